Source: an optimization exercise on an open RTL-to-GDS flow (aim: small area). Production flows keep margins and buffers that such runs may drop.
Where RTL was checked, it was by simulation tests only, not by an equivalence proof against the original.
The runs stand in the order in which they began. Some may have run side by side, so a run need not build on the results above it, and the first need not be the original design.
Not every run is shown, and edits may drop behaviour that the tests do not exercise.
Function not checked in runs 2 and 3: the RTL went through the layout flow alone.

File: flow/run.sh
#!/bin/bash
# synth_recipe.tcl (not shown) runs the flow's synth.tcl, then flattens the netlist and writes it again
# the make line also repeats each setting of config.mk as NAME=value (left out here)
make -C /OpenROAD-flow-scripts/flow DESIGN_CONFIG=/design/flow/config.mk WORK_HOME=/design/flow/orfs CLKGATE_MAP_FILE= SYNTH_SCRIPT=/design/flow/synth_recipe.tcl finish
File: flow/config.mk
export PLATFORM = sky130hd
export DESIGN_NAME = reverse_impact_detector_unit
export DESIGN_NICKNAME = reverse_impact_detector_unit
export VERILOG_FILES = /design/flow/design.v
export SDC_FILE = /design/flow/constraint.sdc
export NUM_CORES = 4
export LEC_CHECK = 0
export CAP_MARGIN = 20
export CORE_MARGIN = 2
export CORE_UTILIZATION = 40
export SLEW_MARGIN = 20
File: flow/constraint.sdc
create_clock -name core_clock -period 10.0 [get_ports {clk_i}]
set_input_delay 2.0000 -clock core_clock [delete_from_list [all_inputs] [get_ports {clk_i}]]
set_output_delay 2.0000 -clock core_clock [all_outputs]
set_load 0.01 [all_outputs]
File: flow/design.v
package rid_pkg;
  localparam int unsigned SPEED_DEPTH_DEF = 10;
  localparam int unsigned ACCEL_DEPTH_DEF = 100;
  localparam int unsigned IN_DATA_W  = 80;
  localparam int unsigned OUT_DATA_W = 56;
  localparam int unsigned CMD_W      = 2;
  localparam int unsigned REG_IDX_W  = 2;
  localparam int unsigned REG_DATA_W = 32;
  localparam logic signed [15:0] SPEED_LIMIT_RST = -16'sd256;
  function automatic logic [15:0] scale(input logic [15:0] g);
    logic        s;
    logic [15:0] m;
    logic [20:0] n;
    logic [16:0] t;
    logic [2:0]  r;
    logic [3:0]  r4;
    logic [16:0] q;
    s = g[15];
    m = s ? 16'(-g) : g;
    n = (21'(m) << 5) + (21'(m) << 4) + 21'(m) + 21'd40;
    t = n[20:4];
    r = 3'd0;
    for (int i = 16; i >= 0; i--) begin
      r4 = {r, t[i]};
      if (r4 >= 4'd5) begin
        q[i] = 1'b1;
        r    = 3'(r4 - 4'd5);
      end else begin
        q[i] = 1'b0;
        r    = r4[2:0];
      end
    end
    scale = s ? 16'(-q[15:0]) : q[15:0];
  endfunction
endpackage
module rid_ram #(
  parameter int unsigned WIDTH = 32,
  parameter int unsigned DEPTH = 100
) (
  input  logic             clk_i,
  input  logic             we_i,
  input  logic             clr_i,
  input  logic [WIDTH-1:0] wdata_i,
  output logic [WIDTH-1:0] tail_o
);
  logic [WIDTH*DEPTH-1:0] ring_q;
  logic [WIDTH-1:0]       in_d;
  assign tail_o = ring_q[WIDTH*DEPTH-1 -: WIDTH];
  assign in_d   = we_i ? wdata_i : (clr_i ? '0 : tail_o);
  always_ff @(posedge clk_i) begin
    ring_q <= {ring_q[WIDTH*(DEPTH-1)-1:0], in_d};
  end
endmodule
module rid_scan (
  input  logic               clk_i,
  input  logic               first_i,    
  input  logic               upd_i,      
  input  logic               spd_i,      
  input  logic [2:0]         conv_i,     
  input  logic signed [15:0] x_i,
  input  logic signed [15:0] z_i,
  input  logic signed [15:0] v_i,
  output logic signed [19:0] sum_o,
  output logic signed [15:0] xmax_o,
  output logic signed [15:0] zmax_o,
  output logic signed [15:0] zmin_o
);
  logic signed [19:0] sum_q;
  logic signed [15:0] xmax_q, zmax_q, zmin_q;
  logic [15:0]        cin, cout;
  assign cin  = conv_i[0] ? xmax_q : (conv_i[1] ? zmax_q : zmin_q);
  assign cout = rid_pkg::scale(cin);
  always_ff @(posedge clk_i) begin
    if (first_i) begin
      sum_q  <= 20'(v_i);
      xmax_q <= x_i;
      zmax_q <= z_i;
      zmin_q <= z_i;
    end else if (upd_i) begin
      if (spd_i) sum_q <= sum_q + 20'(v_i);
      if (x_i > xmax_q) xmax_q <= x_i;
      if (z_i > zmax_q) zmax_q <= z_i;
      if (z_i < zmin_q) zmin_q <= z_i;
    end else begin
      if (conv_i[0]) xmax_q <= cout;
      if (conv_i[1]) zmax_q <= cout;
      if (conv_i[2]) zmin_q <= cout;
    end
  end
  assign sum_o  = sum_q;
  assign xmax_o = xmax_q;
  assign zmax_o = zmax_q;
  assign zmin_o = zmin_q;
endmodule
module reverse_impact_detector_unit #(
  parameter int unsigned SPEED_DEPTH = rid_pkg::SPEED_DEPTH_DEF,
  parameter int unsigned ACCEL_DEPTH = rid_pkg::ACCEL_DEPTH_DEF
) (
  input  logic                            clk_i,
  input  logic                            rst_ni,
  input  logic                            s_axis_tvalid,
  output logic                            s_axis_tready,
  input  logic [rid_pkg::IN_DATA_W-1:0]   s_axis_tdata,
  input  logic [rid_pkg::CMD_W-1:0]       s_axis_tuser,
  output logic                            m_axis_tvalid,
  input  logic                            m_axis_tready,
  output logic [rid_pkg::OUT_DATA_W-1:0]  m_axis_tdata,
  input  logic                            cfg_we_i,
  input  logic [rid_pkg::REG_IDX_W-1:0]   cfg_idx_i,
  input  logic [rid_pkg::REG_DATA_W-1:0]  cfg_data_i
);
  localparam int unsigned AW = $clog2(ACCEL_DEPTH);
  localparam int unsigned SW = $clog2(SPEED_DEPTH);
  typedef enum logic [2:0] {
    ST_IDLE,
    ST_SCAN,
    ST_CX,
    ST_CZH,
    ST_CZL,
    ST_DONE
  } state_e;
  logic signed [15:0] peak_thr_q;
  logic [15:0]        zspread_thr_q;
  logic [31:0]        hold_q;
  logic signed [15:0] limit_q;
  state_e             state_q, state_d;
  logic               clr_q;
  logic [AW-1:0]      da_q;
  logic [SW-1:0]      dv_q;
  logic               detected_q;
  logic [31:0]        onset_q;
  logic               m_valid_q;
  logic               s_acc, a_wr, v_wr, start, take;
  logic [1:0]         cmd;
  logic [31:0]        a_tail;
  logic [15:0]        v_tail;
  logic signed [19:0] sum;
  logic signed [15:0] xmax, zmax, zmin;
  logic [15:0]        spread;
  logic signed [19:0] lim10;
  logic               cond;
  logic [31:0]        now, elapsed;
  assign cmd   = s_axis_tuser;
  assign s_acc = s_axis_tvalid & s_axis_tready;
  assign a_wr  = s_acc & (cmd == 2'd1);
  assign v_wr  = s_acc & (cmd == 2'd0);
  assign start = (state_q == ST_IDLE) & !clr_q & s_axis_tvalid & (cmd == 2'd2) &
                 !m_valid_q & (da_q == '0);
  assign take  = (state_q == ST_DONE);
  always_comb begin
    s_axis_tready = 1'b0;
    if (state_q == ST_DONE) begin
      s_axis_tready = 1'b1;
    end else if (state_q == ST_IDLE && !clr_q) begin
      case (cmd)
        2'd0:    s_axis_tready = (dv_q == '0);
        2'd1:    s_axis_tready = (da_q == '0);
        2'd2:    s_axis_tready = 1'b0;
        default: s_axis_tready = 1'b1;
      endcase
    end
  end
  always_comb begin
    state_d = state_q;
    case (state_q)
      ST_IDLE: if (start) state_d = ST_SCAN;
      ST_SCAN: if (da_q == AW'(1)) state_d = ST_CX;
      ST_CX:   state_d = ST_CZH;
      ST_CZH:  state_d = ST_CZL;
      ST_CZL:  state_d = ST_DONE;
      default: state_d = ST_IDLE;
    endcase
  end
  always_ff @(posedge clk_i or negedge rst_ni) begin
    if (!rst_ni) begin
      state_q <= ST_IDLE;
      clr_q   <= 1'b1;
      da_q    <= '0;
      dv_q    <= '0;
    end else begin
      state_q <= state_d;
      if (da_q == AW'(1)) clr_q <= 1'b0;
      if (!a_wr) da_q <= (da_q == '0) ? AW'(ACCEL_DEPTH - 1) : da_q - 1'b1;
      if (!v_wr) dv_q <= (dv_q == '0) ? SW'(SPEED_DEPTH - 1) : dv_q - 1'b1;
    end
  end
  always_ff @(posedge clk_i or negedge rst_ni) begin
    if (!rst_ni) begin
      peak_thr_q    <= '0;
      zspread_thr_q <= '0;
      hold_q        <= '0;
      limit_q       <= rid_pkg::SPEED_LIMIT_RST;
    end else if (cfg_we_i) begin
      case (cfg_idx_i)
        2'd0: peak_thr_q    <= cfg_data_i[15:0];
        2'd1: zspread_thr_q <= cfg_data_i[15:0];
        2'd2: hold_q        <= cfg_data_i;
        2'd3: limit_q       <= cfg_data_i[15:0];
        default: ;
      endcase
    end
  end
  rid_ram #(.WIDTH(32), .DEPTH(ACCEL_DEPTH)) u_accel (
    .clk_i   (clk_i),
    .we_i    (a_wr),
    .clr_i   (clr_q),
    .wdata_i (s_axis_tdata[47:16]),
    .tail_o  (a_tail)
  );
  rid_ram #(.WIDTH(16), .DEPTH(SPEED_DEPTH)) u_speed (
    .clk_i   (clk_i),
    .we_i    (v_wr),
    .clr_i   (clr_q),
    .wdata_i (s_axis_tdata[15:0]),
    .tail_o  (v_tail)
  );
  rid_scan u_scan (
    .clk_i   (clk_i),
    .first_i (start),
    .upd_i   (state_q == ST_SCAN),
    .spd_i   (da_q > AW'(ACCEL_DEPTH - SPEED_DEPTH)),
    .conv_i  ({state_q == ST_CZL, state_q == ST_CZH, state_q == ST_CX}),
    .x_i     (a_tail[15:0]),
    .z_i     (a_tail[31:16]),
    .v_i     (v_tail),
    .sum_o   (sum),
    .xmax_o  (xmax),
    .zmax_o  (zmax),
    .zmin_o  (zmin)
  );
  assign spread  = zmax - zmin;
  assign lim10   = (20'(limit_q) <<< 3) + (20'(limit_q) <<< 1);
  assign now     = s_axis_tdata[79:48];
  assign elapsed = now - onset_q;
  assign cond    = sum[19] && (sum > lim10) && (xmax > peak_thr_q) && (spread > zspread_thr_q);
  always_ff @(posedge clk_i or negedge rst_ni) begin
    if (!rst_ni) begin
      detected_q <= 1'b0;
      onset_q    <= '0;
      m_valid_q  <= 1'b0;
    end else begin
      if (take) begin
        if (cond) begin
          if (!detected_q) begin
            detected_q <= 1'b1;
            onset_q    <= now;
          end
        end else if (detected_q && elapsed > hold_q) begin
          detected_q <= 1'b0;
        end
        m_valid_q <= 1'b1;
      end else if (m_axis_tready) begin
        m_valid_q <= 1'b0;
      end
    end
  end
  assign m_axis_tvalid = m_valid_q;
  assign m_axis_tdata  = {3'b000, sum, spread, xmax, detected_q};
endmodule
==> out/qor.txt, run 1 <==
status - complete, but fails checks
Failing Checks - setup timing
clk slew on worst S/H paths - 0.06 ns
Mapped Area - 0.0867 mm2
port bufs - 175
min cycle time layout - 16.98 ns
Worst EP required - 10.61 ns
layout cell share with drive strength beyond 1 - 19.3%
hold depth - 0
Clock Tree Root - clkbuf_16
total number of vias - 39.9k
max cap viols - 0
die height - 469 um
Mapped Cells - 5602
drt wl/cell - 15.4 um
CTS max path bufs - 4
crit end category - flop
drt total wl - 146 mm
# H-tree levels - 5
Slew @ Worst Pin - 0.967 ns
initial antenna violation count - 10
CTS tree - done
CTS Sinks - 3557
critical-path maximum fanout - 8
DR iter-0 viols - 1829
Main synth FF type - dfxtp_1
die width - 469 um
area grow syn2layout - 24.1%
FMAX - 58.9 MHz
Critical Path AT - 17.59 ns
sequential fraction of the synthesis area - 83.7%
Fin Clk Skew - 0.0829 ns
Via density - 4.19
setup ws final - -6.98 ns
die area - 0.220 mm2
warnings from Yosys - 4
setup violators final - 48
slew margin rel. - 35.0%
synthesized area per cell - 15.5 um2
Final ANT Viol Nets - 0
CP delay by family, top - compound AO/OA/AOI/OAI gates
FF-to-FF setup slack - -6.98 ns
Post-DP HPWL - 93.7 mm
# DRC - 0
aggregate global routing overflow - 0
vias in the first global route - 40.1k
multi-input logic area - 0.0146 mm2
Rows - 170
FF-to-FF End - u_scan.zmax_q[10]
fin cells - 9532
CP Launch Type - flop
reg2reg start - state_q[2]
Num CTS Buffers - 340
GPL Wtd Cong - 0.849
commonest non-fill, non-tap cell in the layout - dfxtp_1
area of the core - 0.215 mm2
final hold violations - 0
Tcrit/Tclk final - 170%
Worst Hold Launch - u_accel.ring_q[2535]
Hold EP - u_accel.ring_q[2567]
register area - 0.0725 mm2
Post-synth EDFFs - 68
WS Path Type - flop to flop
Layout Nets - 6848
largest net degree at the start of global routing - 71
most frequent cells in the layout - dfxtp_1, buf_4, clkbuf_16, inv_1, ha_1
flops & latches, synth - 3557
Worst Hold Class - flop to flop
Reg2Reg Depth - 99
placed cells - 8882
number of I/O pins - 179
async set-reset flop share out of synthesis - 3.63%
Worst-Skew Late Latency - 0.94 ns
Crit-path slowest cell - or4_4
unrepaired setup endpoints after global routing - true
GRT Overall Usage - 13.2%
number of buffers and inverters on the critical path - 14
CP max stage delay - 0.56 ns
DRT Pass-1 Iters - 4
Cell variety after synth - 100
fill count - 17.9k
max-slew violation count - 0
initial core utilization - 40.3%
first-pass GRT wire length - 228 mm
how the worst max path moves through the flow:
stage | from | endpoint | slack (ns) | cells after the start
2_1_floorplan | state_q[1] | u_scan.zmax_q[6] | -7.38 | 105
3_3_place_gp | state_q[0] | u_scan.zmax_q[6] | -6.94 | 98
3_5_place_dp | state_q[0] | u_scan.zmax_q[6] | -7.27 | 96
4_1_cts | state_q[0] | u_scan.zmax_q[6] | -6.74 | 100
5_1_grt | state_q[0] | u_scan.zmin_q[10] | -7.80 | 99
6_report | state_q[2] | u_scan.zmax_q[10] | -6.98 | 99
area by class of cell:
type | instances | area share (%)
antenna | 4 | 0.00931
clock buffer | 478 | 9.15
clock inverter | 107 | 1.16
inverter | 262 | 0.922
multi-input combinational | 1718 | 13.6
sequential | 3557 | 67.5
tap | 2838 | 3.30
timing repair buffer | 568 | 4.43
flip-flops by register name, summed over array words and instances, names as in the netlist:
register and cells:
da_q 7, limit_q 16, hold_q 32, u_scan.zmax_q 16, clr_q 1, dv_q 4
zspread_thr_q 16, u_scan.xmax_q 16, u_scan.sum_q 20, u_scan.zmin_q 16, detected_q 1, onset_q 32
u_accel.ring_q 3200, peak_thr_q 16, m_valid_q 1, state_q 3, u_speed.ring_q 160
worst reg2reg max path: cells and delay by family, from the launching register on:
family,cells,cell delay (ns)
adder cells (fa/ha/maj),18,3.88
XOR/XNOR,9,1.43
AO/OA/AOI/OAI,30,5.43
flip-flops,1,0.38
AND/OR/NAND/NOR,25,3.59
buffers and inverters,14,1.39
multiplexers,3,0.61
kinds of logic after synthesis:
| kind of cell | synth area share, % |
|---|---|
| flip-flops | 83.7 |
| AO/OA/AOI/OAI | 4.02 |
| other | 0.00433 |
| XOR/XNOR | 1.22 |
| adder cells (fa/ha/maj) | 4.14 |
| multiplexers | 1.86 |
| buffers and inverters | 1.46 |
| AND/OR/NAND/NOR | 3.58 |
what timing repair did:
item / in CTS / in global routing
pin swaps: 50 / 95
endpoints found under the setup margin: 48 / 48
setup buffers: 43 / 27
hold buffers: 0 / 0
gates resized for setup: 90 / 84
endpoints found under the hold margin: 0 / 0
routing by layer:
layer	share of wire, %	vias up	track usage (%)
met2	43	753	19.7
li1	-	20001	-
met5	0.014	-	0
met3	4.9	256	3.30
met4	4.0	4	6.47
met1	48	18929	18.0
cell usage after synthesis, drive strengths merged, types with 68 or more instances:
| master | n | area share, % |
|---|---|---|
| nand2 | 164 | 0.71 |
| xnor2 | 88 | 0.89 |
| dfrtp | 120 | 3.5 |
| edfxtp | 68 | 2.4 |
| ha | 274 | 4.0 |
| mux2 | 111 | 1.5 |
| o21ai | 188 | 1.1 |
| inv | 262 | 1.1 |
| a21oi | 161 | 0.93 |
| nor2 | 140 | 0.61 |
| dfxtp | 3360 | 78 |
| nand2b | 93 | 0.67 |
metrics by stage:
step	setup TNS [ns]	hold WS [ns]	setup WS, ns	area (um2)	utilization, %
2_1_floorplan	-311.99	0.310	-7.38	87700	-
3_3_place_gp	-300.77	0.310	-6.94	95000	44.2
3_5_place_dp	-312.51	0.312	-7.27	95000	44.2
4_1_cts	-289.53	0.248	-6.74	107000	49.7
5_1_grt	-339.96	0.253	-7.80	108000	50.0
6_report	-301.41	0.247	-6.98	108000	50.0
Power of run 1 is not shown: the default activity estimate is doubtful for this run.
==> run 2, diff against run 1 <==
--- a/flow/design.v
+++ b/flow/design.v
@@ -53,23 +53,112 @@
 endmodule
 module rid_scan (
   input  logic               clk_i,
+  input  logic               rst_ni,
   input  logic               first_i,    
   input  logic               upd_i,      
   input  logic               spd_i,      
-  input  logic [2:0]         conv_i,     
+  input  logic               conv_i,     
+  output logic               busy_o,     
+  input  logic signed [15:0] peak_thr_i,
+  input  logic [15:0]        zspread_thr_i,
+  input  logic [31:0]        hold_i,
+  input  logic signed [15:0] limit_i,
+  input  logic [31:0]        now_i,
+  input  logic [31:0]        onset_i,
+  output logic               cond_o,     
+  output logic               late_o,     
   input  logic signed [15:0] x_i,
   input  logic signed [15:0] z_i,
   input  logic signed [15:0] v_i,
   output logic signed [19:0] sum_o,
   output logic signed [15:0] xmax_o,
-  output logic signed [15:0] zmax_o,
-  output logic signed [15:0] zmin_o
+  output logic [15:0]        spread_o
 );
   logic signed [19:0] sum_q;
   logic signed [15:0] xmax_q, zmax_q, zmin_q;
-  logic [15:0]        cin, cout;
-  assign cin  = conv_i[0] ? xmax_q : (conv_i[1] ? zmax_q : zmin_q);
-  assign cout = rid_pkg::scale(cin);
+  logic [2:0]  sel_q;        
+  logic        pass_q;       
+  logic [4:0]  j_q;          
+  logic        s_q;          
+  logic [4:0]  dl_q;         
+  logic [1:0]  nc_q;         
+  logic [2:0]  r_q;          
+  logic        bw_q;         
+  logic [1:0]  qd_q;         
+  logic        qc_q;         
+  logic [15:0] cur;
+  logic        s, gbit, g4, g5, cbit, nbit, last, shift, rot;
+  logic [2:0]  nsum;
+  logic [2:0]  w, radd;
+  logic [3:0]  rsum;
+  logic        rb, xbit, qbit;
+  logic        step_t;
+  assign busy_o = !sel_q[2];
+  assign cur  = (sel_q[1:0] == 2'd0) ? xmax_q : ((sel_q[1:0] == 2'd1) ? zmax_q : zmin_q);
+  assign s    = (j_q == 5'd0 && !pass_q) ? cur[15] : s_q;
+  assign gbit = j_q[4] ? s : cur[0];
+  assign g4   = (j_q >= 5'd4) & dl_q[3];
+  assign g5   = (j_q >= 5'd5) & dl_q[4];
+  assign cbit = (j_q == 5'd19) | (j_q == 5'd21) | (j_q == 5'd5) |
+                (s ? (j_q <= 5'd2) : (j_q == 5'd3));
+  assign nsum = 3'(gbit) + 3'(g4) + 3'(g5) + 3'(cbit) + ((j_q == 5'd0) ? 3'd0 : 3'(nc_q));
+  assign nbit = nsum[0];
+  assign step_t = (j_q >= 5'd4);           
+  always_comb begin
+    case (j_q[1:0])
+      2'd0:    w = 3'd1;
+      2'd1:    w = 3'd2;
+      2'd2:    w = 3'd4;
+      default: w = 3'd3;
+    endcase
+    radd = nbit ? w : 3'd0;
+    rsum = 4'(r_q) + 4'(radd);
+  end
+  assign rb   = (j_q == 5'd4) ? r_q[0] : ((j_q == 5'd5) ? r_q[1] : ((j_q == 5'd6) ? r_q[2] : 1'b0));
+  assign xbit = nbit ^ rb ^ bw_q;
+  assign qbit = xbit ^ qd_q[1] ^ qc_q;
+  assign dec   = (sel_q == 3'd3);
+  assign last  = dec ? (j_q == 5'd31) : (pass_q ? (j_q == 5'd19) : (j_q == 5'd22));
+  assign rot   = !pass_q & !j_q[4];
+  assign shift = (sel_q[2:1] == 2'b00 || sel_q == 3'd2) & (pass_q | rot);
+  always_ff @(posedge clk_i or negedge rst_ni) begin
+    if (!rst_ni) begin
+      sel_q  <= 3'd4;
+      pass_q <= 1'b0;
+      j_q    <= '0;
+    end else if (conv_i) begin
+      sel_q  <= 3'd0;
+      pass_q <= 1'b0;
+      j_q    <= '0;
+    end else if (!sel_q[2]) begin
+      j_q <= last ? 5'd0 : j_q + 1'b1;
+      if (last) begin
+        if (dec) begin
+          sel_q <= 3'd4;
+        end else begin
+          pass_q <= !pass_q;
+          if (pass_q) sel_q <= sel_q + 1'b1;
+        end
+      end
+    end
+  end
+  always_ff @(posedge clk_i) begin
+    if (j_q == 5'd0 && !pass_q) s_q <= cur[15];
+    dl_q <= {dl_q[3:0], gbit};
+    nc_q <= nsum[2:1];
+    if (j_q == 5'd0) begin
+      if (!pass_q) r_q <= 3'd0;
+      bw_q <= 1'b0;
+      qd_q <= 2'd0;
+      qc_q <= 1'b0;
+    end
+    if (step_t) begin
+      if (!pass_q) r_q <= (rsum >= 4'd5) ? 3'(rsum - 4'd5) : rsum[2:0];
+      bw_q <= (!nbit & (rb | bw_q)) | (rb & bw_q);
+      qd_q <= {qd_q[0], qbit};
+      qc_q <= (qbit & qd_q[1]) | (qbit & qc_q) | (qd_q[1] & qc_q);
+    end
+  end
   always_ff @(posedge clk_i) begin
     if (first_i) begin
       sum_q  <= 20'(v_i);
@@ -81,16 +170,64 @@
       if (x_i > xmax_q) xmax_q <= x_i;
       if (z_i > zmax_q) zmax_q <= z_i;
       if (z_i < zmin_q) zmin_q <= z_i;
-    end else begin
-      if (conv_i[0]) xmax_q <= cout;
-      if (conv_i[1]) zmax_q <= cout;
-      if (conv_i[2]) zmin_q <= cout;
+    end else if (shift) begin
+      case (sel_q[1:0])
+        2'd0:    xmax_q <= {pass_q ? (qbit ^ (j_q == 5'd19)) : cur[0], xmax_q[15:1]};
+        2'd1:    zmax_q <= {pass_q ? (qbit ^ (j_q == 5'd19)) : cur[0], zmax_q[15:1]};
+        default: zmin_q <= {pass_q ? (qbit ^ (j_q == 5'd19)) : cur[0], zmin_q[15:1]};
+      endcase
+    end else if (dec && !j_q[4]) begin
+      xmax_q <= {xmax_q[0], xmax_q[15:1]};
+      zmax_q <= {dbit, zmax_q[15:1]};
+      zmin_q <= {zmin_q[0], zmin_q[15:1]};
+    end
+  end
+  logic        dec;
+  logic        bz_q, gz_q, gx_q, lc_q, gs_q, be_q, ge_q;
+  logic [2:0]  ld_q;          
+  logic        dbit, thr_z, thr_x, lbit, l10, sbit, nbit2, obit, hbit, ebit;
+  function automatic logic gt_step(input logic a, input logic b, input logic gt,
+                                   input logic sgn);
+    gt_step = sgn ? ((!a & b) | (gt & (a == b))) : ((a & !b) | (gt & (a == b)));
+  endfunction
+  assign dbit  = zmax_q[0] ^ zmin_q[0] ^ bz_q;
+  assign thr_z = zspread_thr_i[j_q[3:0]];
+  assign thr_x = peak_thr_i[j_q[3:0]];
+  assign lbit  = j_q[4] ? limit_i[15] : limit_i[j_q[3:0]];
+  assign l10   = ld_q[0] ^ ld_q[2] ^ lc_q;
+  assign sbit  = (j_q < 5'd20) ? sum_q[j_q] : sum_q[19];
+  assign nbit2 = now_i[j_q];
+  assign obit  = onset_i[j_q];
+  assign hbit  = hold_i[j_q];
+  assign ebit  = nbit2 ^ obit ^ be_q;
+  always_ff @(posedge clk_i) begin
+    if (conv_i) begin
+      bz_q <= 1'b0;
+      gz_q <= 1'b0;
+      gx_q <= 1'b0;
+      lc_q <= 1'b0;
+      gs_q <= 1'b0;
+      be_q <= 1'b0;
+      ge_q <= 1'b0;
+      ld_q <= 3'd0;
+    end else if (dec) begin
+      if (!j_q[4]) begin
+        bz_q <= (!zmax_q[0] & (zmin_q[0] | bz_q)) | (zmin_q[0] & bz_q);
+        gz_q <= gt_step(dbit, thr_z, gz_q, 1'b0);
+        gx_q <= gt_step(xmax_q[0], thr_x, gx_q, j_q == 5'd15);
+      end
+      ld_q <= {ld_q[1:0], lbit};
+      lc_q <= (ld_q[0] & ld_q[2]) | (ld_q[0] & lc_q) | (ld_q[2] & lc_q);
+      if (j_q < 5'd20) gs_q <= gt_step(sbit, l10, gs_q, j_q == 5'd19);
+      be_q <= (!nbit2 & (obit | be_q)) | (obit & be_q);
+      ge_q <= gt_step(ebit, hbit, ge_q, 1'b0);
     end
   end
+  assign cond_o = sum_q[19] & gs_q & gx_q & gz_q;
+  assign late_o = ge_q;
   assign sum_o  = sum_q;
   assign xmax_o = xmax_q;
-  assign zmax_o = zmax_q;
-  assign zmin_o = zmin_q;
+  assign spread_o = zmax_q;
 endmodule
 module reverse_impact_detector_unit #(
   parameter int unsigned SPEED_DEPTH = rid_pkg::SPEED_DEPTH_DEF,
@@ -114,9 +251,7 @@
   typedef enum logic [2:0] {
     ST_IDLE,
     ST_SCAN,
-    ST_CX,
-    ST_CZH,
-    ST_CZL,
+    ST_CONV,
     ST_DONE
   } state_e;
   logic signed [15:0] peak_thr_q;
@@ -130,16 +265,16 @@
   logic               detected_q;
   logic [31:0]        onset_q;
   logic               m_valid_q;
+  logic               busy;
   logic               s_acc, a_wr, v_wr, start, take;
   logic [1:0]         cmd;
   logic [31:0]        a_tail;
   logic [15:0]        v_tail;
   logic signed [19:0] sum;
-  logic signed [15:0] xmax, zmax, zmin;
+  logic signed [15:0] xmax;
   logic [15:0]        spread;
-  logic signed [19:0] lim10;
-  logic               cond;
-  logic [31:0]        now, elapsed;
+  logic               cond, late;
+  logic [31:0]        now;
   assign cmd   = s_axis_tuser;
   assign s_acc = s_axis_tvalid & s_axis_tready;
   assign a_wr  = s_acc & (cmd == 2'd1);
@@ -164,10 +299,8 @@
     state_d = state_q;
     case (state_q)
       ST_IDLE: if (start) state_d = ST_SCAN;
-      ST_SCAN: if (da_q == AW'(1)) state_d = ST_CX;
-      ST_CX:   state_d = ST_CZH;
-      ST_CZH:  state_d = ST_CZL;
-      ST_CZL:  state_d = ST_DONE;
+      ST_SCAN: if (da_q == AW'(1)) state_d = ST_CONV;
+      ST_CONV: if (!busy) state_d = ST_DONE;
       default: state_d = ST_IDLE;
     endcase
   end
@@ -216,23 +349,28 @@
   );
   rid_scan u_scan (
     .clk_i   (clk_i),
+    .rst_ni  (rst_ni),
     .first_i (start),
     .upd_i   (state_q == ST_SCAN),
     .spd_i   (da_q > AW'(ACCEL_DEPTH - SPEED_DEPTH)),
-    .conv_i  ({state_q == ST_CZL, state_q == ST_CZH, state_q == ST_CX}),
+    .conv_i  ((state_q == ST_SCAN) && (da_q == AW'(1))),
+    .busy_o  (busy),
     .x_i     (a_tail[15:0]),
     .z_i     (a_tail[31:16]),
     .v_i     (v_tail),
+    .peak_thr_i    (peak_thr_q),
+    .zspread_thr_i (zspread_thr_q),
+    .hold_i        (hold_q),
+    .limit_i       (limit_q),
+    .now_i         (now),
+    .onset_i       (onset_q),
+    .cond_o        (cond),
+    .late_o        (late),
     .sum_o   (sum),
     .xmax_o  (xmax),
-    .zmax_o  (zmax),
-    .zmin_o  (zmin)
+    .spread_o (spread)
   );
-  assign spread  = zmax - zmin;
-  assign lim10   = (20'(limit_q) <<< 3) + (20'(limit_q) <<< 1);
   assign now     = s_axis_tdata[79:48];
-  assign elapsed = now - onset_q;
-  assign cond    = sum[19] && (sum > lim10) && (xmax > peak_thr_q) && (spread > zspread_thr_q);
   always_ff @(posedge clk_i or negedge rst_ni) begin
     if (!rst_ni) begin
       detected_q <= 1'b0;
@@ -245,7 +383,7 @@
             detected_q <= 1'b1;
             onset_q    <= now;
           end
-        end else if (detected_q && elapsed > hold_q) begin
+        end else if (detected_q && late) begin
           detected_q <= 1'b0;
         end
         m_valid_q <= 1'b1;
==> flow/flow/run.sh (new file) <==
#!/bin/bash
# Standard layout with a leaner clock tree (no dummy loads) and small port buffers.
set -e
export CTS_ARGS="-sink_clustering_enable -repair_clock_nets -sink_clustering_size 15 -sink_clustering_max_diameter 35 -buf_list sky130_fd_sc_hd__clkbuf_8 -dont_use_dummy_load"
export BUFFER_PORTS_ARGS="-buffer_cell sky130_fd_sc_hd__buf_1"
bash standard.sh > standard.log 2>&1
==> flow/standard.sh (new file) <==
#!/bin/bash
# synth_recipe.tcl (not shown) runs the flow's synth.tcl, then flattens the netlist and writes it again
# the make line also repeats each setting of config.mk as NAME=value (left out here)
make -C /OpenROAD-flow-scripts/flow DESIGN_CONFIG=/design/flow/config.mk WORK_HOME=/design/flow/orfs CLKGATE_MAP_FILE= SYNTH_SCRIPT=/design/flow/synth_recipe.tcl "${@:-finish}"
--- a/flow/config.mk
+++ b/flow/config.mk
@@ -5,7 +5,9 @@
 export SDC_FILE = /design/flow/constraint.sdc
 export NUM_CORES = 4
 export LEC_CHECK = 0
+export ABC_AREA = 1
 export CAP_MARGIN = 20
 export CORE_MARGIN = 2
-export CORE_UTILIZATION = 40
+export CORE_UTILIZATION = 70
+export PLACE_DENSITY = 0.8
 export SLEW_MARGIN = 20
removed: flow/run.sh
==> out/qor.txt, run 2 <==
max cap viols - 0
Met2 Wirelength - 67.6 mm
FMAX - 186 MHz
CTS Hold Buffers Added - 0
CTS max path bufs - 4
die height - 346 um
Post-synth EDFFs - 72
Reg with most FFs - u_accel.ring_q
post-CTS sizing - 0
warnings from Yosys - 4
DR iter-0 viols - 2287
min cycle time layout - 5.38 ns
setup_tns - 0 ns
Fin Clk Skew - 0.0857 ns
Via density - 4.92
flops & latches, synth - 3590
area grow syn2layout - 8.65%
layout cell share with drive strength beyond 1 - 7.36%
die width - 346 um
Clock Tree Root - clkbuf_8
# DRC - 0
sequential fraction of the synthesis area - 89.3%
met3 routed WL - 6.54 mm
most frequent cells in the layout - dfxtp_1, nand2_1, clkbuf_8, inv_1, o21ai_0
commonest non-fill, non-tap cell in the layout - dfxtp_1
XOR/XNOR share of the synthesized area - 0.117%
total number of vias - 36.0k
CP Launch Type - flop
max-slew violation count - 0
first-pass GRT wire length - 215 mm
Post-DP HPWL - 82.7 mm
setup violators final - 0
M1 WL - 59.8 mm
async set-reset flop share out of synthesis - 3.82%
Worst Hold Class - flop to flop
final hold violations - 0
clk slew on worst S/H paths - 0.08 ns
# H-tree levels - 5
Num CTS Buffers - 349
Final ANT Viol Nets - 0
drt total wl - 138 mm
port bufs - 175
proportion of synthesized area in mux cells - 0.355%
synth top area cells - dfxtp_1, dfrtp_1, edfxtp_1, nand2_1, o21ai_0
Mapped Area - 0.0821 mm2
simple-gate share of the synthesized area - 3.65%
critical-path maximum fanout - 89
largest family of logic cells by synthesized area - simple AND/OR/NAND/NOR gates
Worst-Skew Late Latency - 1.01 ns
area of the core - 0.116 mm2
Slew @ Worst Pin - 0.990 ns
Main synth FF type - dfxtp_1
post-synth top area share - 82.5%
most numerous cell in the Yosys netlist - dfxtp_1
status - complete, no violations
max reg flops - 3200
CTS Sinks - 3590
WS Path Type - flop to flop
Layout Nets - 6017
DRT Pass-1 Iters - 6
adder-cell area share of the yosys netlist - 1.70%
GRT Overall Usage - 23.6%
die area - 0.120 mm2
Post-synth top cells - dfxtp_1, nand2_1, inv_1
post-synthesis compound-gate area fraction - 2.99%
top sig layer - met4
initial core utilization - 70.6%
biggest regs - u_accel.ring_q x3200, u_speed.ring_q x160
unrepaired setup endpoints after global routing - false
synthesized area per cell - 15.4 um2
drt wl/cell - 18.9 um
Worst EP required - 10.68 ns
slew margin rel. - 34.0%
Mapped Cells - 5329
aggregate global routing overflow - 0
GPL Wtd Cong - 0.836
Cell variety after synth - 51
Rows - 125
Critical Path AT - 6.06 ns
number of I/O pins - 179
vias in the first global route - 38.4k
Post CTS Setup Buffer Count - 0
crit end category - flop
CTS tree - done
Tcrit/Tclk final - 53.8%
area leader, netlist - dfxtp_1
initial antenna violation count - 10
largest net degree at the start of global routing - 90
run 2: stage by stage:
step                setup WS (ns)  utilization (%)  hold slack (ns)  cells  instance area, um2
floorplan                    5.25                -            0.310   5331               82100
global placement             4.61             72.6            0.310   6962               84400
detailed placement           4.56             72.6            0.312   6962               84400
CTS                          4.59             76.7            0.240   7311               89200
global route                 4.15             76.7            0.243   7314               89200
finish                       4.62             76.7            0.253   7315               89200
run 2: critical path, cell delays in order (launching register included):
cell     delay (ns)
dfrtp_2        0.34
buf_4          0.70
inv_2          0.07
ha_1           0.23
nand2_1        0.14
nor2_1         0.07
o21ai_0        0.24
inv_1          0.11
nand2_1        0.06
o21ai_0        0.13
ha_1           0.36
fa_1           0.48
ha_1           0.32
inv_1          0.12
fa_1           0.45
or2_2          0.32
nand2_1        0.06
nand2_1        0.04
and2_1         0.16
nand2_1        0.06
nand2_1        0.04
o21ai_0        0.40
nand2_1        0.10
nand2_1        0.08
nand2_1        0.05
run 2: kinds of logic after synthesis:
family / after synthesis
buffers and inverters: 390
other: 1
DFF: 3590
AOI/OAI and AO/OA: 464
adders and majority gates: 107
xor gates and xnor gates: 11
and+or+nand+nor: 740
muxes: 26
run 2: area by class of cell:
| cell class | count | area, um2 |
|---|---|---|
| antenna | 4 | 10.0 |
| clock buffer | 349 | 4800 |
| fill | 6079 | 27000 |
| inverter | 312 | 1170 |
| multi-input combinational | 1351 | 7270 |
| sequential | 3590 | 73300 |
| tap | 1524 | 1910 |
| timing repair buffer | 185 | 739 |
run 2: metal layers:
| layer | up-vias | global-route usage, % |
|---|---|---|
| li1 | 17399 | - |
| met1 | 17393 | 31.1 |
| met2 | 924 | 39.0 |
| met3 | 289 | 4.39 |
| met4 | 0 | 9.28 |
| met5 | - | 0 |
run 2: worst paths after layout:
check / startpoint / slack [ns] / to / depth (start not counted)
setup / recovery: u_scan.j_q[0] / 4.62 / u_scan.zmax_q[15] / 24
hold / removal: u_accel.ring_q[2930] / 0.25 / u_accel.ring_q[2962] / 0
setup reg to reg: u_scan.j_q[0] / 4.62 / u_scan.zmax_q[15] / 24
hold reg to reg: u_accel.ring_q[2930] / 0.25 / u_accel.ring_q[2962] / 0
max in group asynchronous: rst_ni / 7.48 / u_scan.j_q[0] / 2
min in group asynchronous: rst_ni / 1.18 / zspread_thr_q[15] / 1
Power of run 2 is not shown: the default activity estimate is doubtful for this run.
==> run 3, diff against run 2 <==
--- a/flow/design.v
+++ b/flow/design.v
@@ -45,8 +45,10 @@
 );
   logic [WIDTH*DEPTH-1:0] ring_q;
   logic [WIDTH-1:0]       in_d;
+  logic                   keep;
   assign tail_o = ring_q[WIDTH*DEPTH-1 -: WIDTH];
-  assign in_d   = we_i ? wdata_i : (clr_i ? '0 : tail_o);
+  assign keep   = !we_i & !clr_i;
+  assign in_d   = (wdata_i & {WIDTH{we_i}}) | (tail_o & {WIDTH{keep}});
   always_ff @(posedge clk_i) begin
     ring_q <= {ring_q[WIDTH*(DEPTH-1)-1:0], in_d};
   end
@@ -159,6 +161,16 @@
       qc_q <= (qbit & qd_q[1]) | (qbit & qc_q) | (qd_q[1] & qc_q);
     end
   end
+  function automatic logic sgt16(input logic [15:0] a, input logic [15:0] b);
+    logic g, e;
+    g = !a[15] & b[15];
+    e = !(a[15] ^ b[15]);
+    for (int i = 14; i >= 0; i--) begin
+      g = g | (e & a[i] & !b[i]);
+      e = e & !(a[i] ^ b[i]);
+    end
+    sgt16 = g;
+  endfunction
   always_ff @(posedge clk_i) begin
     if (first_i) begin
       sum_q  <= 20'(v_i);
@@ -167,9 +179,9 @@
       zmin_q <= z_i;
     end else if (upd_i) begin
       if (spd_i) sum_q <= sum_q + 20'(v_i);
-      if (x_i > xmax_q) xmax_q <= x_i;
-      if (z_i > zmax_q) zmax_q <= z_i;
-      if (z_i < zmin_q) zmin_q <= z_i;
+      if (sgt16(x_i, xmax_q)) xmax_q <= x_i;
+      if (sgt16(z_i, zmax_q)) zmax_q <= z_i;
+      if (sgt16(zmin_q, z_i)) zmin_q <= z_i;
     end else if (shift) begin
       case (sel_q[1:0])
         2'd0:    xmax_q <= {pass_q ? (qbit ^ (j_q == 5'd19)) : cur[0], xmax_q[15:1]};
@@ -266,6 +278,8 @@
   logic [31:0]        onset_q;
   logic               m_valid_q;
   logic               busy;
+  logic               jr;
+  logic [31:0]        wdata;
   logic               s_acc, a_wr, v_wr, start, take;
   logic [1:0]         cmd;
   logic [31:0]        a_tail;
@@ -317,21 +331,13 @@
       if (!v_wr) dv_q <= (dv_q == '0) ? SW'(SPEED_DEPTH - 1) : dv_q - 1'b1;
     end
   end
-  always_ff @(posedge clk_i or negedge rst_ni) begin
-    if (!rst_ni) begin
-      peak_thr_q    <= '0;
-      zspread_thr_q <= '0;
-      hold_q        <= '0;
-      limit_q       <= rid_pkg::SPEED_LIMIT_RST;
-    end else if (cfg_we_i) begin
-      case (cfg_idx_i)
-        2'd0: peak_thr_q    <= cfg_data_i[15:0];
-        2'd1: zspread_thr_q <= cfg_data_i[15:0];
-        2'd2: hold_q        <= cfg_data_i;
-        2'd3: limit_q       <= cfg_data_i[15:0];
-        default: ;
-      endcase
-    end
+  assign jr    = clr_q & (da_q == '0);
+  assign wdata = jr ? '0 : cfg_data_i;
+  always_ff @(posedge clk_i) begin
+    if (jr || (cfg_we_i && cfg_idx_i == 2'd0)) peak_thr_q    <= wdata[15:0];
+    if (jr || (cfg_we_i && cfg_idx_i == 2'd1)) zspread_thr_q <= wdata[15:0];
+    if (jr || (cfg_we_i && cfg_idx_i == 2'd2)) hold_q        <= wdata;
+    if (jr || (cfg_we_i && cfg_idx_i == 2'd3)) limit_q       <= {wdata[15:8] | {8{jr}}, wdata[7:0]};
   end
   rid_ram #(.WIDTH(32), .DEPTH(ACCEL_DEPTH)) u_accel (
     .clk_i   (clk_i),
@@ -374,24 +380,23 @@
   always_ff @(posedge clk_i or negedge rst_ni) begin
     if (!rst_ni) begin
       detected_q <= 1'b0;
-      onset_q    <= '0;
       m_valid_q  <= 1'b0;
     end else begin
       if (take) begin
         if (cond) begin
-          if (!detected_q) begin
-            detected_q <= 1'b1;
-            onset_q    <= now;
-          end
+          if (!detected_q) detected_q <= 1'b1;
         end else if (detected_q && late) begin
           detected_q <= 1'b0;
         end
         m_valid_q <= 1'b1;
       end else if (m_axis_tready) begin
-        m_valid_q <= 1'b0;
+        m_valid_q  <= 1'b0;
       end
     end
   end
+  always_ff @(posedge clk_i) begin
+    if (take && cond && !detected_q) onset_q <= now;
+  end
   assign m_axis_tvalid = m_valid_q;
   assign m_axis_tdata  = {3'b000, sum, spread, xmax, detected_q};
 endmodule
==> flow/flow/run.sh (replaced) <==
#!/bin/bash
# Standard layout with a leaner clock tree (no dummy loads) and small port buffers.
set -e
export CTS_ARGS="-sink_clustering_enable -repair_clock_nets -sink_clustering_size 16 -sink_clustering_max_diameter 60 -buf_list sky130_fd_sc_hd__clkbuf_8 -dont_use_dummy_load"
export BUFFER_PORTS_ARGS="-buffer_cell sky130_fd_sc_hd__buf_1"
bash standard.sh > standard.log 2>&1
==> out/qor.txt, run 3 <==
min cycle time layout - 5.69 ns
Critical Path AT - 6.32 ns
CP Launch Type - flop
fill count - 6224
Tcrit/Tclk final - 56.9%
DR iter-0 viols - 2301
Fin Clk Skew - 0.108 ns
die area - 0.118 mm2
post-CTS sizing - 0
Worst Hold Class - flop to flop
area leader, netlist - dfxtp_1
max cap viols - 0
Worst EP required - 10.62 ns
flops & latches, synth - 3590
largest net degree at the start of global routing - 89
most frequent cells in the layout - dfxtp_1, clkbuf_8, nand2_1, inv_1, nor2_1
sequential fraction of the synthesis area - 91.2%
reg2reg start - u_scan.j_q[1]
WS Path Type - flop to flop
unrepaired setup endpoints after global routing - false
most frequent CP cell - inv_1
die width - 344 um
most numerous cell in the Yosys netlist - dfxtp_1
Failing Checks - antenna rules
setup ws final - 4.31 ns
Crit-path slowest cell - fa_1
Hold Slack - 0.272 ns
CTS Sinks - 3590
commonest non-fill, non-tap cell in the layout - dfxtp_1
CTS tree - done
setup_tns - 0 ns
Worst-Skew Late Latency - 0.94 ns
placed cell areas - 0.0833 mm2
die height - 344 um
pre-CTS setup slack - 4.35 ns
initial core utilization - 70.7%
warnings from Yosys - 4
termination of the worst setup path - u_scan.zmin_q[15]
GRT Overall Usage - 20.9%
Crit. Startpoint - u_scan.j_q[1]
synth top area cells - dfxtp_1, edfxtp_1, inv_1, nand2_1, o21ai_0
aggregate global routing overflow - 0
clk slew on worst S/H paths - 0.10 ns
GPL Wtd Cong - 0.860
first-pass GRT wire length - 188 mm
max-slew violation count - 0
setup violators final - 0
Post-synth EDFFs - 184
Worst path depth - 27
port bufs - 175
Via density - 4.84
Cell variety after synth - 50
area of the core - 0.115 mm2
Final ANT Viol Nets - 1
Post CTS Setup Buffer Count - 0
Mapped Cells - 5003
final hold violations - 0
vias in the first global route - 34.7k
layout cell share with drive strength beyond 1 - 5.96%
number of buffers and inverters on the critical path - 10
Finished Cell Area - 0.0871 mm2
CTS Hold Buffers Added - 0
DRT Pass-1 Iters - 5
drt wl/cell - 17.7 um
# H-tree levels - 5
number of I/O pins - 179
Post-DP HPWL - 75.3 mm
async set-reset flop share out of synthesis - 0.696%
Post-synth top cells - dfxtp_1, inv_1, nand2_1
slew margin rel. - 37.4%
total number of vias - 33.5k
FF-to-FF End - u_scan.zmin_q[15]
Main synth FF type - dfxtp_1
critical-path maximum fanout - 48
Mapped Area - 0.0809 mm2
post-synth top area share - 83.6%
drt total wl - 123 mm
CP max stage delay - 0.52 ns
max reg flops - 3200
Reg2Reg Depth - 27
Reg with most FFs - u_accel.ring_q
area grow syn2layout - 7.65%
initial antenna violation count - 13
hold depth - 0
crit end category - flop
FMAX - 176 MHz
# DRC - 0
Layout Nets - 5592
biggest regs - u_accel.ring_q x3200, u_speed.ring_q x160
Slew @ Worst Pin - 0.936 ns
Clock Tree Root - clkbuf_8
status - complete, but fails checks
CTS max path bufs - 4
Num CTS Buffers - 276
CP delay by family, top - adder cells
Rows - 124
FF-to-FF setup slack - 4.31 ns
synthesized area per cell - 16.2 um2
## run 3: cell types whose count changed after synthesis, moves of 32 or more
| cell | change |
|---|---|
| nand2_1 | -130 |
| a21oi_1 | -38 |
| o21ai_0 | -88 |
| edfxtp_1 | +112 |
| dfrtp_1 | -104 |
| nor2_1 | -32 |
| o22ai_1 | +71 |
| inv_1 | -39 |
| ha_1 | -44 |
## run 3: routing by layer
metal / vias to the layer above / wire (um) / GRT usage (%)
li1: 16433 / - / -
met1: 15919 / 55400 / 29.2
met2: 923 / 55700 / 32.9
met3: 254 / 7940 / 4.57
met4: 0 / 3480 / 7.47
met5: - / 0 / 0
## run 3: kinds of logic after synthesis
kind of cell / share of synthesized area, %
fa+ha+maj: 1.05
compound gates: 2.72
simple gates: 3.06
xor+xnor: 0.249
other cells: 0.00463
flops: 91.2
buf+inv: 1.69
## run 3: worst register-to-register path: cells and delay by family (launching register included)
family / cells / cell delay (ns)
adders and majority gates: 5 / 1.87
buffers and inverters: 10 / 1.39
AOI/OAI and AO/OA: 5 / 0.68
xor gates and xnor gates: 3 / 0.68
and+or+nand+nor: 4 / 0.44
DFF: 1 / 0.37
## run 3: per-stage QoR
step                      std cells  util [%]
after global placement         6641      72.7
after CTS                      6918      76.1
after global routing           6921      76.1
after floorplan                5005         -
final                          6931      76.1
after detailed placement       6642      72.8
## run 3: how the worst min path moves through the flow
stage                    startpoint                   end  slack [ns]
2_1_floorplan   u_accel.ring_q[968]  u_accel.ring_q[1000]        0.31
3_3_place_gp    u_accel.ring_q[867]   u_accel.ring_q[899]        0.31
3_5_place_dp   u_accel.ring_q[1086]  u_accel.ring_q[1118]        0.31
4_1_cts        u_accel.ring_q[2077]  u_accel.ring_q[2109]        0.24
5_1_grt        u_accel.ring_q[2654]  u_accel.ring_q[2686]        0.27
6_report       u_accel.ring_q[1615]  u_accel.ring_q[1647]        0.27
## run 3: layout make-up
type                       count  area [um2]  share of cell area [%]
sequential                  3590       73800                    84.7
multi-input combinational   1075        5770                    6.62
clock buffer                 276        3800                    4.36
tap                         1512        1890                    2.17
inverter                     278        1040                    1.20
timing repair buffer         187         761                   0.873
antenna                       13        32.5                  0.0373
Power of run 3 is not shown: the default activity estimate is doubtful for this run.
==> run 4, diff against run 3 <==
--- a/flow/design.v
+++ b/flow/design.v
@@ -32,6 +32,48 @@
     end
     scale = s ? 16'(-q[15:0]) : q[15:0];
   endfunction
+  function automatic logic sgt16(input logic [15:0] a, input logic [15:0] b);
+    logic g, e;
+    g = !a[15] & b[15];
+    e = !(a[15] ^ b[15]);
+    for (int i = 14; i >= 0; i--) begin
+      g = g | (e & a[i] & !b[i]);
+      e = e & !(a[i] ^ b[i]);
+    end
+    sgt16 = g;
+  endfunction
+  function automatic logic [19:0] add20(input logic [19:0] a, input logic [19:0] b);
+    logic c;
+    c = 1'b0;
+    for (int i = 0; i < 20; i++) begin
+      add20[i] = a[i] ^ b[i] ^ c;
+      c = (a[i] & b[i]) | (a[i] & c) | (b[i] & c);
+    end
+  endfunction
+  function automatic logic [4:0] inc5(input logic [4:0] a);
+    logic c;
+    c = 1'b1;
+    for (int i = 0; i < 5; i++) begin
+      inc5[i] = a[i] ^ c;
+      c = a[i] & c;
+    end
+  endfunction
+  function automatic logic [6:0] dec7(input logic [6:0] a);
+    logic b;
+    b = 1'b1;
+    for (int i = 0; i < 7; i++) begin
+      dec7[i] = a[i] ^ b;
+      b = !a[i] & b;
+    end
+  endfunction
+  function automatic logic [3:0] dec4(input logic [3:0] a);
+    logic b;
+    b = 1'b1;
+    for (int i = 0; i < 4; i++) begin
+      dec4[i] = a[i] ^ b;
+      b = !a[i] & b;
+    end
+  endfunction
 endpackage
 module rid_ram #(
   parameter int unsigned WIDTH = 32,
@@ -90,31 +132,53 @@
   logic        qc_q;         
   logic [15:0] cur;
   logic        s, gbit, g4, g5, cbit, nbit, last, shift, rot;
-  logic [2:0]  nsum;
-  logic [2:0]  w, radd;
-  logic [3:0]  rsum;
+  logic [1:0]  nci, nco;
+  logic        fa1s, fa1c, fa2c;
+  logic [2:0]  rnext;
   logic        rb, xbit, qbit;
   logic        step_t;
   assign busy_o = !sel_q[2];
   assign cur  = (sel_q[1:0] == 2'd0) ? xmax_q : ((sel_q[1:0] == 2'd1) ? zmax_q : zmin_q);
   assign s    = (j_q == 5'd0 && !pass_q) ? cur[15] : s_q;
   assign gbit = j_q[4] ? s : cur[0];
-  assign g4   = (j_q >= 5'd4) & dl_q[3];
-  assign g5   = (j_q >= 5'd5) & dl_q[4];
+  assign step_t = j_q[4] | j_q[3] | j_q[2];                          
+  assign g4   = step_t & dl_q[3];
+  assign g5   = (j_q[4] | j_q[3] | (j_q[2] & (j_q[1] | j_q[0]))) & dl_q[4];   
   assign cbit = (j_q == 5'd19) | (j_q == 5'd21) | (j_q == 5'd5) |
-                (s ? (j_q <= 5'd2) : (j_q == 5'd3));
-  assign nsum = 3'(gbit) + 3'(g4) + 3'(g5) + 3'(cbit) + ((j_q == 5'd0) ? 3'd0 : 3'(nc_q));
-  assign nbit = nsum[0];
-  assign step_t = (j_q >= 5'd4);           
+                (s ? ((j_q[4:2] == 3'd0) & !(j_q[1] & j_q[0])) : (j_q == 5'd3));
+  assign nci  = (j_q == 5'd0) ? 2'd0 : nc_q;
+  assign fa1s = gbit ^ g4 ^ g5;
+  assign fa1c = (gbit & g4) | (gbit & g5) | (g4 & g5);
+  assign nbit = fa1s ^ cbit ^ nci[0];
+  assign fa2c = (fa1s & cbit) | (fa1s & nci[0]) | (cbit & nci[0]);
+  assign nco  = {(fa1c & fa2c) | (fa1c & nci[1]) | (fa2c & nci[1]), fa1c ^ fa2c ^ nci[1]};
   always_comb begin
-    case (j_q[1:0])
-      2'd0:    w = 3'd1;
-      2'd1:    w = 3'd2;
-      2'd2:    w = 3'd4;
-      default: w = 3'd3;
-    endcase
-    radd = nbit ? w : 3'd0;
-    rsum = 4'(r_q) + 4'(radd);
+    rnext = r_q;
+    if (nbit) begin
+      case ({j_q[1:0], r_q})
+        5'b00_000: rnext = 3'd1;
+        5'b00_001: rnext = 3'd2;
+        5'b00_010: rnext = 3'd3;
+        5'b00_011: rnext = 3'd4;
+        5'b00_100: rnext = 3'd0;
+        5'b01_000: rnext = 3'd2;
+        5'b01_001: rnext = 3'd3;
+        5'b01_010: rnext = 3'd4;
+        5'b01_011: rnext = 3'd0;
+        5'b01_100: rnext = 3'd1;
+        5'b10_000: rnext = 3'd4;
+        5'b10_001: rnext = 3'd0;
+        5'b10_010: rnext = 3'd1;
+        5'b10_011: rnext = 3'd2;
+        5'b10_100: rnext = 3'd3;
+        5'b11_000: rnext = 3'd3;
+        5'b11_001: rnext = 3'd4;
+        5'b11_010: rnext = 3'd0;
+        5'b11_011: rnext = 3'd1;
+        5'b11_100: rnext = 3'd2;
+        default:   rnext = 3'bxxx;
+      endcase
+    end
   end
   assign rb   = (j_q == 5'd4) ? r_q[0] : ((j_q == 5'd5) ? r_q[1] : ((j_q == 5'd6) ? r_q[2] : 1'b0));
   assign xbit = nbit ^ rb ^ bw_q;
@@ -133,13 +197,13 @@
       pass_q <= 1'b0;
       j_q    <= '0;
     end else if (!sel_q[2]) begin
-      j_q <= last ? 5'd0 : j_q + 1'b1;
+      j_q <= last ? 5'd0 : rid_pkg::inc5(j_q);
       if (last) begin
         if (dec) begin
           sel_q <= 3'd4;
         end else begin
           pass_q <= !pass_q;
-          if (pass_q) sel_q <= sel_q + 1'b1;
+          if (pass_q) sel_q <= {1'b0, sel_q[1] ^ sel_q[0], !sel_q[0]};
         end
       end
     end
@@ -147,7 +211,7 @@
   always_ff @(posedge clk_i) begin
     if (j_q == 5'd0 && !pass_q) s_q <= cur[15];
     dl_q <= {dl_q[3:0], gbit};
-    nc_q <= nsum[2:1];
+    nc_q <= nco;
     if (j_q == 5'd0) begin
       if (!pass_q) r_q <= 3'd0;
       bw_q <= 1'b0;
@@ -155,22 +219,12 @@
       qc_q <= 1'b0;
     end
     if (step_t) begin
-      if (!pass_q) r_q <= (rsum >= 4'd5) ? 3'(rsum - 4'd5) : rsum[2:0];
+      if (!pass_q) r_q <= rnext;
       bw_q <= (!nbit & (rb | bw_q)) | (rb & bw_q);
       qd_q <= {qd_q[0], qbit};
       qc_q <= (qbit & qd_q[1]) | (qbit & qc_q) | (qd_q[1] & qc_q);
     end
   end
-  function automatic logic sgt16(input logic [15:0] a, input logic [15:0] b);
-    logic g, e;
-    g = !a[15] & b[15];
-    e = !(a[15] ^ b[15]);
-    for (int i = 14; i >= 0; i--) begin
-      g = g | (e & a[i] & !b[i]);
-      e = e & !(a[i] ^ b[i]);
-    end
-    sgt16 = g;
-  endfunction
   always_ff @(posedge clk_i) begin
     if (first_i) begin
       sum_q  <= 20'(v_i);
@@ -178,10 +232,10 @@
       zmax_q <= z_i;
       zmin_q <= z_i;
     end else if (upd_i) begin
-      if (spd_i) sum_q <= sum_q + 20'(v_i);
-      if (sgt16(x_i, xmax_q)) xmax_q <= x_i;
-      if (sgt16(z_i, zmax_q)) zmax_q <= z_i;
-      if (sgt16(zmin_q, z_i)) zmin_q <= z_i;
+      if (spd_i) sum_q <= rid_pkg::add20(sum_q, 20'(v_i));
+      if (rid_pkg::sgt16(x_i, xmax_q)) xmax_q <= x_i;
+      if (rid_pkg::sgt16(z_i, zmax_q)) zmax_q <= z_i;
+      if (rid_pkg::sgt16(zmin_q, z_i)) zmin_q <= z_i;
     end else if (shift) begin
       case (sel_q[1:0])
         2'd0:    xmax_q <= {pass_q ? (qbit ^ (j_q == 5'd19)) : cur[0], xmax_q[15:1]};
@@ -197,6 +251,7 @@
   logic        dec;
   logic        bz_q, gz_q, gx_q, lc_q, gs_q, be_q, ge_q;
   logic [2:0]  ld_q;          
+  logic        sum20;
   logic        dbit, thr_z, thr_x, lbit, l10, sbit, nbit2, obit, hbit, ebit;
   function automatic logic gt_step(input logic a, input logic b, input logic gt,
                                    input logic sgn);
@@ -207,7 +262,8 @@
   assign thr_x = peak_thr_i[j_q[3:0]];
   assign lbit  = j_q[4] ? limit_i[15] : limit_i[j_q[3:0]];
   assign l10   = ld_q[0] ^ ld_q[2] ^ lc_q;
-  assign sbit  = (j_q < 5'd20) ? sum_q[j_q] : sum_q[19];
+  assign sum20 = j_q[4] & (j_q[3] | j_q[2]);                           
+  assign sbit  = sum20 ? sum_q[19] : sum_q[j_q];
   assign nbit2 = now_i[j_q];
   assign obit  = onset_i[j_q];
   assign hbit  = hold_i[j_q];
@@ -230,7 +286,7 @@
       end
       ld_q <= {ld_q[1:0], lbit};
       lc_q <= (ld_q[0] & ld_q[2]) | (ld_q[0] & lc_q) | (ld_q[2] & lc_q);
-      if (j_q < 5'd20) gs_q <= gt_step(sbit, l10, gs_q, j_q == 5'd19);
+      if (!sum20) gs_q <= gt_step(sbit, l10, gs_q, j_q == 5'd19);
       be_q <= (!nbit2 & (obit | be_q)) | (obit & be_q);
       ge_q <= gt_step(ebit, hbit, ge_q, 1'b0);
     end
@@ -327,8 +383,8 @@
     end else begin
       state_q <= state_d;
       if (da_q == AW'(1)) clr_q <= 1'b0;
-      if (!a_wr) da_q <= (da_q == '0) ? AW'(ACCEL_DEPTH - 1) : da_q - 1'b1;
-      if (!v_wr) dv_q <= (dv_q == '0) ? SW'(SPEED_DEPTH - 1) : dv_q - 1'b1;
+      if (!a_wr) da_q <= (da_q == '0) ? AW'(ACCEL_DEPTH - 1) : rid_pkg::dec7(da_q);
+      if (!v_wr) dv_q <= (dv_q == '0) ? SW'(SPEED_DEPTH - 1) : rid_pkg::dec4(dv_q);
     end
   end
   assign jr    = clr_q & (da_q == '0);
@@ -358,7 +414,7 @@
     .rst_ni  (rst_ni),
     .first_i (start),
     .upd_i   (state_q == ST_SCAN),
-    .spd_i   (da_q > AW'(ACCEL_DEPTH - SPEED_DEPTH)),
+    .spd_i   (da_q[6] & (da_q[5] | (da_q[4] & da_q[3] & (da_q[2] | (da_q[1] & da_q[0]))))),
     .conv_i  ((state_q == ST_SCAN) && (da_q == AW'(1))),
     .busy_o  (busy),
     .x_i     (a_tail[15:0]),
==> flow/flow/run.sh (replaced) <==
#!/bin/bash
# The standard layout (standard.sh, unchanged synthesis), with a leaner clock tree (clkbuf_8
# leaves over clusters of at most 18 sinks, no dummy loads), the smallest port buffers, and
# more rounds of antenna repair after detailed routing.
set -e
export CTS_ARGS="-sink_clustering_enable -repair_clock_nets -sink_clustering_size 18 -sink_clustering_max_diameter 50 -buf_list sky130_fd_sc_hd__clkbuf_8 -dont_use_dummy_load"
export BUFFER_PORTS_ARGS="-buffer_cell sky130_fd_sc_hd__buf_1"
export MAX_REPAIR_ANTENNAS_ITER_DRT=15
bash standard.sh > standard.log 2>&1
--- a/flow/config.mk
+++ b/flow/config.mk
@@ -8,6 +8,6 @@
 export ABC_AREA = 1
 export CAP_MARGIN = 20
 export CORE_MARGIN = 2
-export CORE_UTILIZATION = 70
-export PLACE_DENSITY = 0.8
+export CORE_UTILIZATION = 75
+export PLACE_DENSITY = 0.85
 export SLEW_MARGIN = 20
==> out/qor.txt, run 4 <==
status - complete, no violations
Via density - 4.93
CTS Sinks - 3590
Final ANT Viol Nets - 0
most frequent cells in the layout - dfxtp_1, nand2_1, inv_1, clkbuf_8, nor2_1
final hold violations - 0
initial antenna violation count - 5
largest net degree at the start of global routing - 94
warnings from Yosys - 4
hold depth - 0
DR iter-0 viols - 2413
multi-input logic area - 0.00534 mm2
Critical Path AT - 10.05 ns
number of I/O pins - 179
post-synth top area share - 84.0%
Post-DP HPWL - 80.0 mm
synth top area cells - dfxtp_1, edfxtp_1, nand2_1, inv_1, o21ai_0
most numerous cell in the Yosys netlist - dfxtp_1
crit end category - flop
GPL Wtd Cong - 0.840
setup_tns - 0 ns
Slew @ Worst Pin - 1.13 ns
flops & latches, synth - 3590
area of the core - 0.107 mm2
post-CTS sizing - 0
Mapped Area - 0.0805 mm2
Post CTS Setup Buffer Count - 0
DRT Pass-1 Iters - 7
area leader, netlist - dfxtp_1
Reg with most FFs - u_accel.ring_q
Post-synth top cells - dfxtp_1, nand2_1, inv_1
Rows - 120
Worst EP required - 10.67 ns
Worst Hold Class - flop to flop
biggest regs - u_accel.ring_q x3200, u_speed.ring_q x160
sequential fraction of the synthesis area - 91.8%
WS Path Type - flop to flop
Reg2Reg Depth - 22
clk slew on worst S/H paths - 0.11 ns
drt total wl - 121 mm
initial core utilization - 75.4%
layout cell share with drive strength beyond 1 - 5.66%
slew margin rel. - 24.9%
Clock Tree Root - clkbuf_8
commonest non-fill, non-tap cell in the layout - dfxtp_1
CTS Hold Buffers Added - 0
Worst-Skew Late Latency - 0.88 ns
CTS tree - done
Layout Nets - 5418
min cycle time layout - 9.38 ns
fill count - 4950
Main synth FF type - dfxtp_1
Fin Clk Skew - 0.0707 ns
synthesized area per cell - 16.5 um2
critical-path maximum fanout - 3
vias in the first global route - 34.3k
area grow syn2layout - 6.67%
first-pass GRT wire length - 186 mm
max cap viols - 0
# DRC - 0
# H-tree levels - 4
async set-reset flop share out of synthesis - 0.696%
Mapped Cells - 4879
Cell variety after synth - 46
CP Launch Type - flop
die width - 332 um
Post-synth EDFFs - 187
FMAX - 107 MHz
max reg flops - 3200
CTS max path bufs - 3
drt wl/cell - 18.2 um
setup violators final - 0
Num CTS Buffers - 224
total number of vias - 32.7k
port bufs - 175
GRT Overall Usage - 22.3%
Tcrit/Tclk final - 93.8%
die height - 332 um
register area - 0.0739 mm2
max-slew violation count - 0
aggregate global routing overflow - 0
unrepaired setup endpoints after global routing - false
die area - 0.110 mm2
-- run 4: changes by cell type after synthesis, moves of 12 or more --
cell	before	now
nand3_1	52	22
o22ai_2	2	29
o22ai_1	92	66
ha_1	55	36
fa_1	8	25
a21oi_1	48	34
nand4_1	26	14
nor2_1	204	192
-- run 4: layout make-up --
class	instances	share of cell area (%)
sequential	3590	86.0
multi-input combinational	962	6.22
clock buffer	224	3.59
tap	1403	2.04
inverter	265	1.16
timing repair buffer	193	0.924
antenna	4	0.0117
-- run 4: cells by family (layout without fill, tap and decap cells) --
logic type      Yosys count  after routing  synth area share (%)
flops                  3590           3590                  91.8
simple gates            537            537                  2.66
compound gates          354            354                  2.66
buf+inv                 329            682                  1.63
fa+ha+maj                61             61                  1.18
xor+xnor                  6              6                0.0653
other cells               1              7               0.00466
mux                       1              1                0.0124
-- run 4: final timing paths --
kind,slack (ns),from,endpoint
min in group asynchronous,1.18,rst_ni,da_q[6]
max in group asynchronous,8.22,rst_ni,u_scan.j_q[0]
hold / removal,0.27,u_accel.ring_q[733],u_accel.ring_q[765]
hold reg to reg,0.27,u_accel.ring_q[733],u_accel.ring_q[765]
setup reg to reg,0.62,u_scan.sum_q[0],u_scan.sum_q[19]
setup / recovery,0.62,u_scan.sum_q[0],u_scan.sum_q[19]
-- run 4: layer usage --
layer | vias up | GRT usage, % | share of wire (%)
li1 | 15832 | - | -
met5 | - | 0 | 0.15
met2 | 1065 | 36.1 | 47
met3 | 319 | 4.74 | 6.0
met4 | 6 | 8.94 | 3.5
met1 | 15509 | 29.8 | 44
-- run 4: critical path, stage by stage (launching register included) --
cell      delay (ns)
edfxtp_1        0.43
ha_1            0.24
fa_1            0.42
fa_1            0.43
fa_1            0.44
fa_1            0.43
fa_1            0.46
fa_1            0.44
fa_1            0.44
fa_1            0.43
fa_1            0.43
fa_1            0.45
fa_1            0.44
fa_1            0.47
fa_1            0.49
fa_1            0.50
fa_1            0.45
fa_1            0.43
fa_1            0.44
fa_1            0.42
or2_2           0.30
nand3_1         0.10
xor2_1          0.07
-- run 4: stage by stage --
stage / instances / hold WS [ns] / util (%) / setup WS [ns] / instance area [um2]
after floorplan: 4881 / 0.310 / - / 1.11 / 80500
after global placement: 6413 / 0.310 / 77.5 / 0.879 / 82800
after detailed placement: 6413 / 0.312 / 77.5 / 0.629 / 82800
after CTS: 6637 / 0.271 / 80.4 / 0.586 / 85800
after global routing: 6638 / 0.276 / 80.4 / 0.331 / 85800
final: 6641 / 0.273 / 80.4 / 0.618 / 85800
Power of run 4 is not shown: the default activity estimate is doubtful for this run.
==> run 5, diff against run 4 <==
--- a/flow/design.v
+++ b/flow/design.v
@@ -42,13 +42,15 @@
     end
     sgt16 = g;
   endfunction
-  function automatic logic [19:0] add20(input logic [19:0] a, input logic [19:0] b);
+  function automatic logic [10:0] add10(input logic [9:0] a, input logic [9:0] b,
+                                        input logic ci);
     logic c;
-    c = 1'b0;
-    for (int i = 0; i < 20; i++) begin
-      add20[i] = a[i] ^ b[i] ^ c;
+    c = ci;
+    for (int i = 0; i < 10; i++) begin
+      add10[i] = a[i] ^ b[i] ^ c;
       c = (a[i] & b[i]) | (a[i] & c) | (b[i] & c);
     end
+    add10[10] = c;
   endfunction
   function automatic logic [4:0] inc5(input logic [4:0] a);
     logic c;
@@ -119,6 +121,11 @@
   output logic [15:0]        spread_o
 );
   logic signed [19:0] sum_q;
+  logic               sc_q;
+  logic [19:0]        sum_a, sum_v;
+  logic [10:0]        sum_lo;
+  logic [10:0]        sum_hi;
+  logic               sum_ci;
   logic signed [15:0] xmax_q, zmax_q, zmin_q;
   logic [2:0]  sel_q;        
   logic        pass_q;       
@@ -189,23 +196,21 @@
   assign shift = (sel_q[2:1] == 2'b00 || sel_q == 3'd2) & (pass_q | rot);
   always_ff @(posedge clk_i or negedge rst_ni) begin
     if (!rst_ni) begin
-      sel_q  <= 3'd4;
-      pass_q <= 1'b0;
-      j_q    <= '0;
+      sel_q <= 3'd4;
     end else if (conv_i) begin
-      sel_q  <= 3'd0;
+      sel_q <= 3'd0;
+    end else if (!sel_q[2] && last) begin
+      if (dec) sel_q <= 3'd4;
+      else if (pass_q) sel_q <= {1'b0, sel_q[1] ^ sel_q[0], !sel_q[0]};
+    end
+  end
+  always_ff @(posedge clk_i) begin
+    if (conv_i) begin
       pass_q <= 1'b0;
       j_q    <= '0;
     end else if (!sel_q[2]) begin
       j_q <= last ? 5'd0 : rid_pkg::inc5(j_q);
-      if (last) begin
-        if (dec) begin
-          sel_q <= 3'd4;
-        end else begin
-          pass_q <= !pass_q;
-          if (pass_q) sel_q <= {1'b0, sel_q[1] ^ sel_q[0], !sel_q[0]};
-        end
-      end
+      if (last && !dec) pass_q <= !pass_q;
     end
   end
   always_ff @(posedge clk_i) begin
@@ -225,14 +230,23 @@
       qc_q <= (qbit & qd_q[1]) | (qbit & qc_q) | (qd_q[1] & qc_q);
     end
   end
+  assign sum_a  = first_i ? 20'd0 : sum_q;
+  assign sum_v  = (first_i | spd_i) ? 20'(v_i) : 20'd0;
+  assign sum_ci = !first_i & sc_q;
+  assign sum_lo = rid_pkg::add10(sum_a[9:0], sum_v[9:0], 1'b0);
+  assign sum_hi = rid_pkg::add10(sum_a[19:10], sum_v[19:10], sum_ci);
+  always_ff @(posedge clk_i) begin
+    if (first_i || upd_i) begin
+      sum_q <= {sum_hi[9:0], sum_lo[9:0]};
+      sc_q  <= sum_lo[10];
+    end
+  end
   always_ff @(posedge clk_i) begin
     if (first_i) begin
-      sum_q  <= 20'(v_i);
       xmax_q <= x_i;
       zmax_q <= z_i;
       zmin_q <= z_i;
     end else if (upd_i) begin
-      if (spd_i) sum_q <= rid_pkg::add20(sum_q, 20'(v_i));
       if (rid_pkg::sgt16(x_i, xmax_q)) xmax_q <= x_i;
       if (rid_pkg::sgt16(z_i, zmax_q)) zmax_q <= z_i;
       if (rid_pkg::sgt16(zmin_q, z_i)) zmin_q <= z_i;
@@ -387,7 +401,7 @@
       if (!v_wr) dv_q <= (dv_q == '0) ? SW'(SPEED_DEPTH - 1) : rid_pkg::dec4(dv_q);
     end
   end
-  assign jr    = clr_q & (da_q == '0);
+  assign jr    = !rst_ni | (clr_q & (da_q == '0) & !cfg_we_i);
   assign wdata = jr ? '0 : cfg_data_i;
   always_ff @(posedge clk_i) begin
     if (jr || (cfg_we_i && cfg_idx_i == 2'd0)) peak_thr_q    <= wdata[15:0];
==> flow/flow/run.sh (replaced) <==
#!/bin/bash
# Layout flow: the standard synthesis (standard.sh synth, unchanged), then a second ABC
# mapping of the combinational logic only (flow/remap.sh; every flip-flop instance is kept
# as it is, with its name and cell), then the standard layout steps with a leaner clock tree
# (clkbuf_8 leaves over clusters of at most 16 sinks, no dummy loads), the smallest port
# buffers, and more rounds of antenna repair after detailed routing.
# Each tool's output goes to a log file of its own in this folder.
set -e
export CTS_ARGS="-sink_clustering_enable -repair_clock_nets -sink_clustering_size 16 -sink_clustering_max_diameter 45 -buf_list sky130_fd_sc_hd__clkbuf_8 -dont_use_dummy_load"
export BUFFER_PORTS_ARGS="-buffer_cell sky130_fd_sc_hd__buf_1"
export MAX_REPAIR_ANTENNAS_ITER_DRT=15
bash standard.sh synth > standard_synth.log 2>&1
bash flow/remap.sh > remap.log 2>&1
bash standard.sh > standard.log 2>&1
==> flow/flow/remap.sh (new file) <==
#!/bin/bash
# Re-map the combinational logic of the standard synthesis netlist with ABC for area.
# Flip-flops and tie cells are black boxes, so every register keeps its instance name and
# cell; ports keep their names; internal nets are renamed.
set -euo pipefail
R=$(pwd)/orfs/results/sky130hd/reverse_impact_detector_unit/base
LIB=$FLOW_HOME/platforms/sky130hd/lib/sky130_fd_sc_hd__tt_025C_1v80.lib
DU=""
for c in $(sed -n '/^export DONT_USE_CELLS/,/^#/p' $FLOW_HOME/platforms/sky130hd/config.mk | grep -o 'sky130_fd_sc_hd__[a-z0-9_]*'); do
  DU="$DU -dont_use $c"
done
YOSYS=yosys
command -v yosys > /dev/null || YOSYS=$FLOW_HOME/../tools/install/yosys/bin/yosys
cp $R/1_2_yosys.v $R/1_2_yosys_standard.v
cat > remap.ys <<EOT
read_liberty -ignore_miss_func $LIB
read_verilog $R/1_2_yosys_standard.v
hierarchy -top reverse_impact_detector_unit
tee -o remap_before.txt stat -liberty $LIB
blackbox sky130_fd_sc_hd__df* sky130_fd_sc_hd__edf* sky130_fd_sc_hd__sdf* sky130_fd_sc_hd__conb_1
flatten
rename -hide w:*.*
opt_clean
techmap
opt -fast
abc -liberty $LIB $DU -script +strash;dch,-f;map,-a;strash;dch,-f;map,-a;topo;dnsize;
opt_clean -purge
splitnets
opt_clean -purge
hilomap -singleton -hicell sky130_fd_sc_hd__conb_1 HI -locell sky130_fd_sc_hd__conb_1 LO
insbuf -buf sky130_fd_sc_hd__buf_4 A X
opt_clean -purge
check
tee -o remap_after.txt stat -liberty $LIB
write_verilog -noattr -nohex -nodec $R/1_2_yosys.v
EOT
$YOSYS -s remap.ys > remap_yosys.log 2>&1
grep -E '^\s*sky130_fd_sc_hd__(df|edf|sdf)' $R/1_2_yosys_standard.v | awk '{print $1, $2}' | sort > remap_flops_standard.txt
grep -E '^\s*sky130_fd_sc_hd__(df|edf|sdf)' $R/1_2_yosys.v | awk '{print $1, $2}' | sort > remap_flops_new.txt
cmp remap_flops_standard.txt remap_flops_new.txt
--- a/flow/config.mk
+++ b/flow/config.mk
@@ -8,6 +8,6 @@
 export ABC_AREA = 1
 export CAP_MARGIN = 20
 export CORE_MARGIN = 2
-export CORE_UTILIZATION = 75
-export PLACE_DENSITY = 0.85
+export CORE_UTILIZATION = 65
+export PLACE_DENSITY = 0.72
 export SLEW_MARGIN = 20
==> out/qor.txt, run 5 <==
status - complete, no violations
Mapped Cells - 4659
post-CTS sizing - 0
setup violators final - 0
crit end category - flop
Slew @ Worst Pin - 1.06 ns
Worst EP required - 10.69 ns
# H-tree levels - 5
aggregate global routing overflow - 0
max cap viols - 0
CTS Hold Buffers Added - 0
largest net degree at the start of global routing - 62
Via density - 4.70
CTS max path bufs - 4
initial antenna violation count - 12
area grow syn2layout - 8.63%
setup_tns - 0 ns
slew margin rel. - 29.5%
Finished Cell Area - 0.0859 mm2
placed cell areas - 0.0820 mm2
most frequent cells in the layout - dfxtp_1, clkbuf_8, nand2_1, clkinv_1, edfxtp_1
Post-DP HPWL - 62.4 mm
Num CTS Buffers - 283
drt wl/cell - 15.7 um
Layout Nets - 5259
WS Path Type - flop to flop
total number of vias - 31.7k
port bufs - 175
biggest regs - u_accel.ring_q x3200, u_speed.ring_q x160
die height - 353 um
warnings from Yosys - 4
Tcrit/Tclk final - 60.3%
layout cell share with drive strength beyond 1 - 6.27%
die area - 0.124 mm2
min cycle time layout - 6.03 ns
# DRC - 0
DR iter-0 viols - 2320
CTS Sinks - 3591
Mapped Area - 0.0791 mm2
vias in the first global route - 30.9k
first-pass GRT wire length - 168 mm
Final ANT Viol Nets - 0
area of the core - 0.120 mm2
max-slew violation count - 0
Clock Tree Root - clkbuf_8
max reg flops - 3200
setup ws final - 3.97 ns
pre-CTS setup slack - 3.39 ns
Critical Path AT - 6.72 ns
unrepaired setup endpoints after global routing - false
GRT Overall Usage - 17.3%
Worst-Skew Late Latency - 0.98 ns
GPL Wtd Cong - 0.859
drt total wl - 106 mm
initial core utilization - 65.7%
Worst Hold Class - flop to flop
DRT Pass-1 Iters - 6
final hold violations - 0
synthesized area per cell - 17.0 um2
Fin Clk Skew - 0.0652 ns
Reg with most FFs - u_accel.ring_q
Post CTS Setup Buffer Count - 0
FMAX - 166 MHz
commonest non-fill, non-tap cell in the layout - dfxtp_1
CTS tree - done
Rows - 127
critical-path maximum fanout - 9
die width - 353 um
CP Launch Type - flop
number of I/O pins - 179
clk slew on worst S/H paths - 0.10 ns
[run 5: cell types whose count changed in the layout (fill, tap and decap cells not counted), moves of 13 or more]
cell and change:
a21oi_1 +37, a22oi_1 +92, clkbuf_8 +59, clkinv_1 +202, fa_1 -25, ha_1 -36, inv_1 -260, nand2_1 -13
nor2_1 -70, o21ai_0 -68, o22ai_1 -36, o22ai_2 -29
[run 5: worst max-delay path, cell delays in order (launching register included)]
cell       delay (ns)
dfxtp_1          0.36
nor2_1           0.33
clkinv_1         0.42
nor2_1           0.59
clkinv_1         0.41
nor2_1           0.19
clkinv_1         0.15
nor2_1           0.12
clkinv_1         0.08
o21ai_0          0.33
clkinv_1         0.14
o21ai_0          0.34
xor2_1           0.19
clkinv_1         0.11
xor2_1           0.21
clkinv_1         0.11
or2_2            0.29
nand2_1          0.08
xor2_1           0.07
or2_2            0.29
nand2_1          0.07
xor2_1           0.16
clkinv_1         0.11
a21oi_1          0.12
o21ai_0          0.09
o2111ai_1        0.15
o21a_1           0.18
o21ai_0          0.09
[run 5: cell type report]
cell class                      instances  area (um2)
Tap cell                             1612        2020
Timing Repair Buffer                  196         818
Multi-Input combinational cell        861        4530
Fill cell                            7586       34400
Sequential cell                      3591       73900
Inverter                              205         771
Antenna cell                            4        10.0
Clock buffer                          283        3890
[run 5: through the flow]
step	instances	utilization [%]	hold slack [ns]
after floorplan	4661	-	0.310
after global placement	6463	68.2	0.310
after detailed placement	6464	68.2	0.312
after CTS	6747	71.4	0.275
after global routing	6749	71.4	0.287
final	6752	71.4	0.273
[run 5: path summary, 6_finish.rpt]
kind                                     start                  end  slack (ns)  cells past startpoint
setup reg to reg                 u_scan.j_q[3]    u_scan.zmin_q[15]        3.97                     27
max in group asynchronous               rst_ni      u_scan.sel_q[2]        8.65                      2
hold reg to reg            u_speed.ring_q[142]  u_speed.ring_q[158]        0.27                      0
setup / recovery                 u_scan.j_q[3]    u_scan.zmin_q[15]        3.97                     27
hold / removal             u_speed.ring_q[142]  u_speed.ring_q[158]        0.27                      0
min in group asynchronous               rst_ni            m_valid_q        1.01                      2
[run 5: per-layer routing]
| layer | share of wire, % | up-vias | GRT usage, % |
|---|---|---|---|
| li1 | - | 15661 | - |
| met1 | 49 | 14921 | 26.1 |
| met2 | 40 | 852 | 23.4 |
| met3 | 7.6 | 301 | 5.09 |
| met4 | 3.4 | 4 | 7.28 |
| met5 | 0.026 | - | 0 |
Power of run 5 is not shown: the default activity estimate is doubtful for this run.
==> run 6, diff against run 5 <==
==> flow/flow/run.sh (replaced) <==
#!/bin/bash
# Layout flow: the standard synthesis (standard.sh synth, unchanged), then a second ABC
# mapping of the combinational logic only (flow/remap.sh; every flip-flop instance is kept
# as it is, with its name and cell), then the standard layout steps with a leaner clock tree
# (clkbuf_8 leaves over clusters of at most 18 sinks, no dummy loads), the smallest port
# buffers, and more rounds of antenna repair after detailed routing.
# Each tool's output goes to a log file of its own in this folder.
set -e
export CTS_ARGS="-sink_clustering_enable -repair_clock_nets -sink_clustering_size 18 -sink_clustering_max_diameter 50 -buf_list sky130_fd_sc_hd__clkbuf_8 -dont_use_dummy_load"
export BUFFER_PORTS_ARGS="-buffer_cell sky130_fd_sc_hd__buf_1"
export MAX_REPAIR_ANTENNAS_ITER_DRT=15
bash standard.sh synth > standard_synth.log 2>&1
bash flow/remap.sh > remap.log 2>&1
bash standard.sh > standard.log 2>&1
--- a/flow/config.mk
+++ b/flow/config.mk
@@ -8,6 +8,6 @@
 export ABC_AREA = 1
 export CAP_MARGIN = 20
 export CORE_MARGIN = 2
-export CORE_UTILIZATION = 65
-export PLACE_DENSITY = 0.72
+export CORE_UTILIZATION = 70
+export PLACE_DENSITY = 0.78
 export SLEW_MARGIN = 20
==> out/qor.txt, run 6 <==
CTS Hold Buffers Added - 0
min cycle time layout - 6.21 ns
max cap viols - 0
CP Launch Type - flop
layout cell share with drive strength beyond 1 - 5.18%
crit end category - flop
area grow syn2layout - 7.41%
vias in the first global route - 32.4k
GRT Overall Usage - 20.5%
final hold violations - 0
largest net degree at the start of global routing - 62
# H-tree levels - 4
Final ANT Viol Nets - 0
setup_tns - 0 ns
die width - 340 um
hold depth - 0
unrepaired setup endpoints after global routing - false
FMAX - 161 MHz
Num CTS Buffers - 224
Worst Hold Launch - u_accel.ring_q[3149]
biggest regs - u_accel.ring_q x3200, u_speed.ring_q x160
Worst-Skew Late Latency - 0.92 ns
# DRC - 0
aggregate global routing overflow - 0
setup violators final - 0
total number of vias - 31.6k
status - complete, no violations
max-slew violation count - 0
fill count - 6156
slew margin rel. - 28.8%
Mapped Area - 0.0791 mm2
die area - 0.116 mm2
initial core utilization - 70.4%
Mapped Cells - 4659
Post-DP HPWL - 70.0 mm
warnings from Yosys - 4
Fin Clk Skew - 0.0939 ns
CTS max path bufs - 3
critical-path maximum fanout - 9
FF-to-FF setup slack - 3.79 ns
reg2reg start - u_scan.j_q[2]
DRT Pass-1 Iters - 5
Worst EP required - 10.57 ns
area of the core - 0.112 mm2
max reg flops - 3200
Layout Nets - 5199
Via density - 4.80
clk slew on worst S/H paths - 0.11 ns
synthesized area per cell - 17.0 um2
Reg with most FFs - u_accel.ring_q
die height - 340 um
drt wl/cell - 17.6 um
most frequent cells in the layout - dfxtp_1, nand2_1, clkbuf_8, clkinv_1, edfxtp_1
Hold EP - u_accel.ring_q[3181]
WS Path Type - flop to flop
CTS tree - done
DR iter-0 viols - 2157
Slew @ Worst Pin - 1.07 ns
Worst Hold Class - flop to flop
CTS Sinks - 3591
drt total wl - 116 mm
FF-to-FF End - u_scan.zmin_q[15]
Clock Tree Root - clkbuf_8
first-pass GRT wire length - 182 mm
number of I/O pins - 179
Reg2Reg Depth - 27
port bufs - 175
Post CTS Setup Buffer Count - 0
post-CTS sizing - 0
commonest non-fill, non-tap cell in the layout - dfxtp_1
Rows - 123
Critical Path AT - 6.78 ns
Tcrit/Tclk final - 62.1%
GPL Wtd Cong - 0.856
initial antenna violation count - 8
-- run 6: cell count changes in the layout (fill, tap and decap cells not counted), sizes merged --
cell / before / now
clkbuf: 283 / 224
buf: 196 / 195
diode: 4 / 1
-- run 6: final cells by class --
| type | count | area, um2 | share of cell area (%) |
|---|---|---|---|
| flip-flops and latches | 3591 | 73900 | 87.0 |
| multi-input cells | 861 | 4530 | 5.34 |
| clock buffers | 224 | 3080 | 3.63 |
| well taps | 1500 | 1880 | 2.21 |
| repair buffers | 195 | 807 | 0.950 |
| inverters | 205 | 771 | 0.907 |
| diodes | 1 | 2.50 | 0.00295 |
-- run 6: how the worst max path moves through the flow --
stage / startpoint / end / slack, ns / cells past startpoint
after floorplan: cfg_we_i / hold_q[0] / 3.48 / 3
after CTS: u_scan.j_q[2] / u_scan.zmin_q[15] / 3.84 / 27
after global routing: u_scan.j_q[2] / u_scan.zmin_q[15] / 3.22 / 27
after global placement: s_axis_tuser[1] / u_scan.sum_q[9] / 3.54 / 29
final: u_scan.j_q[2] / u_scan.zmin_q[15] / 3.79 / 27
after detailed placement: s_axis_tuser[1] / u_scan.sum_q[9] / 3.46 / 29
-- run 6: worst max-delay path, stage by stage, from the launching register on --
cell and delay, ns:
dfxtp_1 0.37, nor2_1 0.43, clkinv_1 0.50, nor2_1 0.59, clkinv_1 0.39, nor2_1 0.18, clkinv_1 0.13, nor2_1 0.11
clkinv_1 0.08, o21ai_0 0.32, clkinv_1 0.14, o21ai_0 0.35, xor2_1 0.19, clkinv_1 0.11, xor2_1 0.20, clkinv_1 0.10
or2_2 0.29, nand2_1 0.07, xor2_1 0.07, or2_2 0.28, nand2_1 0.07, xor2_1 0.15, clkinv_1 0.11, a21oi_1 0.13
o21ai_0 0.10, o2111ai_1 0.15, o21a_1 0.19, o21ai_0 0.11
-- run 6: per-layer routing --
| layer | up-vias | global-route usage [%] | wire [um] |
|---|---|---|---|
| li1 | 15532 | - | - |
| met1 | 14927 | 29.9 | 54000 |
| met2 | 905 | 30.7 | 50800 |
| met3 | 231 | 4.88 | 8120 |
| met4 | 0 | 6.73 | 2930 |
| met5 | - | 0 | 0 |
-- run 6: metrics by stage --
stage	utilization (%)	hold slack (ns)	setup slack, ns	std cells	cell area, um2
finish	75.6	0.269	3.79	6577	84900
global route	75.6	0.286	3.22	6577	84900
CTS	75.6	0.267	3.84	6576	84900
detailed placement	72.9	0.312	3.46	6352	81900
global placement	72.9	0.310	3.54	6352	81900
floorplan	-	0.310	3.48	4661	79100
Power of run 6 is not shown: the default activity estimate is doubtful for this run.
==> run 7, diff against run 6 <==
--- a/flow/design.v
+++ b/flow/design.v
@@ -42,15 +42,13 @@
     end
     sgt16 = g;
   endfunction
-  function automatic logic [10:0] add10(input logic [9:0] a, input logic [9:0] b,
-                                        input logic ci);
+  function automatic logic [19:0] add20(input logic [19:0] a, input logic [19:0] b);
     logic c;
-    c = ci;
-    for (int i = 0; i < 10; i++) begin
-      add10[i] = a[i] ^ b[i] ^ c;
+    c = 1'b0;
+    for (int i = 0; i < 20; i++) begin
+      add20[i] = a[i] ^ b[i] ^ c;
       c = (a[i] & b[i]) | (a[i] & c) | (b[i] & c);
     end
-    add10[10] = c;
   endfunction
   function automatic logic [4:0] inc5(input logic [4:0] a);
     logic c;
@@ -121,11 +119,6 @@
   output logic [15:0]        spread_o
 );
   logic signed [19:0] sum_q;
-  logic               sc_q;
-  logic [19:0]        sum_a, sum_v;
-  logic [10:0]        sum_lo;
-  logic [10:0]        sum_hi;
-  logic               sum_ci;
   logic signed [15:0] xmax_q, zmax_q, zmin_q;
   logic [2:0]  sel_q;        
   logic        pass_q;       
@@ -230,23 +223,14 @@
       qc_q <= (qbit & qd_q[1]) | (qbit & qc_q) | (qd_q[1] & qc_q);
     end
   end
-  assign sum_a  = first_i ? 20'd0 : sum_q;
-  assign sum_v  = (first_i | spd_i) ? 20'(v_i) : 20'd0;
-  assign sum_ci = !first_i & sc_q;
-  assign sum_lo = rid_pkg::add10(sum_a[9:0], sum_v[9:0], 1'b0);
-  assign sum_hi = rid_pkg::add10(sum_a[19:10], sum_v[19:10], sum_ci);
-  always_ff @(posedge clk_i) begin
-    if (first_i || upd_i) begin
-      sum_q <= {sum_hi[9:0], sum_lo[9:0]};
-      sc_q  <= sum_lo[10];
-    end
-  end
   always_ff @(posedge clk_i) begin
     if (first_i) begin
+      sum_q  <= 20'(v_i);
       xmax_q <= x_i;
       zmax_q <= z_i;
       zmin_q <= z_i;
     end else if (upd_i) begin
+      if (spd_i) sum_q <= rid_pkg::add20(sum_q, 20'(v_i));
       if (rid_pkg::sgt16(x_i, xmax_q)) xmax_q <= x_i;
       if (rid_pkg::sgt16(z_i, zmax_q)) zmax_q <= z_i;
       if (rid_pkg::sgt16(zmin_q, z_i)) zmin_q <= z_i;
==> out/qor.txt, run 7 <==
status - complete, no violations
post-CTS sizing - 0
area of the core - 0.112 mm2
port bufs - 175
Via density - 4.75
placed cells - 6345
first-pass GRT wire length - 171 mm
placed cell areas - 0.0817 mm2
FF-to-FF setup slack - 4.01 ns
grt met1 use - 27.5%
max-slew violation count - 0
Reg with most FFs - u_accel.ring_q
# H-tree levels - 4
vias in the first global route - 32.2k
layout cell share with drive strength beyond 1 - 5.21%
Rows - 123
Slew @ Worst Pin - 1.27 ns
Tcrit/Tclk final - 59.9%
most frequent cells in the layout - dfxtp_1, clkbuf_8, nand2_1, clkinv_1, edfxtp_1
synthesized area per cell - 17.0 um2
Fin Clk Skew - 0.101 ns
Worst Hold Class - flop to flop
Final ANT Viol Nets - 0
commonest non-fill, non-tap cell in the layout - dfxtp_1
DR iter-0 viols - 1776
unrepaired setup endpoints after global routing - false
FMAX - 167 MHz
slew margin rel. - 15.6%
aggregate global routing overflow - 0
max reg flops - 3200
M2 GR Usage - 28.0%
initial core utilization - 70.4%
Num CTS Buffers - 224
# DRC - 0
crit end category - flop
Layout Nets - 5192
fin cells - 6574
warnings from Yosys - 4
final hold violations - 0
Critical Path AT - 6.69 ns
drt total wl - 107 mm
CTS tree - done
initial antenna violation count - 16
multi-input logic area - 0.00439 mm2
Post-DP HPWL - 62.9 mm
biggest regs - u_accel.ring_q x3200, u_speed.ring_q x160
met3 Usage GRT - 4.84%
CTS Hold Buffers Added - 0
die area - 0.116 mm2
fill count - 6191
total number of vias - 31.2k
Hold Slack - 0.267 ns
Top Usage Layer GRT - met2
die width - 340 um
area grow syn2layout - 7.39%
GPL Wtd Cong - 0.821
DRT Pass-1 Iters - 6
CP Launch Type - flop
Worst-Skew Late Latency - 0.92 ns
min cycle time layout - 5.99 ns
die height - 340 um
setup_tns - 0 ns
GRT Overall Usage - 19.0%
number of I/O pins - 179
clk slew on worst S/H paths - 0.10 ns
Clock Tree Root - clkbuf_8
largest net degree at the start of global routing - 44
CTS max path bufs - 3
drt wl/cell - 16.2 um
WS Path Type - flop to flop
Crit-path slowest cell - nor2_1
CP max stage delay - 0.67 ns
Worst EP required - 10.70 ns
Post CTS Setup Buffer Count - 0
register area - 0.0738 mm2
Finished Cell Area - 0.0848 mm2
CTS Sinks - 3590
Mapped Cells - 4653
max cap viols - 0
critical-path maximum fanout - 11
setup violators final - 0
Mapped Area - 0.0790 mm2
==> run 7: cell types whose count changed in the layout (fill, tap and decap cells not counted), moves of 7 or more <==
| cell | before | now |
|---|---|---|
| nor2_1 | 120 | 143 |
| clkinv_1 | 204 | 212 |
| nand3_1 | 26 | 19 |
| nand2_1 | 264 | 215 |
| a21oi_1 | 69 | 88 |
| a22oi_1 | 93 | 84 |
| xor2_1 | 17 | 28 |
| xnor2_1 | 13 | 1 |
| o21ai_0 | 118 | 146 |
==> run 7: layout make-up <==
class,instances,area share [%]
Multi-Input combinational cell,849,5.17
Sequential cell,3590,87.1
Timing Repair Buffer,194,0.943
Inverter,212,0.938
Antenna cell,5,0.0148
Clock buffer,224,3.64
Tap cell,1500,2.21
==> run 7: critical path: cells and delay by family (launching register included) <==
family,cells,cell delay (ns)
buffers and inverters,6,1.22
flip-flops,1,0.37
XOR/XNOR,4,0.70
AND/OR/NAND/NOR,14,2.47
AO/OA/AOI/OAI,5,1.00
==> run 7: final timing paths <==
path	depth (start not counted)	endpoint	startpoint
min	0	u_accel.ring_q[2896]	u_accel.ring_q[2864]
max	29	u_scan.zmin_q[15]	u_scan.j_q[3]
max in group asynchronous	2	u_scan.sel_q[2]	rst_ni
min reg2reg	0	u_accel.ring_q[2896]	u_accel.ring_q[2864]
max reg2reg	29	u_scan.zmin_q[15]	u_scan.j_q[3]
min in group asynchronous	2	state_q[1]	rst_ni
==> run 7: routing by layer <==
metal	vias to the layer above	part of all wire, %
met5	-	0.095
met4	16	3.0
met3	256	5.9
met2	698	43
met1	14750	48
li1	15495	-
==> run 7: metrics by stage <==
step           utilization (%)  worst slack [ns]
2_1_floorplan                -              3.48
6_report                  75.6              4.01
4_1_cts                   75.6              4.08
3_3_place_gp              72.8              4.37
3_5_place_dp              72.8              4.12
5_1_grt                   75.6              3.24
Power of run 7 is not shown: the default activity estimate is doubtful for this run.
==> run 8, diff against run 7 <==
==> flow/flow/run.sh (replaced) <==
#!/bin/bash
# Layout flow: the standard synthesis (standard.sh synth, unchanged), then a second ABC
# mapping of the combinational logic only (flow/remap.sh; every flip-flop instance is kept
# as it is, with its name and cell), then the standard layout steps with a leaner clock tree
# (clkbuf_8 leaves over clusters of at most 20 sinks, no dummy loads), the smallest port
# buffers, and more rounds of antenna repair after detailed routing.
# Each tool's output goes to a log file of its own in this folder.
set -e
export CTS_ARGS="-sink_clustering_enable -repair_clock_nets -sink_clustering_size 20 -sink_clustering_max_diameter 55 -buf_list sky130_fd_sc_hd__clkbuf_8 -dont_use_dummy_load"
export BUFFER_PORTS_ARGS="-buffer_cell sky130_fd_sc_hd__buf_1"
export MAX_REPAIR_ANTENNAS_ITER_DRT=15
bash standard.sh synth > standard_synth.log 2>&1
bash flow/remap.sh > remap.log 2>&1
bash standard.sh > standard.log 2>&1
==> out/qor.txt, run 8 <==
Post-DP HPWL - 62.9 mm
Rows - 123
number of I/O pins - 179
Post CTS Setup Buffer Count - 0
min cycle time layout - 5.92 ns
Mapped Area - 0.0790 mm2
Critical Path AT - 6.48 ns
port bufs - 175
Worst path depth - 44
total number of vias - 31.1k
# H-tree levels - 4
Layout Nets - 5171
most frequent cells in the layout - dfxtp_1, nand2_1, clkinv_1, clkbuf_8, edfxtp_1
met3 routed WL - 5.96 mm
multi-input logic area - 0.00439 mm2
most frequent CP cell - nor2_1
placed cells - 6345
Tcrit/Tclk final - 59.2%
Worst EP required - 10.56 ns
drt total wl - 105 mm
number of buffers and inverters on the critical path - 6
Mapped Cells - 4653
biggest regs - u_accel.ring_q x3200, u_speed.ring_q x160
commonest non-fill, non-tap cell in the layout - dfxtp_1
critical-path maximum fanout - 3
warnings from Yosys - 4
CTS Sinks - 3590
first-pass GRT wire length - 168 mm
Met2 Wirelength - 44.2 mm
WS Path Type - flop to flop
synthesized area per cell - 17.0 um2
status - complete, no violations
vias in the first global route - 31.7k
max reg flops - 3200
# DRC - 0
setup violators final - 0
layout cell share with drive strength beyond 1 - 4.81%
setup_tns - 0 ns
area of the core - 0.112 mm2
FMAX - 169 MHz
Hold Slack - 0.287 ns
area grow syn2layout - 7.02%
Final ANT Viol Nets - 0
crit end category - flop
DR iter-0 viols - 1848
drt wl/cell - 16.0 um
GPL Wtd Cong - 0.821
CTS max path bufs - 3
Slew @ Worst Pin - 1.12 ns
Num CTS Buffers - 203
max-slew violation count - 0
CP max stage delay - 0.39 ns
Reg with most FFs - u_accel.ring_q
CTS Hold Buffers Added - 0
hold depth - 0
post-CTS sizing - 0
CP Launch Type - flop
Crit-path slowest cell - dfxtp_1
fill count - 6268
max cap viols - 0
DRT Pass-1 Iters - 5
GRT Overall Usage - 18.6%
die width - 340 um
Via density - 4.74
fin cells - 6551
Clock Tree Root - clkbuf_8
slew margin rel. - 25.2%
Fin Clk Skew - 0.0929 ns
initial antenna violation count - 16
aggregate global routing overflow - 0
largest net degree at the start of global routing - 44
unrepaired setup endpoints after global routing - false
Worst Hold Class - flop to flop
die area - 0.116 mm2
CP delay by family, top - simple AND/OR/NAND/NOR gates
clk slew on worst S/H paths - 0.11 ns
register area - 0.0738 mm2
final hold violations - 0
Worst-Skew Late Latency - 0.90 ns
top sig layer - met5
die height - 340 um
initial core utilization - 70.4%
Reg2Reg Depth - 44
CTS tree - done
M1 WL - 51.6 mm
## run 8: metal layers
layer	global-route usage (%)	vias to the layer above
li1	-	15451
met1	27.5	14659
met2	27.2	705
met3	4.27	242
met4	7.13	16
met5	0	-
## run 8: path summary, 6_finish.rpt
kind,startpoint,endpoint,slack (ns)
min,u_accel.ring_q[2292],u_accel.ring_q[2324],0.29
max,u_speed.ring_q[144],u_scan.sum_q[19],4.08
max reg2reg,u_speed.ring_q[144],u_scan.sum_q[19],4.08
max in group asynchronous,rst_ni,u_scan.sel_q[2],8.48
min in group asynchronous,rst_ni,u_scan.sel_q[1],1.18
min reg2reg,u_accel.ring_q[2292],u_accel.ring_q[2324],0.29
## run 8: final cells by class
cell class | count | share of cell area [%]
flip-flops and latches | 3590 | 87.4
well taps | 1500 | 2.22
repair buffers | 194 | 0.946
clock buffers | 203 | 3.31
inverters | 212 | 0.942
diodes | 3 | 0.00888
multi-input cells | 849 | 5.19
## run 8: metrics by stage
| stage | util [%] | setup WS [ns] | instance area [um2] |
|---|---|---|---|
| 2_1_floorplan | - | 3.48 | 79000 |
| 3_3_place_gp | 72.8 | 4.37 | 81700 |
| 3_5_place_dp | 72.8 | 4.12 | 81700 |
| 4_1_cts | 75.3 | 4.14 | 84500 |
| 5_1_grt | 75.3 | 3.23 | 84500 |
| 6_report | 75.3 | 4.08 | 84500 |
Power of run 8 is not shown: the default activity estimate is doubtful for this run.
==> run 9, diff against run 8 <==
==> flow/flow/run.sh (replaced) <==
#!/bin/bash
# Layout flow: the standard synthesis (standard.sh synth, unchanged), then a second ABC
# mapping of the combinational logic only (flow/remap.sh; every flip-flop instance is kept
# as it is, with its name and cell), then the standard layout steps with a leaner clock tree
# (clkbuf_8 leaves over clusters of at most 21 sinks, no dummy loads), the smallest port
# buffers, and more rounds of antenna repair after detailed routing.
# Each tool's output goes to a log file of its own in this folder.
set -e
export CTS_ARGS="-sink_clustering_enable -repair_clock_nets -sink_clustering_size 21 -sink_clustering_max_diameter 50 -buf_list sky130_fd_sc_hd__clkbuf_8 -dont_use_dummy_load"
export BUFFER_PORTS_ARGS="-buffer_cell sky130_fd_sc_hd__buf_1"
export MAX_REPAIR_ANTENNAS_ITER_DRT=15
bash standard.sh synth > standard_synth.log 2>&1
bash flow/remap.sh > remap.log 2>&1
bash standard.sh > standard.log 2>&1
==> out/qor.txt, run 9 <==
drt total wl - 105 mm
Critical Path AT - 6.52 ns
drt wl/cell - 16.1 um
CTS Hold Buffers Added - 0
Num CTS Buffers - 198
die width - 340 um
total number of vias - 31.0k
clk slew on worst S/H paths - 0.11 ns
CP delay by family, top - simple AND/OR/NAND/NOR gates
Clock Tree Root - clkbuf_8
aggregate global routing overflow - 0
initial core utilization - 70.4%
warnings from Yosys - 4
slew margin rel. - 31.6%
most frequent cells in the layout - dfxtp_1, nand2_1, clkinv_1, clkbuf_8, edfxtp_1
max reg flops - 3200
die height - 340 um
WS Path Type - flop to flop
Mapped Area - 0.0790 mm2
Post-DP HPWL - 62.9 mm
Worst EP required - 10.58 ns
biggest regs - u_accel.ring_q x3200, u_speed.ring_q x160
largest net degree at the start of global routing - 44
Slew @ Worst Pin - 1.03 ns
most frequent CP cell - nor2_1
critical-path maximum fanout - 3
FMAX - 168 MHz
Crit-path slowest cell - dfxtp_1
Worst-Skew Late Latency - 0.89 ns
die area - 0.116 mm2
# DRC - 0
Mapped Cells - 4653
max cap viols - 0
vias in the first global route - 31.7k
initial antenna violation count - 16
Tcrit/Tclk final - 59.4%
crit end category - flop
setup_tns - 0 ns
commonest non-fill, non-tap cell in the layout - dfxtp_1
number of I/O pins - 179
port bufs - 175
# H-tree levels - 4
Worst Hold Class - flop to flop
number of buffers and inverters on the critical path - 6
area of the core - 0.112 mm2
CP max stage delay - 0.39 ns
post-CTS sizing - 0
Final ANT Viol Nets - 0
Via density - 4.73
synthesized area per cell - 17.0 um2
max-slew violation count - 0
min cycle time layout - 5.94 ns
final hold violations - 0
CTS tree - done
layout cell share with drive strength beyond 1 - 4.72%
Rows - 123
GPL Wtd Cong - 0.821
Reg with most FFs - u_accel.ring_q
GRT Overall Usage - 18.7%
CTS max path bufs - 3
unrepaired setup endpoints after global routing - false
CP Launch Type - flop
Post CTS Setup Buffer Count - 0
DR iter-0 viols - 1927
setup violators final - 0
area grow syn2layout - 6.93%
Layout Nets - 5166
first-pass GRT wire length - 169 mm
status - complete, no violations
DRT Pass-1 Iters - 6
CTS Sinks - 3590
Fin Clk Skew - 0.102 ns
run 9: changes by cell type in the layout (fill, tap and decap cells not counted), sizes merged:
cell | previous run | this run
clkbuf | 203 | 198
run 9: stage by stage:
stage,area [um2],hold slack (ns),cells,setup slack [ns],util [%]
2_1_floorplan,79000,0.310,4655,3.48,-
3_3_place_gp,81700,0.309,6345,4.37,72.8
3_5_place_dp,81700,0.312,6345,4.12,72.8
4_1_cts,84400,0.245,6543,4.14,75.2
5_1_grt,84400,0.230,6544,3.24,75.3
6_report,84400,0.245,6546,4.06,75.3
run 9: area by class of cell:
| type | instances | area (um2) |
|---|---|---|
| sequential | 3590 | 73800 |
| fill | 6279 | 27800 |
| multi-input combinational | 849 | 4390 |
| clock buffer | 198 | 2730 |
| tap | 1500 | 1880 |
| timing repair buffer | 194 | 800 |
| inverter | 212 | 796 |
| antenna | 3 | 7.51 |
run 9: per-layer routing:
metal  vias up  global-route usage [%]  wire length [um]
met5         -                       0               101
met4        16                    7.20              3500
met3       257                    4.10              5640
met2       681                    27.3             44200
met1     14564                    27.6             51600
li1      15436                       -                 -
run 9: path summary, 6_finish.rpt:
check                                          start                    to  slack (ns)  cells after the start
worst min-delay path            u_accel.ring_q[1433]  u_accel.ring_q[1465]        0.25                      0
max in group asynchronous                     rst_ni       u_scan.sel_q[2]        8.47                      2
worst min register to register  u_accel.ring_q[1433]  u_accel.ring_q[1465]        0.25                      0
min in group asynchronous                     rst_ni       u_scan.sel_q[1]        1.18                      2
worst max-delay path             u_speed.ring_q[144]      u_scan.sum_q[19]        4.06                     44
worst max register to register   u_speed.ring_q[144]      u_scan.sum_q[19]        4.06                     44
Power of run 9 is not shown: the default activity estimate is doubtful for this run.

## static timing again, ports no longer ideal
Ports are ideal in the flow. The routed layouts listed here were re-timed in OpenROAD.
Step 1 assumes that a clkbuf_16 drives the clock port and a buf_2 every other input.
Step 2 times the ports against the registers' clock, not the clock port: input delays grow and output delays shrink by t, the midpoint of the rising clock arrivals with the driver on.
a / b / c = no drivers / after step 1 / after step 2; a / b = the first two.
run	t (ns)	setup WS [ns]	clock arrival spread, ns
run 1	0.971	-6.983 / -6.983 / -6.983	0.099 / 0.098
run 2	1.026	4.623 / 4.623 / 4.623	0.121 / 0.121
run 3	0.984	4.305 / 4.305 / 4.305	0.152 / 0.152
run 4	0.927	0.618 / 0.618 / 0.618	0.100 / 0.100
run 5	1.012	3.969 / 3.969 / 3.297	0.078 / 0.078
run 6	0.942	3.794 / 3.794 / 3.365	0.095 / 0.095
run 7	0.948	4.006 / 4.006 / 4.006	0.116 / 0.116
run 8	0.919	4.079 / 4.079 / 4.079	0.105 / 0.105
run 9	0.899	4.058 / 4.058 / 4.058	0.126 / 0.126
For run 5, which loses most, drivers alone change the setup slack by 0.000 ns; drivers and shift together by -0.672 ns.
